Background: an optimization exercise with open tools, aiming at a short achievable clock period and few clock cycles. Do not read the settings as production practice. Where RTL was checked, it was by simulation tests only, not by an equivalence proof against the original. The runs stand in the order in which they began. Some may have run side by side, so a run need not build on the results above it, and the first need not be the original design. The series may have gaps, and a smaller design here may also do less where the tests do not look. For run 2, only the layout was checked, not whether the RTL still works.

==> flow/design.v <==
module mem_region_controller #(
    parameter int DATA_WIDTH     = 8,
    parameter int ADDR_WIDTH     = 20,
    parameter int INT_ADDR_WIDTH = 8,
    parameter int LEN_WIDTH      = 4,
    parameter int EXT_TIMEOUT    = 64
) (
    input  logic                  i_clk,
    input  logic                  i_rst_n,
    input  logic                  i_cmd_valid,
    output logic                  o_cmd_ready,
    input  logic                  i_cmd_we,
    input  logic [ADDR_WIDTH-1:0] i_cmd_addr,
    input  logic [LEN_WIDTH-1:0]  i_cmd_len,
    input  logic [DATA_WIDTH-1:0] i_wr_data,
    input  logic                  i_wr_valid,
    output logic                  o_wr_ready,
    output logic [DATA_WIDTH-1:0] o_rd_data,
    output logic                  o_rd_valid,
    output logic                  o_busy,
    output logic                  o_done,
    output logic                  o_err,
    output logic                  o_ext_req,
    output logic                  o_ext_we,
    output logic [ADDR_WIDTH-1:0] o_ext_addr,
    output logic [DATA_WIDTH-1:0] o_ext_wdata,
    input  logic [DATA_WIDTH-1:0] i_ext_rdata,
    input  logic                  i_ext_ack
);
    localparam int TMO_WIDTH = $clog2(EXT_TIMEOUT + 1);
    localparam logic [TMO_WIDTH-1:0]  TMO_LOAD = TMO_WIDTH'(EXT_TIMEOUT - 1);
    localparam logic [ADDR_WIDTH:0]   INT_SIZE = {{ADDR_WIDTH{1'b0}}, 1'b1} << INT_ADDR_WIDTH;
    localparam logic [ADDR_WIDTH:0]   ADDR_MAX = {1'b0, {ADDR_WIDTH{1'b1}}};
    typedef enum logic [2:0] {
        S_IDLE,
        S_INT_WR,
        S_INT_RD,
        S_INT_RD_LAST,
        S_EXT_WR,
        S_EXT_RD,
        S_FIN
    } state_t;
    state_t                    r_state;
    state_t                    w_state_nxt;
    logic [ADDR_WIDTH-1:0]     r_addr;
    logic [LEN_WIDTH-1:0]      r_cnt;
    logic                      r_err;
    logic [TMO_WIDTH-1:0]      r_tmo;
    logic                      r_ext_req;
    logic                      r_ext_we;
    logic [ADDR_WIDTH-1:0]     r_ext_addr;
    logic [DATA_WIDTH-1:0]     r_ext_wdata;
    logic [DATA_WIDTH-1:0]     r_rd_data;
    logic                      r_rd_valid;
    logic [DATA_WIDTH-1:0]     mem [0:(2**INT_ADDR_WIDTH)-1];
    logic [ADDR_WIDTH:0]       w_start;
    logic [ADDR_WIDTH:0]       w_end;
    logic                      w_start_int;
    logic                      w_cmd_err;
    logic                      w_last;
    logic                      w_wr_fire;
    logic                      w_ext_ack;
    logic                      w_ext_tmo;
    logic [INT_ADDR_WIDTH-1:0] w_mem_idx;
    assign w_start     = {1'b0, i_cmd_addr};
    assign w_end       = w_start + {{(ADDR_WIDTH + 1 - LEN_WIDTH){1'b0}}, i_cmd_len};
    assign w_start_int = (w_start < INT_SIZE);
    assign w_cmd_err   = (w_end > ADDR_MAX) || (w_start_int && (w_end >= INT_SIZE));
    assign w_last      = (r_cnt == '0);
    assign w_wr_fire   = i_wr_valid && o_wr_ready;
    assign w_ext_ack   = r_ext_req && i_ext_ack;
    assign w_ext_tmo   = r_ext_req && !i_ext_ack && (r_tmo == '0);
    assign w_mem_idx   = r_addr[INT_ADDR_WIDTH-1:0];
    assign o_cmd_ready = (r_state == S_IDLE);
    assign o_busy      = (r_state != S_IDLE);
    assign o_done      = (r_state == S_FIN);
    assign o_err       = (r_state == S_FIN) && r_err;
    assign o_wr_ready  = (r_state == S_INT_WR) || ((r_state == S_EXT_WR) && !r_ext_req);
    assign o_ext_req   = r_ext_req;
    assign o_ext_we    = r_ext_we;
    assign o_ext_addr  = r_ext_addr;
    assign o_ext_wdata = r_ext_wdata;
    assign o_rd_data   = r_rd_data;
    assign o_rd_valid  = r_rd_valid;
    always_ff @(posedge i_clk or negedge i_rst_n) begin
        if (!i_rst_n) begin
            r_state <= S_IDLE;
        end else begin
            r_state <= w_state_nxt;
        end
    end
    always_comb begin
        w_state_nxt = r_state;
        case (r_state)
            S_IDLE: begin
                if (i_cmd_valid) begin
                    if (w_cmd_err) begin
                        w_state_nxt = S_FIN;
                    end else if (w_start_int) begin
                        w_state_nxt = i_cmd_we ? S_INT_WR : S_INT_RD;
                    end else begin
                        w_state_nxt = i_cmd_we ? S_EXT_WR : S_EXT_RD;
                    end
                end
            end
            S_INT_WR: begin
                if (w_wr_fire && w_last) begin
                    w_state_nxt = S_FIN;
                end
            end
            S_INT_RD: begin
                if (w_last) begin
                    w_state_nxt = S_INT_RD_LAST;
                end
            end
            S_INT_RD_LAST: w_state_nxt = S_FIN;
            S_EXT_WR, S_EXT_RD: begin
                if ((w_ext_ack && w_last) || w_ext_tmo) begin
                    w_state_nxt = S_FIN;
                end
            end
            S_FIN:   w_state_nxt = S_IDLE;
            default: w_state_nxt = S_IDLE;
        endcase
    end
    always_ff @(posedge i_clk or negedge i_rst_n) begin
        if (!i_rst_n) begin
            r_addr      <= '0;
            r_cnt       <= '0;
            r_err       <= 1'b0;
            r_tmo       <= '0;
            r_ext_req   <= 1'b0;
            r_ext_we    <= 1'b0;
            r_ext_addr  <= '0;
            r_ext_wdata <= '0;
            r_rd_data   <= '0;
            r_rd_valid  <= 1'b0;
        end else begin
            r_rd_valid <= 1'b0;
            case (r_state)
                S_IDLE: begin
                    if (i_cmd_valid) begin
                        r_addr <= i_cmd_addr;
                        r_cnt  <= i_cmd_len;
                        r_err  <= w_cmd_err;
                    end
                end
                S_INT_WR: begin
                    if (i_wr_valid) begin
                        r_addr <= r_addr + ADDR_WIDTH'(1);
                        r_cnt  <= r_cnt - LEN_WIDTH'(1);
                    end
                end
                S_INT_RD: begin
                    r_rd_data  <= mem[w_mem_idx];
                    r_rd_valid <= 1'b1;
                    r_addr     <= r_addr + ADDR_WIDTH'(1);
                    r_cnt      <= r_cnt - LEN_WIDTH'(1);
                end
                S_EXT_WR, S_EXT_RD: begin
                    if (!r_ext_req) begin
                        if ((r_state == S_EXT_RD) || i_wr_valid) begin
                            r_ext_req  <= 1'b1;
                            r_ext_we   <= (r_state == S_EXT_WR);
                            r_ext_addr <= r_addr;
                            r_tmo      <= TMO_LOAD;
                            if (r_state == S_EXT_WR) begin
                                r_ext_wdata <= i_wr_data;
                            end
                        end
                    end else if (i_ext_ack) begin
                        r_ext_req <= 1'b0;
                        r_ext_we  <= 1'b0;
                        r_addr    <= r_addr + ADDR_WIDTH'(1);
                        r_cnt     <= r_cnt - LEN_WIDTH'(1);
                        if (r_state == S_EXT_RD) begin
                            r_rd_data  <= i_ext_rdata;
                            r_rd_valid <= 1'b1;
                        end
                    end else if (r_tmo == '0) begin
                        r_ext_req <= 1'b0;
                        r_ext_we  <= 1'b0;
                        r_err     <= 1'b1;
                    end else begin
                        r_tmo <= r_tmo - TMO_WIDTH'(1);
                    end
                end
                default: ;
            endcase
        end
    end
    always_ff @(posedge i_clk) begin
        if ((r_state == S_INT_WR) && i_wr_valid) begin
            mem[w_mem_idx] <= i_wr_data;
        end
    end
endmodule
==> flow/run.sh <==
#!/bin/bash
# synth_recipe.tcl (not shown) runs the flow's synth.tcl, then flattens the netlist and writes it again
# the make line also repeats each setting of config.mk as NAME=value (left out here)
make -C /OpenROAD-flow-scripts/flow DESIGN_CONFIG=/design/flow/config.mk WORK_HOME=/design/flow/orfs CLKGATE_MAP_FILE= SYNTH_SCRIPT=/design/flow/synth_recipe.tcl finish
==> flow/config.mk <==
export PLATFORM = sky130hd
export DESIGN_NAME = mem_region_controller
export DESIGN_NICKNAME = mem_region_controller
export VERILOG_FILES = /design/flow/design.v
export SDC_FILE = /design/flow/constraint.sdc
export NUM_CORES = 4
export LEC_CHECK = 0
export CAP_MARGIN = 20
export CORE_MARGIN = 2
export CORE_UTILIZATION = 40
export SLEW_MARGIN = 20
==> flow/constraint.sdc <==
create_clock -name core_clock -period 4.0 [get_ports {i_clk}]
set_input_delay 0.8000 -clock core_clock [delete_from_list [all_inputs] [get_ports {i_clk}]]
set_output_delay 0.8000 -clock core_clock [all_outputs]
set_load 0.01 [all_outputs]
==> reports/results.tsv, run 1 <==
metric	value	unit
status	complete, no violations	
drt_iter0_markers	6477	
skew	37.4	ps
ant_nets	0	
synthTopCellsByArea	edfxtp_1 (74%), mux4_2 (15%), dfrtp_1 (2.2%)	
clock.fmax	270	MHz
grtUsageTotal	0.224	
cts_resized	0	
max_cap_viol_count	0	
finalSetupTns	0	ps
setup_viol	0	
coreArea	0.207	mm^2
ios	90	
routedWlPerCell	31.3	um
yosysMostFrequentCell	edfxtp_1	
layout-drive-gt1-share	0.293	
clk_latency	860	ps
cp.arrival	4440	ps
die_area	0.213	mm^2
gp_congestion	0.943	
grt_pass1_vias	43800	
cts_tree	done	
drc_errors	0	
drt_wl_total	239000	um
clk_path_buf_depth	3	
setup.worst_path.start_class	register	
dpl.hpwl	157000	um
viasPerCell	5.85	
synth_nets	4142	
critical_path_class	reg2reg	
die-width	461	um
max_slew.worst_pin.slew	1210	ps
synth-async-reset-ratio	0.0349	
start_util	0.403	
synth_edf_count	2048	
finalWorstSetupSlack	292	ps
finish.utilization	0.473	
first_pass_iters	6	
hold_viol_final	0	
hold_start	i_wr_data[7]	
ys_warn_count	1	
ys_seq_area_frac	0.758	
post-synth-top-area-cell	edfxtp_1	
hold_ws	401	ps
required	4730	ps
hold_class	in2reg	
r2r-start	r_addr[0]$_DFFE_PN0P_	
synthCells	4083	
port_buffers	89	
finalCritPeriodShare	0.927	
hold_depth	1	
finalMaxSlewViolations	0	
synth_cell_type_count	74	
ff2ff_path_depth	9	
rsz0062_at_grt	no	
crit_fanout	28	
rrSetupSlack	290	ps
syn_to_final_growth	17.3	%
grt_pass1_wl	336000	um
die_h	461	um
vias	44600	
synthTopCellsByCount	edfxtp_1 (2048), mux4_2 (550), nor2_1 (319)	
root_buffer	clkbuf_16	
overflow	0	
rows	167	
layout.nets	4705	
r2r_end	r_rd_data[1]$_DFFE_PN0P_	
min_to	mem[119][7]$_DFFE_PP_	
slew_headroom	0.191	
synth_area	0.0836	mm^2
ys_ff_latch	2122	
cts.htree.levels	4	
place_ws	320	ps
avgSynthCellArea	20.5	um^2
synth_top_area_frac	0.736	
cts_sinks	2122	
synth-main-ff-cell	edfxtp_1	
cts.clk_slew.worst_paths	70	ps
critical_path.startpoint	r_addr[0]$_DFFE_PN0P_	
cts_buffers	213	
antenna_found_initial	5	
grt_start_max_net_pins	132	
finalCriticalPeriod	3710	ps
end_kind	register	
==> timing repair <==
item,CTS,global route
endpoints found under the setup margin,0,0
setup buffers,0,0
hold buffers,1,0
hold endpoints to repair,34,0
==> how the worst max path moves through the flow <==
stage	slack, ps	cells after the start	endpoint
2_1_floorplan	790	10	r_state[1]$_DFFE_PN0P_
3_3_place_gp	210	11	r_state[1]$_DFFE_PN0P_
3_5_place_dp	320	11	r_state[1]$_DFFE_PN0P_
4_1_cts	380	9	r_rd_data[1]$_DFFE_PN0P_
5_1_grt	220	9	r_rd_data[1]$_DFFE_PN0P_
6_report	290	9	r_rd_data[1]$_DFFE_PN0P_
==> registers in the layout, indices dropped and copies added (netlist names) <==
register     cells
r_ext_we         1
r_ext_wdata      8
r_rd_valid       1
r_ext_addr      20
r_err            1
r_rd_data        8
r_cnt            4
r_tmo            7
r_state          3
r_ext_req        1
r_addr          20
mem           2048
==> per-layer routing <==
layer,GRT usage,part of all wire,routed length (um)
met5,0,0,0
met4,0.0942,0.045,10700
met3,0.0481,0.097,23200
met2,0.341,0.46,110000
met1,0.314,0.40,95100
==> layout by cell type, fill, tap and decap left out, drive strengths merged, types with 9 or more instances in the layout <==
cell / count
a211oi: 9
a21oi: 92
a221oi: 11
a22o: 16
a22oi: 39
a31oi: 14
and2: 10
and3: 15
buf: 513
bufinv: 18
clkbuf: 271
clkdlybuf4s50: 80
clkinv: 103
dfrtp: 74
edfxtp: 2048
ha: 12
inv: 23
mux2: 9
mux2i: 73
mux4: 550
nand2: 183
nand3: 56
nand4: 13
nor2: 319
nor2b: 10
nor3: 26
nor4: 15
o211ai: 11
o21ai: 52
o22ai: 25
o32ai: 13
or3: 9
==> through the flow <==
step / cell area (um^2) / cells
after floorplan: 83600 / 4083
after global placement: 91100 / 7217
after detailed placement: 91100 / 7217
after CTS: 98000 / 7612
after global routing: 98000 / 7614
final: 98000 / 7616
==> final cells by class <==
| type | instances | area, um^2 |
|---|---|---|
| Clock buffer | 263 | 5600 |
| Multi-Input combinational cell | 1689 | 18900 |
| Antenna cell | 3 | 7.51 |
| Sequential cell | 2122 | 63400 |
| Tap cell | 2788 | 3490 |
| Fill cell | 17200 | 109000 |
| Timing Repair Buffer | 602 | 5320 |
| Inverter | 18 | 75.1 |
| Clock inverter | 131 | 1240 |
==> kinds of logic after synthesis <==
| logic type | Yosys count | share of synthesized area |
|---|---|---|
| buffers and inverters | 272 | 0.0167 |
| adders and majority gates | 13 | 0.00204 |
| DFF | 2122 | 0.758 |
| AOI/OAI and AO/OA | 339 | 0.0272 |
| xor gates and xnor gates | 9 | 0.000944 |
| muxes | 632 | 0.158 |
| and+or+nand+nor | 696 | 0.0367 |
==> worst max-delay path: stages, from the launching register on <==
cell and delay (ps):
dfrtp_4 590, buf_12 290, buf_4 410, mux4_2 570, mux2i_1 310, o22ai_1 150
nor3_1 440, nand3_1 250, a2111oi_2 390, a31oi_1 130
Testbench counts, summed over its fixed seeds: cycles 62,851.
Power of run 1 is not shown: the default activity estimate is doubtful for this run.
==> inputs of run 2 (changes only) <==
==> flow/design.v (replaced) <==
module mem_region_controller (
    input  logic        i_clk,
    input  logic        i_rst_n,
    input  logic        i_cmd_valid,
    output logic        o_cmd_ready,
    input  logic        i_cmd_we,
    input  logic [19:0] i_cmd_addr,
    input  logic [3:0]  i_cmd_len,
    input  logic [7:0]  i_wr_data,
    input  logic        i_wr_valid,
    output logic        o_wr_ready,
    output logic [7:0]  o_rd_data,
    output logic        o_rd_valid,
    output logic        o_busy,
    output logic        o_done,
    output logic        o_err,
    output logic        o_ext_req,
    output logic        o_ext_we,
    output logic [19:0] o_ext_addr,
    output logic [7:0]  o_ext_wdata,
    input  logic [7:0]  i_ext_rdata,
    input  logic        i_ext_ack
);
    logic        r_rdy;        
    logic        r_dn;         
    logic        r_err;        
    logic        r_dn_err;     
    logic        r_iwr;        
    logic        r_iwl;        
    logic        r_strm;       
    logic        r_sw;         
    logic        r_sw1;        
    logic        r_l1ld;       
    logic        r_swgo;       
    logic        r_last;       
    logic [3:0]  r_cnt;        
    logic        r_el;         
    logic        r_ewe;        
    logic        r_erd;        
    logic        r_rreq;       
    logic        r_req;        
    logic        r_hold;       
    logic        r_ewgo;       
    logic        r_wrdy;       
    logic        r_nwv;        
    logic        r_nack;       
    logic        r_dany;       
    logic        r_cany;       
    logic [19:0] r_eaddr;
    logic [5:0]  r_tmo;
    logic        r_tmo0;
    logic [7:0]  r_wdata;
    logic [7:0]  r_waddr;
    logic        r_rd_valid;
    logic        r_t1;         
    logic        r_t2;         
    logic        r_lw_v;       
    logic [15:0]   r_hsel;     
    logic [3:0]    r_hb;       
    logic [7:0]    r_pa;       
    logic [31:0]   r_bsel;     
    logic [7:0]    r_ba;       
    logic [7:0]    r_lw_a;     
    logic [7:0]    r_lw_d;
    logic [255:0]  r_L;        
    logic [7:0]    r_rd_data;
    logic [2047:0] mem;
    logic [4:0] c_lo_sum;
    logic       c_int, c_err, c_len0, c_len1;
    assign c_lo_sum = {1'b0, i_cmd_addr[3:0]} + {1'b0, i_cmd_len};
    assign c_int    = (i_cmd_addr[19:8] == 12'd0);
    assign c_err    = c_lo_sum[4] & ((&i_cmd_addr[19:4]) | (c_int & (&i_cmd_addr[7:4])));
    assign c_len0   = (i_cmd_len == 4'd0);
    assign c_len1   = (i_cmd_len == 4'd1);
    logic xfer, accept, fast;
    assign o_ext_req   = r_req | (r_ewgo & i_wr_valid);
    assign xfer        = o_ext_req & i_ext_ack;
    assign o_cmd_ready = (i_wr_valid | r_nwv) & (i_ext_ack | r_nack) & r_cany;
    assign o_busy      = ~o_cmd_ready;
    assign o_done      = (i_wr_valid | r_nwv) & (i_ext_ack | r_nack) & r_dany;
    assign o_err       = r_dn_err;
    assign o_wr_ready  = r_wrdy;
    assign o_ext_we    = r_ewe;
    assign o_ext_addr  = r_eaddr;
    assign o_ext_wdata = r_wdata | (i_wr_data & {8{~r_hold}});
    assign o_rd_valid  = r_rd_valid | (r_rreq & i_ext_ack);
    assign o_rd_data   = r_rd_data | (i_ext_rdata & {8{r_erd}});
    assign accept = i_cmd_valid & o_cmd_ready;
    assign fast   = r_t2 & (r_pa == i_cmd_addr[7:0]) & ~((&i_cmd_addr[3:0]) & ~c_len0);
    logic iwr_fire, acc_rd, acc_fast, rd_now;
    assign iwr_fire = r_iwr & i_wr_valid;
    assign acc_rd   = accept & c_int & ~i_cmd_we & ~c_err;
    assign acc_fast = acc_rd & fast;
    assign rd_now   = acc_fast | r_strm | r_swgo;
    logic rd_more;
    assign rd_more  = (acc_fast & ~c_len0) | ((r_strm | r_swgo) & ~r_last);
    logic        n_rdy, n_dn, n_err, n_iwr, n_iwl, n_strm, n_sw, n_sw1, n_swgo, n_last, n_l1ld;
    logic [3:0]  n_cnt;
    logic        n_el, n_ewe, n_erd, n_rreq, n_hold, n_ewgo, n_rd_valid;
    logic [19:0] n_eaddr;
    logic [5:0]  n_tmo;
    logic        n_tmo0;
    logic [7:0]  n_wdata, n_waddr;
    always_ff @(posedge i_clk) begin
        for (int i = 0; i < 256; i++) begin
            if (iwr_fire && (r_waddr == 8'(i))) begin
                mem[i*8 +: 8] <= i_wr_data;
            end
        end
    end
    logic [127:0] line_c;
    always_comb begin
        line_c = '0;
        for (int l = 0; l < 16; l++) begin
            line_c = line_c | ({128{r_hsel[l]}} & mem[l*128 +: 128]);
        end
    end
    always_ff @(posedge i_clk) begin
        if (!((r_strm & ~r_last) | r_swgo)) begin
            r_L[127:0] <= line_c;
        end
        if (!r_strm | r_l1ld) begin
            r_L[255:128] <= line_c;
        end
    end
    always_ff @(posedge i_clk) begin
        if (acc_fast | r_sw1) begin
            r_hsel <= {r_hsel[14:0], r_hsel[15]};
            r_hb   <= r_hb + 4'd1;
        end else begin
            for (int l = 0; l < 16; l++) r_hsel[l] <= (i_cmd_addr[7:4] == 4'(l));
            r_hb <= i_cmd_addr[7:4];
        end
        if (!r_sw) begin
            r_pa <= i_cmd_addr[7:0];
        end
        if (rd_more) begin
            r_bsel <= {r_bsel[30:0], 1'b0};
            r_ba   <= r_ba + 8'd1;
        end else if (!r_sw) begin
            for (int j = 0; j < 32; j++) r_bsel[j] <= (j < 16) && (i_cmd_addr[3:0] == 4'(j));
            r_ba   <= i_cmd_addr[7:0];
        end
        if (iwr_fire) begin
            r_lw_a <= r_waddr;
            r_lw_d <= i_wr_data;
        end
    end
    logic [7:0] byte_c, rdata_c;
    always_comb begin
        byte_c = 8'd0;
        for (int j = 0; j < 32; j++) byte_c = byte_c | ({8{r_bsel[j]}} & r_L[j*8 +: 8]);
    end
    assign rdata_c = (iwr_fire && (r_waddr == r_ba)) ? i_wr_data :
                     (r_lw_v && (r_lw_a == r_ba))    ? r_lw_d    : byte_c;
    always_ff @(posedge i_clk) begin
        r_rd_data <= n_erd ? 8'd0 : rdata_c;
    end
    always_ff @(posedge i_clk or negedge i_rst_n) begin
        if (!i_rst_n) begin
            r_t1 <= 1'b0;
            r_t2 <= 1'b0;
            r_lw_v <= 1'b0;
        end else begin
            if (iwr_fire) r_lw_v <= 1'b1;
            r_t1 <= i_cmd_valid & ~accept & ~r_sw;
            r_t2 <= r_t1 & i_cmd_valid & ~accept & ~r_sw & ~(r_strm & ~r_last) &
                    (r_pa == i_cmd_addr[7:0]);
        end
    end
    always_comb begin
        n_rdy      = r_rdy;
        n_dn       = 1'b0;
        n_err      = r_err;
        n_iwr      = r_iwr;
        n_iwl      = r_iwl;
        n_strm     = r_strm;
        n_sw       = r_sw;
        n_swgo     = 1'b0;
        n_sw1      = 1'b0;
        n_l1ld     = 1'b0;
        n_last     = r_last;
        n_cnt      = r_cnt;
        n_el       = r_el;
        n_ewe      = r_ewe;
        n_erd      = r_erd;
        n_rreq     = r_rreq;
        n_hold     = r_hold;
        n_ewgo     = r_ewgo;
        n_rd_valid = rd_now;
        n_eaddr    = r_eaddr;
        n_tmo      = r_tmo;
        n_tmo0     = r_tmo0;
        n_wdata    = r_wdata;
        n_waddr    = r_waddr;
        if (accept) begin
            n_err   = c_err;
            n_iwr   = 1'b0;
            n_iwl   = 1'b0;
            n_strm  = 1'b0;
            n_sw    = 1'b0;
            n_el    = 1'b0;
            n_ewe   = 1'b0;
            n_erd   = 1'b0;
            n_rreq  = 1'b0;
            n_hold  = 1'b0;
            n_ewgo  = 1'b0;
            n_rdy   = 1'b0;
            n_cnt   = i_cmd_len;
            n_last  = c_len0;
            n_eaddr = i_cmd_addr;
            n_waddr = i_cmd_addr[7:0];
            n_wdata = 8'd0;
            n_tmo   = 6'd63;
            n_tmo0  = 1'b0;
            if (c_err) begin
                n_dn  = 1'b1;
                n_rdy = 1'b1;
            end else if (c_int) begin
                if (i_cmd_we) begin
                    n_iwr = 1'b1;
                    n_iwl = c_len0;
                end else if (fast) begin
                    n_cnt  = i_cmd_len - 4'd1;
                    n_last = c_len1;
                    if (c_len0) begin
                        n_dn  = 1'b1;
                        n_rdy = 1'b1;
                    end else begin
                        n_strm = 1'b1;
                        n_l1ld = 1'b1;
                    end
                end else begin
                    n_sw  = 1'b1;
                    n_sw1 = 1'b1;
                end
            end else begin
                n_el   = c_len0;
                n_ewe  = i_cmd_we;
                n_erd  = ~i_cmd_we;
                n_rreq = ~i_cmd_we;
                n_ewgo = i_cmd_we;
            end
        end else begin
            if (iwr_fire) begin
                n_waddr = r_waddr + 8'd1;
                n_cnt   = r_cnt - 4'd1;
                n_iwl   = (r_cnt == 4'd1);
                if (r_iwl) begin
                    n_iwr = 1'b0;
                    n_rdy = 1'b1;
                end
            end
            if (r_sw) begin
                if (r_swgo) begin
                    n_sw   = 1'b0;
                    n_cnt  = r_cnt - 4'd1;
                    n_last = (r_cnt == 4'd1);
                    if (r_last) begin
                        n_dn  = 1'b1;
                        n_rdy = 1'b1;
                    end else begin
                        n_strm = 1'b1;
                    end
                end else begin
                    n_swgo = 1'b1;
                end
            end
            if (r_strm) begin
                n_cnt  = r_cnt - 4'd1;
                n_last = (r_cnt == 4'd1);
                if (r_last) begin
                    n_strm = 1'b0;
                    n_dn   = 1'b1;
                    n_rdy  = 1'b1;
                end
            end
            if (xfer) begin
                n_eaddr = r_eaddr + 20'd1;
                n_cnt   = r_cnt - 4'd1;
                n_el    = (r_cnt == 4'd1);
                n_tmo   = 6'd63;
                n_tmo0  = 1'b0;
                n_hold  = 1'b0;
                if (r_el) begin
                    n_rreq = 1'b0;
                    n_ewgo = 1'b0;
                    n_rdy  = 1'b1;
                end else begin
                    n_ewgo = r_ewe;
                end
            end else if (r_req) begin
                if (r_tmo0) begin
                    n_rreq = 1'b0;
                    n_hold = 1'b0;
                    n_ewgo = 1'b0;
                    n_el   = 1'b0;
                    n_dn   = 1'b1;
                    n_err  = 1'b1;
                    n_rdy  = 1'b1;
                end else begin
                    n_tmo  = r_tmo - 6'd1;
                    n_tmo0 = (r_tmo == 6'd1);
                end
            end else if (r_ewgo & i_wr_valid) begin
                n_hold  = 1'b1;
                n_ewgo  = 1'b0;
                n_wdata = i_wr_data;
                n_tmo   = 6'd62;
                n_tmo0  = 1'b0;
            end
            if (xfer | (r_req & r_tmo0)) begin
                n_wdata = 8'd0;
            end
        end
    end
    always_ff @(posedge i_clk or negedge i_rst_n) begin
        if (!i_rst_n) begin
            r_rdy      <= 1'b1;
            r_dn       <= 1'b0;
            r_err      <= 1'b0;
            r_dn_err   <= 1'b0;
            r_iwr      <= 1'b0;
            r_iwl      <= 1'b0;
            r_strm     <= 1'b0;
            r_sw       <= 1'b0;
            r_swgo     <= 1'b0;
            r_sw1      <= 1'b0;
            r_l1ld     <= 1'b0;
            r_last     <= 1'b0;
            r_cnt      <= 4'd0;
            r_el       <= 1'b0;
            r_ewe      <= 1'b0;
            r_erd      <= 1'b0;
            r_rreq     <= 1'b0;
            r_req      <= 1'b0;
            r_hold     <= 1'b0;
            r_ewgo     <= 1'b0;
            r_wrdy     <= 1'b0;
            r_nwv      <= 1'b1;
            r_nack     <= 1'b1;
            r_dany     <= 1'b0;
            r_cany     <= 1'b1;
            r_rd_valid <= 1'b0;
            r_eaddr    <= 20'd0;
            r_tmo      <= 6'd0;
            r_tmo0     <= 1'b0;
            r_wdata    <= 8'd0;
            r_waddr    <= 8'd0;
        end else begin
            r_rdy      <= n_rdy;
            r_dn       <= n_dn;
            r_err      <= n_err;
            r_dn_err   <= n_dn & n_err;
            r_iwr      <= n_iwr;
            r_iwl      <= n_iwl;
            r_strm     <= n_strm;
            r_sw       <= n_sw;
            r_swgo     <= n_swgo;
            r_sw1      <= n_sw1;
            r_l1ld     <= n_l1ld;
            r_last     <= n_last;
            r_cnt      <= n_cnt;
            r_el       <= n_el;
            r_ewe      <= n_ewe;
            r_erd      <= n_erd;
            r_rreq     <= n_rreq;
            r_req      <= n_rreq | n_hold;
            r_hold     <= n_hold;
            r_ewgo     <= n_ewgo;
            r_wrdy     <= n_iwr | n_ewgo;
            r_nwv      <= ~(n_iwl | (n_el & n_ewgo));
            r_nack     <= ~(n_el & (n_rreq | n_hold | n_ewgo));
            r_dany     <= n_dn | n_iwl | n_el;
            r_cany     <= n_rdy | n_iwl | n_el;
            r_rd_valid <= n_rd_valid;
            r_eaddr    <= n_eaddr;
            r_tmo      <= n_tmo;
            r_tmo0     <= n_tmo0;
            r_wdata    <= n_wdata;
            r_waddr    <= n_waddr;
        end
    end
endmodule
--- a/flow/config.mk
+++ b/flow/config.mk
@@ -7,5 +7,9 @@
 export LEC_CHECK = 0
+export ABC_CLOCK_PERIOD_IN_PS = 2000
 export CAP_MARGIN = 20
 export CORE_MARGIN = 2
-export CORE_UTILIZATION = 40
+export CORE_UTILIZATION = 60
+export CTS_CLUSTER_DIAMETER = 60
+export CTS_CLUSTER_SIZE = 30
+export SETUP_SLACK_MARGIN = 1.8
 export SLEW_MARGIN = 20
==> reports/results.tsv, run 2 <==
metric	value	unit
status	complete, no violations	
finalSetupTns	0	ps
slew_headroom	0.299	
reg_top3	mem x2048, r_L x256, r_bsel x32	
avgSynthCellArea	18.3	um^2
hold_class	in2async	
rsz0062_at_grt	yes	
wl_met2	132000	um
dpl.hpwl	174000	um
crit_top_cell	buf_12	
setup_viol	0	
hold_buffers	0	
regMostFlops	mem	
m1WireLength	110000	um
yosysMostFrequentCell	edfxtp_1	
layout.nets	5618	
ios	90	
synthTopCellsByCount	edfxtp_1 (2367), a22o_1 (521), a221oi_1 (520)	
crit_buf_inv	5	
overflow	0	
cts_buffers	147	
placed_area	0.0965	mm^2
synth_edf_count	2367	
end_kind	register	
cp_top_family	simple AND/OR/NAND/NOR gates	
gp_congestion	1.00	
cts.htree.levels	4	
critical_path_class	in2reg	
finalCriticalPeriod	2610	ps
syn_to_final_growth	17.8	%
ys_ff_latch	2466	
die_area	0.154	mm^2
clk_path_buf_depth	3	
ant_nets	0	
largest_reg_flops	2048	
synth-async-reset-ratio	0.0300	
synthCells	4952	
required	4520	ps
viasPerCell	7.13	
skew	40.4	ps
clock.fmax	383	MHz
root_buffer	clkbuf_16	
setup.worst_path.start_class	input port	
synth_nets	5013	
layout_commonest_cell	edfxtp_1	
antenna_found_initial	17	
layout_common_cells	edfxtp_1 (2367), buf_4 (570), a22o_1 (519)	
cts_sinks	2466	
r2r_end	r_bsel[22]$_SDFFCE_PP0P_	
grt_pass1_wl	401000	um
rrSetupSlack	1410	ps
stdcell_area	0.107	mm^2
hold_viol_final	0	
synthTopCellsByArea	edfxtp_1 (79%), a22o_1 (5.0%), a221oi_1 (5.0%)	
drt_wl_total	293000	um
fin_cells	7702	
drc_errors	0	
grt_start_max_net_pins	150	
synth_cell_type_count	74	
crit_cells	10	
clk_latency	820	ps
start_util	0.604	
synth-main-ff-cell	edfxtp_1	
placedCellCount	7100	
critPathSlowestCell	or4b_4	
highest_layer	met5	
rows	142	
crit_fanout	5	
coreArea	0.150	mm^2
grt_pass1_vias	51200	
wl_met3	38300	um
r2r-start	r_nwv$_DFF_PN1_	
finalCritPeriodShare	0.652	
die-width	392	um
post-synth-top-area-cell	edfxtp_1	
finalMaxSlewViolations	0	
ff2ff_path_depth	9	
drt_iter0_markers	9198	
cp.arrival	3130	ps
cts_tree	done	
die_h	392	um
grtUsageTotal	0.378	
port_buffers	89	
path_cells	dlygate4sd2_1, nor4_4, nand3_2, or4b_4, o32ai_4, buf_4, or2_4, buf_12, buf_12, buf_16	
synth_area	0.0905	mm^2
layout-drive-gt1-share	0.249	
cts.clk_slew.worst_paths	80	ps
max_stage_delay	610	ps
ys_seq_area_frac	0.812	
max_slew.worst_pin.slew	1050	ps
first_pass_iters	6	
routedWlPerCell	38.1	um
ys_warn_count	1	
num-fill-cells	9411	
vias	54900	
synth_top_area_frac	0.786	
hold_ws	164	ps
max_cap_viol_count	0	
-- run 2: cell types whose count changed in the layout (fill, tap and decap cells not counted), sizes merged, moves of 52 or more --
cell / delta
mux4: -550
a221oi: +509
a22o: +505
edfxtp: +319
buf: +236
nand4: +160
clkbuf: -110
a22oi: +76
nand2: -76
clkdlybuf4s50: -70
clkinv: -63
mux2i: -62
inv: +52
-- run 2: worst reg2reg max path, cell delays in order, from the launching register on --
cell and delay, ps:
dfstp_2 560, o221ai_4 150, nor3_4 160, or4b_4 520
o32ai_4 260, buf_4 160, or2_4 150, buf_12 130
buf_12 120, buf_16 120
-- run 2: repair_timing --
| action | CTS | global route |
|---|---|---|
| pin swaps | 139 | 33 |
| setup endpoints to repair | 2463 | 1078 |
| setup buffers | 229 | 79 |
| resized for setup | 479 | 147 |
| gates cloned | 15 | 1 |
| hold endpoints to repair | 0 | 0 |
-- run 2: kinds of logic after synthesis --
kind of cell / after synthesis / synth area share
compound gates: 1289 / 0.120
xor+xnor: 62 / 0.00600
fa+ha+maj: 15 / 0.00207
buf+inv: 354 / 0.0159
flops: 2466 / 0.812
mux: 29 / 0.00350
simple gates: 737 / 0.0405
-- run 2: layer usage --
metal  vias to the layer above  track usage
met4                         2        0.134
met1                     28500        0.555
met5                         -            0
li1                      22000            -
met2                      3890        0.563
met3                       584       0.0866
-- run 2: how the worst max path moves through the flow --
stage,end,start,slack [ps]
global route,r_bsel[14]$_DFFE_PP_,r_nack$_DFF_PN1_,1360
global placement,r_bsel[20]$_SDFFCE_PP0P_,i_cmd_addr[15],320
detailed placement,mem[613]$_DFFE_PP_,i_wr_valid,250
floorplan,r_ba[0]$_DFFE_PP_,i_cmd_addr[2],790
finish,r_bsel[22]$_SDFFCE_PP0P_,i_cmd_addr[12],1390
CTS,r_bsel[8]$_DFFE_PP_,r_nack$_DFF_PN1_,1330
-- run 2: area by class of cell --
| class | count | area [um^2] | share of cell area |
|---|---|---|---|
| antenna | 7 | 17.5 | 0.000164 |
| timing repair buffer | 786 | 7430 | 0.0698 |
| clock inverter | 112 | 1330 | 0.0125 |
| timing repair inverter | 1 | 5.00 | 0.0000470 |
| clock buffer | 159 | 3890 | 0.0365 |
| tap | 2016 | 2520 | 0.0237 |
| inverter | 23 | 93.8 | 0.000881 |
| multi-input combinational | 2132 | 17700 | 0.166 |
| sequential | 2466 | 73500 | 0.690 |
-- run 2: metrics by stage --
stage / util / worst slack (ps)
floorplan: - / 788
global placement: 0.644 / 317
detailed placement: 0.644 / 255
CTS: 0.702 / 1330
global route: 0.711 / 1360
finish: 0.711 / 1390
Power of run 2 is not shown: the default activity estimate is doubtful for this run.
==> inputs of run 3 (changes only) <==
--- a/flow/design.v
+++ b/flow/design.v
@@ -44,6 +44,6 @@
     logic        r_wrdy;       
-    logic        r_nwv;        
-    logic        r_nack;       
+    logic        r_nd_wv;      
+    logic        r_nd_ack;     
     logic        r_dany;       
-    logic        r_cany;       
+    logic        r_cnot;       
     logic [19:0] r_eaddr;
@@ -58,6 +58,6 @@
     logic [15:0]   r_hsel;     
-    logic [3:0]    r_hb;       
     logic [7:0]    r_pa;       
+    logic [15:0]   r_b0sel;    
     logic [31:0]   r_bsel;     
-    logic [7:0]    r_ba;       
+    logic [7:0]    r_ba1;      
     logic [7:0]    r_lw_a;     
@@ -77,5 +77,5 @@
     assign xfer        = o_ext_req & i_ext_ack;
-    assign o_cmd_ready = (i_wr_valid | r_nwv) & (i_ext_ack | r_nack) & r_cany;
-    assign o_busy      = ~o_cmd_ready;
-    assign o_done      = (i_wr_valid | r_nwv) & (i_ext_ack | r_nack) & r_dany;
+    assign o_busy      = r_cnot | (r_nd_wv & ~i_wr_valid) | (r_nd_ack & ~i_ext_ack);
+    assign o_cmd_ready = ~o_busy;
+    assign o_done      = r_dany & ~((r_nd_wv & ~i_wr_valid) | (r_nd_ack & ~i_ext_ack));
     assign o_err       = r_dn_err;
@@ -84,3 +84,3 @@
     assign o_ext_addr  = r_eaddr;
-    assign o_ext_wdata = r_wdata | (i_wr_data & {8{~r_hold}});
+    assign o_ext_wdata = r_wdata | (i_wr_data & {8{r_ewgo}});
     assign o_rd_valid  = r_rd_valid | (r_rreq & i_ext_ack);
@@ -94,4 +94,2 @@
     assign rd_now   = acc_fast | r_strm | r_swgo;
-    logic rd_more;
-    assign rd_more  = (acc_fast & ~c_len0) | ((r_strm | r_swgo) & ~r_last);
     logic        n_rdy, n_dn, n_err, n_iwr, n_iwl, n_strm, n_sw, n_sw1, n_swgo, n_last, n_l1ld;
@@ -128,6 +126,4 @@
             r_hsel <= {r_hsel[14:0], r_hsel[15]};
-            r_hb   <= r_hb + 4'd1;
         end else begin
             for (int l = 0; l < 16; l++) r_hsel[l] <= (i_cmd_addr[7:4] == 4'(l));
-            r_hb <= i_cmd_addr[7:4];
         end
@@ -136,8 +132,11 @@
         end
-        if (rd_more) begin
+        if (!r_sw) begin
+            for (int j = 0; j < 16; j++) r_b0sel[j] <= (i_cmd_addr[3:0] == 4'(j));
+        end
+        if (r_strm & ~r_last) begin
             r_bsel <= {r_bsel[30:0], 1'b0};
-            r_ba   <= r_ba + 8'd1;
+            r_ba1  <= r_ba1 + 8'd1;
         end else if (!r_sw) begin
-            for (int j = 0; j < 32; j++) r_bsel[j] <= (j < 16) && (i_cmd_addr[3:0] == 4'(j));
-            r_ba   <= i_cmd_addr[7:0];
+            for (int j = 0; j < 32; j++) r_bsel[j] <= (j >= 1) && (j <= 16) && (i_cmd_addr[3:0] == 4'(j - 1));
+            r_ba1  <= i_cmd_addr[7:0] + 8'd1;
         end
@@ -148,9 +147,13 @@
     end
-    logic [7:0] byte_c, rdata_c;
+    logic [7:0] byte0_c, bytes_c, byte_c, ba_c, rdata_c;
     always_comb begin
-        byte_c = 8'd0;
-        for (int j = 0; j < 32; j++) byte_c = byte_c | ({8{r_bsel[j]}} & r_L[j*8 +: 8]);
+        byte0_c = 8'd0;
+        for (int j = 0; j < 16; j++) byte0_c = byte0_c | ({8{r_b0sel[j]}} & r_L[j*8 +: 8]);
+        bytes_c = 8'd0;
+        for (int j = 0; j < 32; j++) bytes_c = bytes_c | ({8{r_bsel[j]}} & r_L[j*8 +: 8]);
     end
-    assign rdata_c = (iwr_fire && (r_waddr == r_ba)) ? i_wr_data :
-                     (r_lw_v && (r_lw_a == r_ba))    ? r_lw_d    : byte_c;
+    assign byte_c  = r_strm ? bytes_c : byte0_c;
+    assign ba_c    = r_strm ? r_ba1 : r_pa;
+    assign rdata_c = (iwr_fire && (r_waddr == r_pa)) ? i_wr_data :
+                     (r_lw_v && (r_lw_a == ba_c))    ? r_lw_d    : byte_c;
     always_ff @(posedge i_clk) begin
@@ -339,6 +342,6 @@
             r_wrdy     <= 1'b0;
-            r_nwv      <= 1'b1;
-            r_nack     <= 1'b1;
+            r_nd_wv    <= 1'b0;
+            r_nd_ack   <= 1'b0;
             r_dany     <= 1'b0;
-            r_cany     <= 1'b1;
+            r_cnot     <= 1'b0;
             r_rd_valid <= 1'b0;
@@ -371,6 +374,6 @@
             r_wrdy     <= n_iwr | n_ewgo;
-            r_nwv      <= ~(n_iwl | (n_el & n_ewgo));
-            r_nack     <= ~(n_el & (n_rreq | n_hold | n_ewgo));
+            r_nd_wv    <= n_iwl | (n_el & n_ewgo);
+            r_nd_ack   <= n_el;
             r_dany     <= n_dn | n_iwl | n_el;
-            r_cany     <= n_rdy | n_iwl | n_el;
+            r_cnot     <= ~(n_rdy | n_iwl | n_el);
             r_rd_valid <= n_rd_valid;
==> reports/results.tsv, run 3 <==
metric	value	unit
start_util	0.603	
drc_errors	0	
yosysMostFrequentCell	edfxtp_1	
finalWorstSetupSlack	1450	ps
clk_path_buf_depth	3	
grt_use_met3	0.0919	
status	complete, no violations	
port_buffers	89	
largest_reg_flops	2048	
gr-max-usage-layer	met2	
grt_use_met1	0.561	
cts.clk_slew.worst_paths	80	ps
fin_cells	7888	
layout_common_cells	edfxtp_1 (2383), buf_4 (625), a22o_1 (564)	
rrSetupSlack	1530	ps
placedCellCount	7271	
hold_viol_final	0	
drt_iter0_markers	9601	
avgSynthCellArea	18.0	um^2
clk_latency	820	ps
ios	90	
synth_comb_area_leader	compound AO/OA/AOI/OAI gates	
synthCells	5084	
ys_ff_latch	2480	
grt_pass1_wl	425000	um
die_area	0.156	mm^2
ys_seq_area_frac	0.807	
synth_edf_count	2383	
setup.worst_path.start_class	register	
syn_to_final_growth	17.3	%
first_pass_iters	6	
layout-drive-gt1-share	0.239	
end_kind	output port	
rsz0062_at_grt	yes	
synth_area	0.0915	mm^2
cp.arrival	1750	ps
vias	56700	
hold_buffers	0	
clock.fmax	392	MHz
use_met2	0.595	
ys_warn_count	1	
placed_area	0.0980	mm^2
synth-main-ff-cell	edfxtp_1	
viasPerCell	7.19	
die-width	394	um
finalMaxSlewViolations	0	
finalCritPeriodShare	0.638	
max_cap_viol_count	0	
yosys.area_share.simple	0.0411	
r2r-start	r_ewgo$_DFF_PN0_	
synth_nets	5145	
gp_congestion	1.02	
hold_class	in2async	
post-synth-top-area-cell	edfxtp_1	
synthTopCellsByArea	edfxtp_1 (78%), a22o_1 (5.4%), a221oi_1 (5.4%)	
coreArea	0.152	mm^2
ff2ff_path_depth	15	
layout.nets	5786	
max_slew.worst_pin.slew	1280	ps
required	3200	ps
slew_headroom	0.149	
crit_fanout	4	
synth_cell_type_count	66	
setup_viol	0	
die_h	394	um
routedWlPerCell	39.5	um
cts_buffers	144	
cts_sinks	2480	
synthAdderAreaFrac	0.00205	
regMostFlops	mem	
synth_top_area_frac	0.782	
synth_compound_area_frac	0.125	
grtUsageTotal	0.394	
dpl.hpwl	190000	um
place_ws	165	ps
drt_wl_total	311000	um
finalCriticalPeriod	2550	ps
synth-async-reset-ratio	0.0294	
grt_pass1_vias	53400	
cts.htree.levels	4	
synthTopCellsByCount	edfxtp_1 (2383), a22o_1 (564), a221oi_1 (563)	
rows	143	
synthMuxAreaShare	0.00295	
reg_top3	mem x2048, r_L x256, r_bsel x31	
stdcell_area	0.107	mm^2
antenna_found_initial	24	
synth-xor-area-share	0.00603	
skew	53.2	ps
overflow	0	
finalSetupTns	0	ps
r2r_end	r_cnt[3]$_DFF_PN0_	
critical_path_class	reg2out	
ant_nets	0	
grt_start_max_net_pins	168	
cts_tree	done	
layout_commonest_cell	edfxtp_1	
root_buffer	clkbuf_16	
run 3: kinds of logic after synthesis:
family / after synthesis
xor gates and xnor gates: 63
and+or+nand+nor: 787
buffers and inverters: 364
AOI/OAI and AO/OA: 1349
muxes: 26
adders and majority gates: 15
DFF: 2480
run 3: metal layers:
metal / routed length (um) / vias to the layer above
met5: 278 / -
met2: 142000 / 4170
met4: 15700 / 14
met3: 40300 / 682
li1: - / 22600
met1: 113000 / 29200
run 3: area by class of cell:
cell class                      count  area (um^2)
Timing Repair Buffer              835         7540
Fill cell                        9750        44400
Clock inverter                    111         1270
Inverter                           21         83.8
Tap cell                         2030         2540
Antenna cell                       15         37.5
Multi-Input combinational cell   2243        18100
Sequential cell                  2480        73900
Clock buffer                      153         3760
run 3: critical path: stages (launching register included):
cell and delay, ps:
dfrtp_2 480, buf_6 150, a21oi_4 140, inv_2 70, buf_6 120
run 3: per-stage QoR:
step / hold slack (ps) / utilization
finish: 139 / 0.707
floorplan: 423 / -
global placement: 461 / 0.646
global route: 207 / 0.707
CTS: 165 / 0.698
detailed placement: 466 / 0.646
run 3: timing repair:
action,CTS,global route
setup buffers,259,73
cloned,2,4
setup endpoints to repair,2447,1115
resized for setup,392,137
pin swaps,104,56
run 3: how the worst max path moves through the flow:
stage                          endpoint         startpoint
detailed placement   mem[772]$_DFFE_PP_         i_wr_valid
floorplan              r_L[0]$_DFFE_PN_   r_strm$_DFF_PN0_
global route                  o_ext_req   r_ewgo$_DFF_PN0_
global placement    mem[1282]$_DFFE_PP_         i_wr_valid
finish                        o_ext_req   r_ewgo$_DFF_PN0_
CTS                              o_busy  r_nd_wv$_DFF_PN0_
Testbench counts for the RTL of run 3, summed over its fixed seeds: cycles 42,281.
Power of run 3 is not shown: the default activity estimate is doubtful for this run.
==> inputs of run 4 (changes only) <==
--- a/flow/design.v
+++ b/flow/design.v
@@ -26,3 +26,2 @@
     logic        r_err;        
-    logic        r_dn_err;     
     logic        r_iwr;        
@@ -36,20 +35,10 @@
     logic [3:0]  r_cnt;        
-    logic        r_el;         
+    logic        r_ext;        
     logic        r_ewe;        
-    logic        r_erd;        
-    logic        r_rreq;       
-    logic        r_req;        
     logic        r_hold;       
-    logic        r_ewgo;       
-    logic        r_wrdy;       
-    logic        r_nd_wv;      
-    logic        r_nd_ack;     
-    logic        r_dany;       
-    logic        r_cnot;       
-    logic [19:0] r_eaddr;
+    logic        r_el;         
     logic [5:0]  r_tmo;
     logic        r_tmo0;
-    logic [7:0]  r_wdata;
+    logic [19:0] r_eaddr;
     logic [7:0]  r_waddr;
-    logic        r_rd_valid;
     logic        r_t1;         
@@ -57,2 +46,15 @@
     logic        r_lw_v;       
+    logic        r_oreq;       
+    logic        r_ogo;        
+    logic        r_orq;        
+    logic        r_rd_valid;   
+    logic        r_wrdy;       
+    logic        r_nd_wv;      
+    logic        r_nd_ack;     
+    logic        r_dany;       
+    logic        r_cnot;       
+    logic        r_dn_err;     
+    logic        r_erd;        
+    logic        r_nhold;      
+    logic [7:0]  r_wdata;      
     logic [15:0]   r_hsel;     
@@ -74,5 +76,3 @@
     assign c_len1   = (i_cmd_len == 4'd1);
-    logic xfer, accept, fast;
-    assign o_ext_req   = r_req | (r_ewgo & i_wr_valid);
-    assign xfer        = o_ext_req & i_ext_ack;
+    assign o_ext_req   = r_oreq | (r_ogo & i_wr_valid);
     assign o_busy      = r_cnot | (r_nd_wv & ~i_wr_valid) | (r_nd_ack & ~i_ext_ack);
@@ -84,8 +84,13 @@
     assign o_ext_addr  = r_eaddr;
-    assign o_ext_wdata = r_wdata | (i_wr_data & {8{r_ewgo}});
-    assign o_rd_valid  = r_rd_valid | (r_rreq & i_ext_ack);
+    assign o_ext_wdata = r_wdata | (i_wr_data & {8{r_nhold}});
+    assign o_rd_valid  = r_rd_valid | (r_orq & i_ext_ack);
     assign o_rd_data   = r_rd_data | (i_ext_rdata & {8{r_erd}});
-    assign accept = i_cmd_valid & o_cmd_ready;
+    logic xreq, xfer, accept, fast;
+    assign xreq   = r_ext & (~r_ewe | r_hold | i_wr_valid);
+    assign xfer   = xreq & i_ext_ack;
+    assign accept = i_cmd_valid & (r_rdy | (r_iwl & i_wr_valid) | (r_el & xfer));
     assign fast   = r_t2 & (r_pa == i_cmd_addr[7:0]) & ~((&i_cmd_addr[3:0]) & ~c_len0);
-    logic iwr_fire, acc_rd, acc_fast, rd_now;
+    logic med;
+    assign med    = r_t1 & (r_pa == i_cmd_addr[7:0]);
+    logic iwr_fire, acc_rd, acc_fast, acc_med, rd_now;
     assign iwr_fire = r_iwr & i_wr_valid;
@@ -93,2 +98,3 @@
     assign acc_fast = acc_rd & fast;
+    assign acc_med  = acc_rd & ~fast & med;
     assign rd_now   = acc_fast | r_strm | r_swgo;
@@ -96,7 +102,8 @@
     logic [3:0]  n_cnt;
-    logic        n_el, n_ewe, n_erd, n_rreq, n_hold, n_ewgo, n_rd_valid;
-    logic [19:0] n_eaddr;
+    logic        n_ext, n_ewe, n_hold, n_el;
     logic [5:0]  n_tmo;
     logic        n_tmo0;
+    logic [19:0] n_eaddr;
     logic [7:0]  n_wdata, n_waddr;
+    logic        n_erd;
     always_ff @(posedge i_clk) begin
@@ -124,3 +131,3 @@
     always_ff @(posedge i_clk) begin
-        if (acc_fast | r_sw1) begin
+        if (acc_fast | acc_med | r_sw1) begin
             r_hsel <= {r_hsel[14:0], r_hsel[15]};
@@ -163,4 +170,4 @@
         if (!i_rst_n) begin
-            r_t1 <= 1'b0;
-            r_t2 <= 1'b0;
+            r_t1   <= 1'b0;
+            r_t2   <= 1'b0;
             r_lw_v <= 1'b0;
@@ -174,26 +181,24 @@
     always_comb begin
-        n_rdy      = r_rdy;
-        n_dn       = 1'b0;
-        n_err      = r_err;
-        n_iwr      = r_iwr;
-        n_iwl      = r_iwl;
-        n_strm     = r_strm;
-        n_sw       = r_sw;
-        n_swgo     = 1'b0;
-        n_sw1      = 1'b0;
-        n_l1ld     = 1'b0;
-        n_last     = r_last;
-        n_cnt      = r_cnt;
-        n_el       = r_el;
-        n_ewe      = r_ewe;
-        n_erd      = r_erd;
-        n_rreq     = r_rreq;
-        n_hold     = r_hold;
-        n_ewgo     = r_ewgo;
-        n_rd_valid = rd_now;
-        n_eaddr    = r_eaddr;
-        n_tmo      = r_tmo;
-        n_tmo0     = r_tmo0;
-        n_wdata    = r_wdata;
-        n_waddr    = r_waddr;
+        n_rdy   = r_rdy;
+        n_dn    = 1'b0;
+        n_err   = r_err;
+        n_iwr   = r_iwr;
+        n_iwl   = r_iwl;
+        n_strm  = r_strm;
+        n_sw    = r_sw;
+        n_sw1   = 1'b0;
+        n_swgo  = 1'b0;
+        n_l1ld  = 1'b0;
+        n_last  = r_last;
+        n_cnt   = r_cnt;
+        n_ext   = r_ext;
+        n_ewe   = r_ewe;
+        n_hold  = r_hold;
+        n_el    = r_el;
+        n_tmo   = r_tmo;
+        n_tmo0  = r_tmo0;
+        n_eaddr = r_eaddr;
+        n_wdata = r_wdata;
+        n_waddr = r_waddr;
+        n_erd   = r_erd;
         if (accept) begin
@@ -204,8 +209,7 @@
             n_sw    = 1'b0;
-            n_el    = 1'b0;
+            n_ext   = 1'b0;
             n_ewe   = 1'b0;
-            n_erd   = 1'b0;
-            n_rreq  = 1'b0;
             n_hold  = 1'b0;
-            n_ewgo  = 1'b0;
+            n_el    = 1'b0;
+            n_erd   = 1'b0;
             n_rdy   = 1'b0;
@@ -235,2 +239,5 @@
                     end
+                end else if (med) begin
+                    n_sw   = 1'b1;
+                    n_swgo = 1'b1;
                 end else begin
@@ -240,7 +247,6 @@
             end else begin
-                n_el   = c_len0;
-                n_ewe  = i_cmd_we;
-                n_erd  = ~i_cmd_we;
-                n_rreq = ~i_cmd_we;
-                n_ewgo = i_cmd_we;
+                n_ext = 1'b1;
+                n_ewe = i_cmd_we;
+                n_erd = ~i_cmd_we;
+                n_el  = c_len0;
             end
@@ -287,18 +293,16 @@
                 n_hold  = 1'b0;
+                n_wdata = 8'd0;
                 if (r_el) begin
-                    n_rreq = 1'b0;
-                    n_ewgo = 1'b0;
-                    n_rdy  = 1'b1;
-                end else begin
-                    n_ewgo = r_ewe;
+                    n_ext = 1'b0;
+                    n_rdy = 1'b1;
                 end
-            end else if (r_req) begin
+            end else if (r_ext & (~r_ewe | r_hold)) begin
                 if (r_tmo0) begin
-                    n_rreq = 1'b0;
-                    n_hold = 1'b0;
-                    n_ewgo = 1'b0;
-                    n_el   = 1'b0;
-                    n_dn   = 1'b1;
-                    n_err  = 1'b1;
-                    n_rdy  = 1'b1;
+                    n_ext   = 1'b0;
+                    n_hold  = 1'b0;
+                    n_el    = 1'b0;
+                    n_wdata = 8'd0;
+                    n_dn    = 1'b1;
+                    n_err   = 1'b1;
+                    n_rdy   = 1'b1;
                 end else begin
@@ -307,5 +311,4 @@
                 end
-            end else if (r_ewgo & i_wr_valid) begin
+            end else if (r_ext & i_wr_valid) begin
                 n_hold  = 1'b1;
-                n_ewgo  = 1'b0;
                 n_wdata = i_wr_data;
@@ -314,7 +317,11 @@
             end
-            if (xfer | (r_req & r_tmo0)) begin
-                n_wdata = 8'd0;
-            end
         end
     end
+    always_ff @(posedge i_clk) begin
+        r_ewe   <= n_ewe;
+        r_eaddr <= n_eaddr;
+        r_wdata <= n_wdata;
+        r_erd   <= n_erd;
+        r_nhold <= ~n_hold;
+    end
     always_ff @(posedge i_clk or negedge i_rst_n) begin
@@ -324,3 +331,2 @@
             r_err      <= 1'b0;
-            r_dn_err   <= 1'b0;
             r_iwr      <= 1'b0;
@@ -329,4 +335,4 @@
             r_sw       <= 1'b0;
-            r_swgo     <= 1'b0;
             r_sw1      <= 1'b0;
+            r_swgo     <= 1'b0;
             r_l1ld     <= 1'b0;
@@ -334,9 +340,12 @@
             r_cnt      <= 4'd0;
-            r_el       <= 1'b0;
-            r_ewe      <= 1'b0;
-            r_erd      <= 1'b0;
-            r_rreq     <= 1'b0;
-            r_req      <= 1'b0;
+            r_ext      <= 1'b0;
             r_hold     <= 1'b0;
-            r_ewgo     <= 1'b0;
+            r_el       <= 1'b0;
+            r_tmo      <= 6'd0;
+            r_tmo0     <= 1'b0;
+            r_waddr    <= 8'd0;
+            r_oreq     <= 1'b0;
+            r_ogo      <= 1'b0;
+            r_orq      <= 1'b0;
+            r_rd_valid <= 1'b0;
             r_wrdy     <= 1'b0;
@@ -346,8 +355,3 @@
             r_cnot     <= 1'b0;
-            r_rd_valid <= 1'b0;
-            r_eaddr    <= 20'd0;
-            r_tmo      <= 6'd0;
-            r_tmo0     <= 1'b0;
-            r_wdata    <= 8'd0;
-            r_waddr    <= 8'd0;
+            r_dn_err   <= 1'b0;
         end else begin
@@ -356,3 +360,2 @@
             r_err      <= n_err;
-            r_dn_err   <= n_dn & n_err;
             r_iwr      <= n_iwr;
@@ -361,4 +364,4 @@
             r_sw       <= n_sw;
-            r_swgo     <= n_swgo;
             r_sw1      <= n_sw1;
+            r_swgo     <= n_swgo;
             r_l1ld     <= n_l1ld;
@@ -366,20 +369,18 @@
             r_cnt      <= n_cnt;
-            r_el       <= n_el;
-            r_ewe      <= n_ewe;
-            r_erd      <= n_erd;
-            r_rreq     <= n_rreq;
-            r_req      <= n_rreq | n_hold;
+            r_ext      <= n_ext;
             r_hold     <= n_hold;
-            r_ewgo     <= n_ewgo;
-            r_wrdy     <= n_iwr | n_ewgo;
-            r_nd_wv    <= n_iwl | (n_el & n_ewgo);
-            r_nd_ack   <= n_el;
-            r_dany     <= n_dn | n_iwl | n_el;
-            r_cnot     <= ~(n_rdy | n_iwl | n_el);
-            r_rd_valid <= n_rd_valid;
-            r_eaddr    <= n_eaddr;
+            r_el       <= n_el;
             r_tmo      <= n_tmo;
             r_tmo0     <= n_tmo0;
-            r_wdata    <= n_wdata;
             r_waddr    <= n_waddr;
+            r_oreq     <= n_ext & (~n_ewe | n_hold);
+            r_ogo      <= n_ext & n_ewe & ~n_hold;
+            r_orq      <= n_ext & ~n_ewe;
+            r_rd_valid <= rd_now;
+            r_wrdy     <= n_iwr | (n_ext & n_ewe & ~n_hold);
+            r_nd_wv    <= n_iwl | (n_el & n_ewe & ~n_hold);
+            r_nd_ack   <= n_el;
+            r_dany     <= n_dn | n_iwl | n_el;
+            r_cnot     <= ~(n_rdy | n_iwl | n_el);
+            r_dn_err   <= n_dn & n_err;
         end
==> flow/flow/run.sh (new file) <==
#!/bin/bash
# Standard layout (standard.sh: standard synthesis, ORFS place/CTS/route),
# with the port buffers that placement inserts made plain buffers (buf_8) instead
# of the library's default pick; every input and output port still gets its own
# buffer. The make output goes to run_standard.log in this folder.
set -euo pipefail
export BUFFER_PORTS_ARGS="-buffer_cell sky130_fd_sc_hd__buf_8"
bash standard.sh finish > run_standard.log 2>&1
==> flow/standard.sh (new file) <==
#!/bin/bash
# synth_recipe.tcl (not shown) runs the flow's synth.tcl, then flattens the netlist and writes it again
# the make line also repeats each setting of config.mk as NAME=value (left out here)
make -C /OpenROAD-flow-scripts/flow DESIGN_CONFIG=/design/flow/config.mk WORK_HOME=/design/flow/orfs CLKGATE_MAP_FILE= SYNTH_SCRIPT=/design/flow/synth_recipe.tcl "${@:-finish}"
removed: flow/run.sh
==> reports/results.tsv, run 4 <==
metric	value	unit
status	complete, no violations	
hold_viol_final	0	
finalMaxSlewViolations	0	
coreArea	0.152	mm^2
syn_to_final_growth	17.2	%
drc_errors	0	
die-width	396	um
antenna_found_initial	16	
cts.htree.levels	4	
critPathSlowestCell	dfrtp_1	
synth_area	0.0920	mm^2
rsz0062_at_grt	yes	
r2r_end	r_dany$_DFF_PN0_	
finalSetupTns	0	ps
slew_headroom	0.317	
max_cap_viol_count	0	
hold_start	i_cmd_addr[5]	
post-synth-top-area-cell	edfxtp_1	
setup_viol	0	
start_util	0.605	
ys_ff_latch	2482	
viasPerCell	7.30	
synth-main-ff-cell	edfxtp_1	
required	4730	ps
yosysMostFrequentCell	edfxtp_1	
synth_top_area_frac	0.784	
root_buffer	clkbuf_16	
clock.fmax	388	MHz
end_kind	register	
layout_commonest_cell	edfxtp_1	
ys_warn_count	1	
critical_path_class	reg2reg	
num-fill-cells	9513	
grtUsageTotal	0.396	
vias	56700	
die_area	0.156	mm^2
grt_pass1_vias	52800	
cts.clk_slew.worst_paths	80	ps
cts_buffers	144	
hold_depth	1	
die_h	396	um
clk_latency	820	ps
max_stage_delay	380	ps
synth_cell_type_count	75	
rows	143	
gp_congestion	1.01	
layout-drive-gt1-share	0.229	
overflow	0	
min_to	r_pa[5]$_DFFE_PN_	
first_pass_iters	9	
finalCritPeriodShare	0.644	
synth_edf_count	2403	
ff2ff_path_depth	18	
ios	90	
finalCriticalPeriod	2580	ps
r2r-start	r_el$_DFF_PN0_	
grt_pass1_wl	427000	um
synthTopCellsByCount	edfxtp_1 (2403), a221oi_1 (544), a22o_1 (544)	
layout.nets	5659	
max_slew.worst_pin.slew	1020	ps
crit_fanout	3	
layout_common_cells	edfxtp_1 (2403), a22o_1 (544), a221oi_1 (499)	
dpl.hpwl	190000	um
routedWlPerCell	40.5	um
rrSetupSlack	1420	ps
crit_top_cell	buf_6	
synthCells	5117	
drt_iter0_markers	9177	
path_cells	inv_2, buf_4, buf_6, buf_6, buf_6, buf_6, buf_6, buf_6, buf_6, buf_6, buf_6, buf_6, buf_6, a31o_4, mux2_4, a2bb2oi_4, nand2_2, or3_1	
setup.worst_path.start_class	register	
ant_nets	0	
regMostFlops	mem	
clk_path_buf_depth	3	
grt_start_max_net_pins	137	
synthTopCellsByArea	edfxtp_1 (78%), a221oi_1 (5.2%), a22o_1 (5.2%)	
largest_reg_flops	2048	
hold_class	in2reg	
cp.arrival	3310	ps
port_buffers	89	
skew	49.7	ps
synth_nets	5178	
avgSynthCellArea	18.0	um^2
drt_wl_total	314000	um
synth-async-reset-ratio	0.0177	
cts_sinks	2482	
ys_seq_area_frac	0.804	
cts_tree	done	
reg_top3	mem x2048, r_L x256, r_bsel x31	
==> run 4: cell count changes after synthesis, sizes merged, moves of 17 or more <==
cell	before	now
edfxtp	2383	2403
a22o	564	544
a22oi	69	105
nand2	157	130
nand3	45	68
and2	20	39
dfrtp	72	43
a221oi	563	545
a21oi	39	56
nand4	165	148
mux2	8	27
==> run 4: routing by layer <==
| layer | track usage | part of all wire | vias to the layer above |
|---|---|---|---|
| met2 | 0.585 | 0.45 | 4314 |
| li1 | - | - | 22400 |
| met1 | 0.570 | 0.37 | 29200 |
| met5 | 0 | 0.00015 | - |
| met4 | 0.169 | 0.052 | 6 |
| met3 | 0.0973 | 0.13 | 705 |
==> run 4: cell type report <==
class	instances	area (um^2)	share of cell area
clock inverters	105	1260	0.0117
inverters	30	113	0.00104
clock buffers	158	3830	0.0355
well taps	2030	2540	0.0236
repair buffers	678	7390	0.0686
diodes	15	37.5	0.000348
flip-flops and latches	2482	74000	0.687
multi-input cells	2262	18600	0.172
==> run 4: how the worst max path moves through the flow <==
| stage | end | from | slack, ps | cells after the start |
|---|---|---|---|---|
| 6_report | r_dany$_DFF_PN0_ | r_el$_DFF_PN0_ | 1420 | 18 |
| 5_1_grt | r_dany$_DFF_PN0_ | r_el$_DFF_PN0_ | 1390 | 18 |
| 4_1_cts | o_cmd_ready | r_el$_DFF_PN0_ | 1420 | 5 |
| 3_5_place_dp | mem[1747]$_DFFE_PP_ | i_wr_valid | 570 | 6 |
| 3_3_place_gp | mem[272]$_DFFE_PP_ | i_wr_valid | 560 | 6 |
| 2_1_floorplan | r_L[0]$_DFFE_PN_ | r_strm$_DFF_PN0_ | 840 | 4 |
==> run 4: repair_timing <==
| action | CTS | global route |
|---|---|---|
| gates resized for setup | 273 | 97 |
| endpoints found under the setup margin | 2460 | 758 |
| cloned | 2 | 1 |
| pin swaps | 109 | 27 |
| setup buffers | 236 | 49 |
| hold endpoints to repair | 43 | 0 |
| hold buffers | 1 | 0 |
==> run 4: logic make-up (layout without fill, tap and decap cells) <==
| family | after synthesis | count (layout) | synth area share |
|---|---|---|---|
| and+or+nand+nor | 787 | 787 | 0.0424 |
| xor gates and xnor gates | 61 | 61 | 0.00581 |
| adders and majority gates | 15 | 15 | 0.00204 |
| DFF | 2482 | 2482 | 0.804 |
| other | 0 | 15 | 0 |
| muxes | 56 | 56 | 0.00683 |
| buffers and inverters | 374 | 971 | 0.0158 |
| AOI/OAI and AO/OA | 1342 | 1343 | 0.123 |
==> run 4: critical path, delay by kind of cell (launching register included) <==
| kind | cells | cell delay, ps |
|---|---|---|
| buffers and inverters | 13 | 1300 |
| DFF | 1 | 380 |
| AOI/OAI and AO/OA | 2 | 350 |
| muxes | 1 | 270 |
| and+or+nand+nor | 2 | 210 |
==> run 4: stage by stage <==
stage / hold slack [ps] / area (um^2) / worst slack, ps / utilization / std cells
finish: 250 / 108000 / 1420 / 0.709 / 7760
global route: 228 / 108000 / 1390 / 0.709 / 7745
CTS: 202 / 107000 / 1420 / 0.702 / 7694
detailed placement: 439 / 98100 / 574 / 0.645 / 7192
global placement: 436 / 98100 / 555 / 0.645 / 7192
floorplan: 417 / 92800 / 840 / - / 5117
Testbench counts for the RTL of run 4, summed over its fixed seeds: cycles 42,198.
Power of run 4 is not shown: the default activity estimate is doubtful for this run.
==> inputs of run 5 (changes only) <==
--- a/flow/design.v
+++ b/flow/design.v
@@ -380,4 +380,4 @@
             r_wrdy     <= n_iwr | (n_ext & n_ewe & ~n_hold);
-            r_nd_wv    <= n_iwl | (n_el & n_ewe & ~n_hold);
-            r_nd_ack   <= n_el;
+            r_nd_wv    <= n_iwl | (n_el & n_ewe & ~n_hold) | ~(n_rdy | n_iwl | n_el);
+            r_nd_ack   <= n_el | ~(n_rdy | n_iwl);
             r_dany     <= n_dn | n_iwl | n_el;
==> reports/results.tsv, run 5 <==
metric	value	unit
yosys.area_share.simple	0.0420	
die_area	0.157	mm^2
finalSetupTns	0	ps
grt_start_max_net_pins	141	
finalCritPeriodShare	0.625	
drc_errors	0	
synth_nets	5161	
reg_top3	mem x2048, r_L x256, r_bsel x31	
max_slew.worst_pin.slew	1020	ps
gr-max-usage-layer	met2	
die_h	396	um
syn_to_final_growth	17.6	%
grtUsageTotal	0.401	
routedWlPerCell	40.7	um
ys_ff_latch	2483	
synthTopCellsByArea	edfxtp_1 (78%), a221oi_1 (5.2%), a22o_1 (5.2%)	
first_pass_iters	7	
synth_compound_area_frac	0.123	
overflow	0	
end_kind	output port	
clock.fmax	400	MHz
viasPerCell	7.30	
synth_cell_type_count	74	
grt_use_met3	0.103	
rows	143	
clk_path_buf_depth	3	
ios	90	
vias	57000	
skew	68.3	ps
coreArea	0.152	mm^2
hold_viol_final	0	
post-synth-top-area-cell	edfxtp_1	
drt_iter0_markers	10400	
layout-drive-gt1-share	0.242	
hold_ws	203	ps
avgSynthCellArea	18.1	um^2
gp_congestion	1.00	
synth_comb_area_leader	compound AO/OA/AOI/OAI gates	
drt_wl_total	318000	um
use_met2	0.598	
hold_class	in2reg	
grt_pass1_vias	53400	
grt_use_met1	0.565	
root_buffer	clkbuf_16	
cts.clk_slew.worst_paths	80	ps
synth_top_area_frac	0.783	
grt_pass1_wl	432000	um
cts.htree.levels	4	
max_cap_viol_count	0	
clk_latency	840	ps
cts_sinks	2483	
synthTopCellsByCount	edfxtp_1 (2403), a221oi_1 (544), a22o_1 (544)	
regMostFlops	mem	
synth-async-reset-ratio	0.0181	
ys_warn_count	1	
synth-xor-area-share	0.00580	
die-width	396	um
setup.worst_path.start_class	register	
finalCriticalPeriod	2500	ps
required	3200	ps
ant_nets	0	
synthMuxAreaShare	0.00674	
critical_path_class	reg2out	
dpl.hpwl	190000	um
synthCells	5100	
cts_tree	done	
cp.arrival	1700	ps
num-fill-cells	9410	
start_util	0.605	
synth_edf_count	2403	
synthAdderAreaFrac	0.00204	
yosysMostFrequentCell	edfxtp_1	
setup_viol	0	
layout_common_cells	edfxtp_1 (2403), a22o_1 (544), buf_4 (523)	
antenna_found_initial	19	
port_buffers	89	
layout_commonest_cell	edfxtp_1	
cts_buffers	144	
largest_reg_flops	2048	
slew_headroom	0.320	
synth_area	0.0921	mm^2
ys_seq_area_frac	0.803	
crit_fanout	2	
status	complete, no violations	
finalMaxSlewViolations	0	
synth-main-ff-cell	edfxtp_1	
rsz0062_at_grt	yes	
layout.nets	5709	
==> run 5: final timing paths <==
path | start | endpoint | slack [ps] | depth (start not counted)
setup / recovery | r_nd_wv$_DFF_PN0_ | o_cmd_ready | 1500 | 5
max in group asynchronous | i_rst_n | r_waddr[4]$_DFFE_PN0P_ | 3170 | 2
hold / removal | i_cmd_we | r_orq$_DFF_PN0_ | 200 | 2
setup reg to reg | r_b0sel[10]$_DFFE_PN_ | r_rd_data[1]$_SDFF_PP0_ | 1680 | 7
hold reg to reg | r_t1$_DFF_PN0_ | r_sw1$_DFF_PN0_ | 500 | 1
min in group asynchronous | i_rst_n | r_wrdy$_DFF_PN0_ | 490 | 2
==> run 5: repair_timing <==
action                                  4_1_cts  5_1_grt
setup buffers                               283       60
hold buffers                                  1        0
pin swaps                                   123       31
gates cloned                                  4        2
endpoints found under the setup margin     2394     1075
endpoints found under the hold margin        44        0
resized for setup                           308       83
==> run 5: area by class of cell <==
class	instances	area (um^2)	area share
repair inverters	1	5.00	0.0000462
well taps	2030	2540	0.0234
clock inverters	104	1320	0.0122
multi-input cells	2255	18700	0.173
diodes	9	22.5	0.000208
flip-flops and latches	2483	74100	0.684
clock buffers	158	3750	0.0346
repair buffers	741	7760	0.0717
inverters	22	108	0.000993
==> run 5: metrics by stage <==
stage                     worst slack (ps)  cells   util  area [um^2]
after floorplan                        578   5100      -        92800
after global placement                 768   7182  0.643        97900
after detailed placement               751   7182  0.643        97900
after CTS                             1460   7732  0.704       107000
after global routing                  1430   7794  0.711       108000
final                                 1500   7803  0.711       108000
==> run 5: cell families after synthesis <==
| logic type | Yosys count |
|---|---|
| simple gates | 785 |
| compound gates | 1336 |
| fa+ha+maj | 15 |
| buf+inv | 365 |
| xor+xnor | 61 |
| mux | 55 |
| flops | 2483 |
==> run 5: metal layers <==
layer / routed length, um / vias to the layer above
met2: 141000 / 4538
met5: 138 / -
met3: 45200 / 762
li1: - / 22500
met4: 19400 / 11
met1: 112000 / 29100
==> run 5: worst max-delay path: stages (launching register included) <==
cell,delay [ps]
dfrtp_1,380
inv_2,50
o22ai_2,70
or2_4,260
inv_2,70
buf_8,90
Testbench counts for the RTL of run 5, summed over its fixed seeds: cycles 42,198.
Power of run 5 is not shown: the default activity estimate is doubtful for this run.
==> inputs of run 6 (changes only) <==
--- a/flow/design.v
+++ b/flow/design.v
@@ -26,2 +26,3 @@
     logic        r_err;        
+    logic        r_dn_err;     
     logic        r_iwr;        
@@ -35,10 +36,20 @@
     logic [3:0]  r_cnt;        
-    logic        r_ext;        
+    logic        r_el;         
     logic        r_ewe;        
+    logic        r_erd;        
+    logic        r_rreq;       
+    logic        r_req;        
     logic        r_hold;       
-    logic        r_el;         
+    logic        r_ewgo;       
+    logic        r_wrdy;       
+    logic        r_nd_wv;      
+    logic        r_nd_ack;     
+    logic        r_dany;       
+    logic        r_cnot;       
+    logic [19:0] r_eaddr;
     logic [5:0]  r_tmo;
     logic        r_tmo0;
-    logic [19:0] r_eaddr;
+    logic [7:0]  r_wdata;
     logic [7:0]  r_waddr;
+    logic        r_rd_valid;
     logic        r_t1;         
@@ -46,15 +57,2 @@
     logic        r_lw_v;       
-    logic        r_oreq;       
-    logic        r_ogo;        
-    logic        r_orq;        
-    logic        r_rd_valid;   
-    logic        r_wrdy;       
-    logic        r_nd_wv;      
-    logic        r_nd_ack;     
-    logic        r_dany;       
-    logic        r_cnot;       
-    logic        r_dn_err;     
-    logic        r_erd;        
-    logic        r_nhold;      
-    logic [7:0]  r_wdata;      
     logic [15:0]   r_hsel;     
@@ -76,3 +74,5 @@
     assign c_len1   = (i_cmd_len == 4'd1);
-    assign o_ext_req   = r_oreq | (r_ogo & i_wr_valid);
+    logic xfer, accept, fast;
+    assign o_ext_req   = r_req | (r_ewgo & i_wr_valid);
+    assign xfer        = o_ext_req & i_ext_ack;
     assign o_busy      = r_cnot | (r_nd_wv & ~i_wr_valid) | (r_nd_ack & ~i_ext_ack);
@@ -84,13 +84,8 @@
     assign o_ext_addr  = r_eaddr;
-    assign o_ext_wdata = r_wdata | (i_wr_data & {8{r_nhold}});
-    assign o_rd_valid  = r_rd_valid | (r_orq & i_ext_ack);
+    assign o_ext_wdata = r_wdata | (i_wr_data & {8{r_ewgo}});
+    assign o_rd_valid  = r_rd_valid | (r_rreq & i_ext_ack);
     assign o_rd_data   = r_rd_data | (i_ext_rdata & {8{r_erd}});
-    logic xreq, xfer, accept, fast;
-    assign xreq   = r_ext & (~r_ewe | r_hold | i_wr_valid);
-    assign xfer   = xreq & i_ext_ack;
-    assign accept = i_cmd_valid & (r_rdy | (r_iwl & i_wr_valid) | (r_el & xfer));
+    assign accept = i_cmd_valid & o_cmd_ready;
     assign fast   = r_t2 & (r_pa == i_cmd_addr[7:0]) & ~((&i_cmd_addr[3:0]) & ~c_len0);
-    logic med;
-    assign med    = r_t1 & (r_pa == i_cmd_addr[7:0]);
-    logic iwr_fire, acc_rd, acc_fast, acc_med, rd_now;
+    logic iwr_fire, acc_rd, acc_fast, rd_now;
     assign iwr_fire = r_iwr & i_wr_valid;
@@ -98,3 +93,2 @@
     assign acc_fast = acc_rd & fast;
-    assign acc_med  = acc_rd & ~fast & med;
     assign rd_now   = acc_fast | r_strm | r_swgo;
@@ -102,8 +96,7 @@
     logic [3:0]  n_cnt;
-    logic        n_ext, n_ewe, n_hold, n_el;
+    logic        n_el, n_ewe, n_erd, n_rreq, n_hold, n_ewgo, n_rd_valid;
+    logic [19:0] n_eaddr;
     logic [5:0]  n_tmo;
     logic        n_tmo0;
-    logic [19:0] n_eaddr;
     logic [7:0]  n_wdata, n_waddr;
-    logic        n_erd;
     always_ff @(posedge i_clk) begin
@@ -131,3 +124,3 @@
     always_ff @(posedge i_clk) begin
-        if (acc_fast | acc_med | r_sw1) begin
+        if (acc_fast | r_sw1) begin
             r_hsel <= {r_hsel[14:0], r_hsel[15]};
@@ -170,4 +163,4 @@
         if (!i_rst_n) begin
-            r_t1   <= 1'b0;
-            r_t2   <= 1'b0;
+            r_t1 <= 1'b0;
+            r_t2 <= 1'b0;
             r_lw_v <= 1'b0;
@@ -181,24 +174,26 @@
     always_comb begin
-        n_rdy   = r_rdy;
-        n_dn    = 1'b0;
-        n_err   = r_err;
-        n_iwr   = r_iwr;
-        n_iwl   = r_iwl;
-        n_strm  = r_strm;
-        n_sw    = r_sw;
-        n_sw1   = 1'b0;
-        n_swgo  = 1'b0;
-        n_l1ld  = 1'b0;
-        n_last  = r_last;
-        n_cnt   = r_cnt;
-        n_ext   = r_ext;
-        n_ewe   = r_ewe;
-        n_hold  = r_hold;
-        n_el    = r_el;
-        n_tmo   = r_tmo;
-        n_tmo0  = r_tmo0;
-        n_eaddr = r_eaddr;
-        n_wdata = r_wdata;
-        n_waddr = r_waddr;
-        n_erd   = r_erd;
+        n_rdy      = r_rdy;
+        n_dn       = 1'b0;
+        n_err      = r_err;
+        n_iwr      = r_iwr;
+        n_iwl      = r_iwl;
+        n_strm     = r_strm;
+        n_sw       = r_sw;
+        n_swgo     = 1'b0;
+        n_sw1      = 1'b0;
+        n_l1ld     = 1'b0;
+        n_last     = r_last;
+        n_cnt      = r_cnt;
+        n_el       = r_el;
+        n_ewe      = r_ewe;
+        n_erd      = r_erd;
+        n_rreq     = r_rreq;
+        n_hold     = r_hold;
+        n_ewgo     = r_ewgo;
+        n_rd_valid = rd_now;
+        n_eaddr    = r_eaddr;
+        n_tmo      = r_tmo;
+        n_tmo0     = r_tmo0;
+        n_wdata    = r_wdata;
+        n_waddr    = r_waddr;
         if (accept) begin
@@ -209,7 +204,8 @@
             n_sw    = 1'b0;
-            n_ext   = 1'b0;
-            n_ewe   = 1'b0;
-            n_hold  = 1'b0;
             n_el    = 1'b0;
+            n_ewe   = 1'b0;
             n_erd   = 1'b0;
+            n_rreq  = 1'b0;
+            n_hold  = 1'b0;
+            n_ewgo  = 1'b0;
             n_rdy   = 1'b0;
@@ -239,5 +235,2 @@
                     end
-                end else if (med) begin
-                    n_sw   = 1'b1;
-                    n_swgo = 1'b1;
                 end else begin
@@ -247,6 +240,7 @@
             end else begin
-                n_ext = 1'b1;
-                n_ewe = i_cmd_we;
-                n_erd = ~i_cmd_we;
-                n_el  = c_len0;
+                n_el   = c_len0;
+                n_ewe  = i_cmd_we;
+                n_erd  = ~i_cmd_we;
+                n_rreq = ~i_cmd_we;
+                n_ewgo = i_cmd_we;
             end
@@ -293,16 +287,18 @@
                 n_hold  = 1'b0;
-                n_wdata = 8'd0;
                 if (r_el) begin
-                    n_ext = 1'b0;
-                    n_rdy = 1'b1;
+                    n_rreq = 1'b0;
+                    n_ewgo = 1'b0;
+                    n_rdy  = 1'b1;
+                end else begin
+                    n_ewgo = r_ewe;
                 end
-            end else if (r_ext & (~r_ewe | r_hold)) begin
+            end else if (r_req) begin
                 if (r_tmo0) begin
-                    n_ext   = 1'b0;
-                    n_hold  = 1'b0;
-                    n_el    = 1'b0;
-                    n_wdata = 8'd0;
-                    n_dn    = 1'b1;
-                    n_err   = 1'b1;
-                    n_rdy   = 1'b1;
+                    n_rreq = 1'b0;
+                    n_hold = 1'b0;
+                    n_ewgo = 1'b0;
+                    n_el   = 1'b0;
+                    n_dn   = 1'b1;
+                    n_err  = 1'b1;
+                    n_rdy  = 1'b1;
                 end else begin
@@ -311,4 +307,5 @@
                 end
-            end else if (r_ext & i_wr_valid) begin
+            end else if (r_ewgo & i_wr_valid) begin
                 n_hold  = 1'b1;
+                n_ewgo  = 1'b0;
                 n_wdata = i_wr_data;
@@ -317,2 +314,5 @@
             end
+            if (xfer | (r_req & r_tmo0)) begin
+                n_wdata = 8'd0;
+            end
         end
@@ -321,6 +321,5 @@
         r_ewe   <= n_ewe;
+        r_erd   <= n_erd;
         r_eaddr <= n_eaddr;
         r_wdata <= n_wdata;
-        r_erd   <= n_erd;
-        r_nhold <= ~n_hold;
     end
@@ -331,2 +330,3 @@
             r_err      <= 1'b0;
+            r_dn_err   <= 1'b0;
             r_iwr      <= 1'b0;
@@ -335,4 +335,4 @@
             r_sw       <= 1'b0;
-            r_sw1      <= 1'b0;
             r_swgo     <= 1'b0;
+            r_sw1      <= 1'b0;
             r_l1ld     <= 1'b0;
@@ -340,12 +340,7 @@
             r_cnt      <= 4'd0;
-            r_ext      <= 1'b0;
-            r_hold     <= 1'b0;
             r_el       <= 1'b0;
-            r_tmo      <= 6'd0;
-            r_tmo0     <= 1'b0;
-            r_waddr    <= 8'd0;
-            r_oreq     <= 1'b0;
-            r_ogo      <= 1'b0;
-            r_orq      <= 1'b0;
-            r_rd_valid <= 1'b0;
+            r_rreq     <= 1'b0;
+            r_req      <= 1'b0;
+            r_hold     <= 1'b0;
+            r_ewgo     <= 1'b0;
             r_wrdy     <= 1'b0;
@@ -355,3 +350,6 @@
             r_cnot     <= 1'b0;
-            r_dn_err   <= 1'b0;
+            r_rd_valid <= 1'b0;
+            r_tmo      <= 6'd0;
+            r_tmo0     <= 1'b0;
+            r_waddr    <= 8'd0;
         end else begin
@@ -360,2 +358,3 @@
             r_err      <= n_err;
+            r_dn_err   <= n_dn & n_err;
             r_iwr      <= n_iwr;
@@ -364,4 +363,4 @@
             r_sw       <= n_sw;
-            r_sw1      <= n_sw1;
             r_swgo     <= n_swgo;
+            r_sw1      <= n_sw1;
             r_l1ld     <= n_l1ld;
@@ -369,5 +368,13 @@
             r_cnt      <= n_cnt;
-            r_ext      <= n_ext;
-            r_hold     <= n_hold;
             r_el       <= n_el;
+            r_rreq     <= n_rreq;
+            r_req      <= n_rreq | n_hold;
+            r_hold     <= n_hold;
+            r_ewgo     <= n_ewgo;
+            r_wrdy     <= n_iwr | n_ewgo;
+            r_nd_wv    <= n_iwl | (n_el & n_ewgo);
+            r_nd_ack   <= n_el;
+            r_dany     <= n_dn | n_iwl | n_el;
+            r_cnot     <= ~(n_rdy | n_iwl | n_el);
+            r_rd_valid <= n_rd_valid;
             r_tmo      <= n_tmo;
@@ -375,12 +382,2 @@
             r_waddr    <= n_waddr;
-            r_oreq     <= n_ext & (~n_ewe | n_hold);
-            r_ogo      <= n_ext & n_ewe & ~n_hold;
-            r_orq      <= n_ext & ~n_ewe;
-            r_rd_valid <= rd_now;
-            r_wrdy     <= n_iwr | (n_ext & n_ewe & ~n_hold);
-            r_nd_wv    <= n_iwl | (n_el & n_ewe & ~n_hold) | ~(n_rdy | n_iwl | n_el);
-            r_nd_ack   <= n_el | ~(n_rdy | n_iwl);
-            r_dany     <= n_dn | n_iwl | n_el;
-            r_cnot     <= ~(n_rdy | n_iwl | n_el);
-            r_dn_err   <= n_dn & n_err;
         end
==> reports/results.tsv, run 6 <==
metric	value	unit
synth_nets	5110	
ys_seq_area_frac	0.808	
routedWlPerCell	40.0	um
placedCellCount	7120	
ys_warn_count	1	
hold_class	in2reg	
coreArea	0.152	mm^2
crit_fanout	3	
finalCriticalPeriod	2540	ps
grtUsageTotal	0.389	
max_cap_viol_count	0	
antenna_found_initial	18	
post-synth-top-area-cell	edfxtp_1	
regMostFlops	mem	
setup.worst_path.start_class	register	
r2r-start	r_hsel[4]$_DFF_P_	
cts_sinks	2480	
max_slew.worst_pin.slew	1030	ps
cts.clk_slew.worst_paths	90	ps
grt_pass1_vias	53000	
avgSynthCellArea	18.1	um^2
viasPerCell	7.32	
min_to	r_hsel[1]$_DFF_P_	
rows	143	
start_util	0.603	
hold_start	i_cmd_addr[7]	
grt_start_max_net_pins	147	
placed_area	0.0975	mm^2
synth-main-ff-cell	edfxtp_1	
reg_top3	mem x2048, r_L x256, r_bsel x31	
slew_headroom	0.312	
clk_path_buf_depth	3	
layout_commonest_cell	edfxtp_1	
synthTopCellsByCount	edfxtp_1 (2404), a22o_1 (561), a221oi_1 (560)	
finalSetupTns	0	ps
cts.htree.levels	4	
max_stage_delay	460	ps
drt_wl_total	307000	um
yosysMostFrequentCell	edfxtp_1	
hold_ws	243	ps
ff2ff_path_depth	4	
gp_congestion	1.06	
synthCells	5049	
skew	37.7	ps
setup_viol	0	
status	complete, no violations	
ios	90	
finalCritPeriodShare	0.636	
required	3200	ps
clock.fmax	393	MHz
overflow	0	
r2r_end	r_L[0]$_DFFE_PN_	
drt_iter0_markers	9527	
fin_cells	7691	
synth-async-reset-ratio	0.0173	
critical_path_class	reg2out	
synthTopCellsByArea	edfxtp_1 (79%), a22o_1 (5.4%), a221oi_1 (5.4%)	
rrSetupSlack	1730	ps
largest_reg_flops	2048	
clk_latency	820	ps
synth_edf_count	2404	
vias	56300	
hold_depth	2	
synth_area	0.0915	mm^2
grt_pass1_wl	421000	um
path_cells	buf_4, a21oi_4, inv_4, buf_8	
die-width	395	um
die_h	395	um
rsz0062_at_grt	yes	
cp.arrival	1740	ps
root_buffer	clkbuf_16	
drc_errors	0	
dpl.hpwl	188000	um
hold_viol_final	0	
layout.nets	5591	
synth_top_area_frac	0.789	
cts_tree	done	
die_area	0.156	mm^2
end_kind	output port	
finalMaxSlewViolations	0	
first_pass_iters	7	
ant_nets	0	
cts_buffers	146	
layout_common_cells	edfxtp_1 (2404), a22o_1 (561), a221oi_1 (494)	
layout-drive-gt1-share	0.232	
critPathSlowestCell	dfrtp_2	
port_buffers	89	
stdcell_area	0.108	mm^2
synth_cell_type_count	62	
ys_ff_latch	2480	
syn_to_final_growth	17.5	%
run 6: stage by stage:
stage	utilization	worst slack (ps)
6_report	0.709	1460
4_1_cts	0.699	1420
3_5_place_dp	0.643	699
3_3_place_gp	0.643	823
5_1_grt	0.708	1410
2_1_floorplan	-	886
run 6: metal layers:
metal / up-vias / track usage / routed length [um]
li1: 22200 / - / -
met1: 29000 / 0.566 / 114000
met2: 4446 / 0.577 / 139000
met3: 613 / 0.0989 / 42300
met4: 8 / 0.143 / 12800
met5: - / 0 / 60
run 6: kinds of logic after synthesis:
group	synth area share
multiplexers	0.00469
buffers and inverters	0.0154
flip-flops	0.808
AND/OR/NAND/NOR	0.0403
XOR/XNOR	0.00608
AO/OA/AOI/OAI	0.124
adder cells (fa/ha/maj)	0.00205
run 6: timing repair:
action                     4_1_cts  5_1_grt
pin swaps                      120       27
setup endpoints to repair     2401     1082
gates resized for setup        271       89
setup buffers                  187      103
cloned                           0        1
hold buffers                     1        0
hold endpoints to repair        42        0
run 6: cell type report:
type                    count  area, um^2
inverters                  22         100
well taps                2030        2540
diodes                      6        15.0
fillers                  9602       44200
multi-input cells        2204       18200
repair buffers            676        7180
flip-flops and latches   2480       74000
clock buffers             151        3760
clock inverters           122        1740
run 6: worst max-delay path by stage:
stage / endpoint / startpoint / slack [ps]
after floorplan: r_L[0]$_DFFE_PN_ / r_strm$_DFF_PN0_ / 890
after global placement: mem[1236]$_DFFE_PP_ / i_wr_valid / 820
after detailed placement: mem[2005]$_DFFE_PP_ / i_wr_valid / 700
after CTS: o_ext_wdata[6] / r_ewgo$_DFF_PN0_ / 1420
after global routing: o_ext_req / r_ewgo$_DFF_PN0_ / 1410
final: o_ext_req / r_ewgo$_DFF_PN0_ / 1460
run 6: critical path, delay by kind of cell (launching register included):
family	cells	cell delay, ps
AO/OA/AOI/OAI	1	150
buffers and inverters	3	330
flip-flops	1	460
Testbench counts for the RTL of run 6, summed over its fixed seeds: cycles 42,281.
Power of run 6 is not shown: the default activity estimate is doubtful for this run.
==> inputs of run 7 (changes only) <==
==> flow/design.v: back to that of run 5 <==
--- a/flow/config.mk
+++ b/flow/config.mk
@@ -13,3 +13,3 @@
 export CTS_CLUSTER_SIZE = 30
-export SETUP_SLACK_MARGIN = 1.8
+export SETUP_SLACK_MARGIN = 2.0
 export SLEW_MARGIN = 20
==> reports/results.tsv, run 7 <==
metric	value	unit
status	complete, no violations	
vias	57900	
port_buffers	89	
die-width	396	um
hold_viol_final	0	
num-fill-cells	9071	
cts_tree	done	
layout_common_cells	edfxtp_1 (2403), a22o_1 (542), buf_4 (503)	
endpoint	o_cmd_ready	
synth_cell_type_count	74	
grt_start_max_net_pins	129	
antenna_found_initial	23	
synth_top_area_frac	0.783	
ios	90	
drc_errors	0	
use_met2	0.599	
ys_seq_area_frac	0.803	
die_area	0.157	mm^2
ys_warn_count	1	
layout.nets	5825	
coreArea	0.152	mm^2
syn_to_final_growth	21.8	%
ff2ff_path_depth	6	
hold_class	in2reg	
synthTopCellsByCount	edfxtp_1 (2403), a221oi_1 (544), a22o_1 (544)	
grt_use_met3	0.118	
ant_nets	0	
clk_latency	820	ps
rows	143	
synthCells	5100	
finalSetupTns	0	ps
rsz0062_at_grt	yes	
critical_path.startpoint	r_nd_wv$_DFF_PN0_	
crit_fanout	2	
finalMaxSlewViolations	0	
max_cap_viol_count	0	
synth-async-reset-ratio	0.0181	
routedWlPerCell	41.3	um
r2r_end	mem[1895]$_DFFE_PP_	
cts_buffers	144	
max_stage_delay	360	ps
setup.worst_path.start_class	register	
die_h	396	um
largest_reg_flops	2048	
root_buffer	clkbuf_16	
setup_viol	0	
skew	49.9	ps
synth-main-ff-cell	edfxtp_1	
regMostFlops	mem	
critical_path_class	reg2out	
viasPerCell	7.31	
layout-drive-gt1-share	0.295	
first_pass_iters	8	
synth_nets	5161	
end_kind	output port	
path_cells	inv_1, o22ai_2, or2_4, inv_2, buf_8	
avgSynthCellArea	18.1	um^2
drt_iter0_markers	9743	
gr-max-usage-layer	met2	
overflow	0	
cts_sinks	2483	
cp.arrival	1690	ps
yosysMostFrequentCell	edfxtp_1	
required	3200	ps
finalCriticalPeriod	2490	ps
gp_congestion	1.03	
r2r-start	r_waddr[2]$_DFFE_PN0P_	
synthTopCellsByArea	edfxtp_1 (78%), a221oi_1 (5.2%), a22o_1 (5.2%)	
rrSetupSlack	1510	ps
ys_ff_latch	2483	
drt_wl_total	327000	um
critPathSlowestCell	dfrtp_1	
synth_edf_count	2403	
post-synth-top-area-cell	edfxtp_1	
reg_top3	mem x2048, r_L x256, r_bsel x31	
cts.htree.levels	4	
dpl.hpwl	187000	um
max_slew.worst_pin.slew	1090	ps
grt_use_met1	0.570	
slew_headroom	0.271	
start_util	0.605	
finalCritPeriodShare	0.623	
synth_area	0.0921	mm^2
clock.fmax	401	MHz
layout_commonest_cell	edfxtp_1	
clk_path_buf_depth	3	
grtUsageTotal	0.407	
cts.clk_slew.worst_paths	70	ps
grt_pass1_vias	54300	
grt_pass1_wl	438000	um
-- run 7: changes by cell type after synthesis, moves of 10 or more --
cell	before	now
a22oi_1	73	114
nand2_1	108	130
clkbuf_8	0	21
a22o_1	561	544
a221oi_1	560	544
buf_1	41	26
clkbuf_1	292	277
nand4_1	169	154
nor2_1	294	309
xnor2_1	20	32
mux2_4	0	10
-- run 7: what timing repair did --
action,in CTS,in global routing
pin swaps,229,118
setup buffers,415,102
hold endpoints to repair,44,0
hold buffers,1,0
endpoints found under the setup margin,2509,2125
cloned,8,17
gates resized for setup,610,257
-- run 7: area by class of cell --
type	count	area, um^2	share of cell area
tap	2030	2540	0.0226
sequential	2483	74100	0.660
antenna	9	22.5	0.000201
timing repair buffer	855	9880	0.0880
clock buffer	156	3780	0.0336
multi-input combinational	2258	20600	0.183
clock inverter	108	1270	0.0113
inverter	22	114	0.00101
-- run 7: routing by layer --
layer / routed length [um] / vias up
met4: 17800 / 18
met2: 146000 / 4500
met1: 116000 / 29800
met5: 122 / -
li1: - / 22800
met3: 47500 / 777
-- run 7: cell families (layout without fill, tap and decap cells) --
logic type / after synthesis / in the layout / share of synthesized area
other: 0 / 9 / 0
AO/OA/AOI/OAI: 1336 / 1336 / 0.123
AND/OR/NAND/NOR: 785 / 791 / 0.0420
XOR/XNOR: 61 / 61 / 0.00580
buffers and inverters: 365 / 1141 / 0.0178
adder cells (fa/ha/maj): 15 / 15 / 0.00204
multiplexers: 55 / 55 / 0.00674
flip-flops: 2483 / 2483 / 0.803
-- run 7: how the worst min path moves through the flow --
stage | startpoint | endpoint | slack, ps | cells past startpoint
CTS | i_cmd_we | r_orq$_DFF_PN0_ | 210 | 2
detailed placement | r_t1$_DFF_PN0_ | r_sw1$_DFF_PN0_ | 480 | 1
global route | i_cmd_we | r_orq$_DFF_PN0_ | 220 | 2
global placement | r_wdata[0]$_SDFFE_PP0P_ | r_wdata[0]$_SDFFE_PP0P_ | 480 | 2
finish | i_cmd_we | r_orq$_DFF_PN0_ | 240 | 2
floorplan | r_waddr[6]$_DFFE_PN0P_ | r_lw_a[6]$_DFFE_PP_ | 420 | 0
-- run 7: worst max-delay path, delay by kind of cell, from the launching register on --
family	cells	cell delay, ps
AO/OA/AOI/OAI	1	70
flip-flops	1	360
AND/OR/NAND/NOR	1	260
buffers and inverters	3	230
-- run 7: through the flow --
step / utilization / setup WS [ps] / instance area [um^2] / hold WS [ps] / std cells
2_1_floorplan: - / 578 / 92800 / 420 / 5100
3_3_place_gp: 0.639 / 898 / 97200 / 480 / 7104
3_5_place_dp: 0.639 / 879 / 97200 / 475 / 7104
4_1_cts: 0.720 / 1450 / 110000 / 206 / 7792
5_1_grt: 0.737 / 1450 / 112000 / 220 / 7912
6_report: 0.737 / 1510 / 112000 / 241 / 7921
Testbench counts for the RTL of run 7, summed over its fixed seeds: cycles 42,198.
Power of run 7 is not shown: the default activity estimate is doubtful for this run.
==> inputs of run 8 (changes only) <==
--- a/flow/design.v
+++ b/flow/design.v
@@ -53,4 +53,9 @@
     logic        r_nd_ack;     
-    logic        r_dany;       
     logic        r_cnot;       
+    logic        r_c_rdy;      
+    logic        r_c_nwv;      
+    logic        r_c_nack;     
+    logic        r_dany;       
+    logic        r_d_nwv;      
+    logic        r_d_nack;     
     logic        r_dn_err;     
@@ -78,4 +83,4 @@
     assign o_busy      = r_cnot | (r_nd_wv & ~i_wr_valid) | (r_nd_ack & ~i_ext_ack);
-    assign o_cmd_ready = ~o_busy;
-    assign o_done      = r_dany & ~((r_nd_wv & ~i_wr_valid) | (r_nd_ack & ~i_ext_ack));
+    assign o_cmd_ready = ~r_c_rdy & (i_wr_valid | ~r_c_nwv) & (i_ext_ack | ~r_c_nack);
+    assign o_done      = r_dany & (i_wr_valid | r_d_nwv) & (i_ext_ack | r_d_nack);
     assign o_err       = r_dn_err;
@@ -84,5 +89,5 @@
     assign o_ext_addr  = r_eaddr;
-    assign o_ext_wdata = r_wdata | (i_wr_data & {8{r_nhold}});
+    assign o_ext_wdata = r_wdata | (i_wr_data & {{4{r_ogo}}, {4{r_nhold}}});
     assign o_rd_valid  = r_rd_valid | (r_orq & i_ext_ack);
-    assign o_rd_data   = r_rd_data | (i_ext_rdata & {8{r_erd}});
+    assign o_rd_data   = r_rd_data | (i_ext_rdata & {{4{r_orq}}, {4{r_erd}}});
     logic xreq, xfer, accept, fast;
@@ -353,4 +358,9 @@
             r_nd_ack   <= 1'b0;
-            r_dany     <= 1'b0;
             r_cnot     <= 1'b0;
+            r_c_rdy    <= 1'b0;
+            r_c_nwv    <= 1'b0;
+            r_c_nack   <= 1'b0;
+            r_dany     <= 1'b0;
+            r_d_nwv    <= 1'b0;
+            r_d_nack   <= 1'b0;
             r_dn_err   <= 1'b0;
@@ -382,4 +392,9 @@
             r_nd_ack   <= n_el | ~(n_rdy | n_iwl);
-            r_dany     <= n_dn | n_iwl | n_el;
             r_cnot     <= ~(n_rdy | n_iwl | n_el);
+            r_c_rdy    <= ~(n_rdy | n_iwl | n_el);
+            r_c_nwv    <= ~(n_rdy | (n_el & ~(n_ewe & ~n_hold)));
+            r_c_nack   <= ~(n_rdy | n_iwl);
+            r_dany     <= n_dn | n_iwl | n_el;
+            r_d_nwv    <= n_dn | (n_el & ~(n_ewe & ~n_hold));
+            r_d_nack   <= n_dn | n_iwl;
             r_dn_err   <= n_dn & n_err;
==> flow/run.sh (new file) <==
#!/bin/bash
# synth_recipe.tcl (not shown) runs the flow's synth.tcl, then flattens the netlist and writes it again
# the make line also repeats each setting of config.mk as NAME=value (left out here)
make -C /OpenROAD-flow-scripts/flow DESIGN_CONFIG=/design/flow/config.mk WORK_HOME=/design/flow/orfs CLKGATE_MAP_FILE= SYNTH_SCRIPT=/design/flow/synth_recipe.tcl finish
--- a/flow/config.mk
+++ b/flow/config.mk
@@ -13,3 +13,3 @@
 export CTS_CLUSTER_SIZE = 30
-export SETUP_SLACK_MARGIN = 2.0
+export SETUP_SLACK_MARGIN = 1.8
 export SLEW_MARGIN = 20
removed: flow/flow/run.sh
removed: flow/standard.sh
==> reports/results.tsv, run 8 <==
metric	value	unit
synth_area	0.0920	mm^2
max_slew.worst_pin.slew	1150	ps
cp_top_family	flip-flops	
gp_congestion	0.995	
multi_input_area	0.0185	mm^2
synth_top_area_frac	0.784	
die-width	396	um
critPathSlowestCell	dfrtp_2	
rows	143	
synth_comb_area_leader	compound AO/OA/AOI/OAI gates	
ys_warn_count	1	
reg_top3	mem x2048, r_L x256, r_bsel x31	
end_kind	output port	
die_area	0.157	mm^2
clk_latency	820	ps
first_pass_iters	9	
grt_pass1_wl	427000	um
finalMaxSlewViolations	0	
finish.utilization	0.710	
required	3200	ps
crit_buf_inv	3	
drt_iter0_markers	9562	
cts_buffers	146	
finalWorstSetupSlack	1420	ps
hold_buffers	0	
coreArea	0.152	mm^2
synth-main-ff-cell	edfxtp_1	
synthTopCellsByArea	edfxtp_1 (78%), a221oi_1 (5.2%), a22o_1 (5.2%)	
cts_tree	done	
synth_compound_area_frac	0.124	
max_cap_viol_count	0	
synth_nets	5180	
port_buffers	89	
viasPerCell	7.23	
status	complete, no violations	
synth_cell_type_count	64	
die_h	396	um
dpl.hpwl	191000	um
start_util	0.605	
layout_common_cells	edfxtp_1 (2403), buf_4 (607), a22o_1 (544)	
hold_viol_final	0	
ys_seq_area_frac	0.805	
placedCellCount	7310	
crit_top_cell	buf_6	
rsz0062_at_grt	yes	
clock.fmax	388	MHz
layout_commonest_cell	edfxtp_1	
antenna_found_initial	26	
fin_cells	7888	
ios	90	
cp.arrival	1780	ps
synth-xor-area-share	0.00609	
crit_fanout	3	
critical_path_class	reg2out	
ys_ff_latch	2487	
vias	57000	
finalSetupTns	0	ps
skew	37.4	ps
slew_headroom	0.232	
hold_class	in2async	
synthCells	5119	
finalCritPeriodShare	0.644	
layout-drive-gt1-share	0.238	
synthTopCellsByCount	edfxtp_1 (2403), a221oi_1 (545), a22o_1 (544)	
drc_errors	0	
ant_nets	0	
yosysMostFrequentCell	edfxtp_1	
grt_start_max_net_pins	171	
setup_viol	0	
max_stage_delay	470	ps
cts.clk_slew.worst_paths	90	ps
syn_to_final_growth	17.4	%
setup.worst_path.start_class	register	
largest_reg_flops	2048	
synthAdderAreaFrac	0.00204	
clk_path_buf_depth	3	
root_buffer	clkbuf_16	
yosys.area_share.simple	0.0417	
num-fill-cells	9644	
grtUsageTotal	0.394	
drt_wl_total	312000	um
post-synth-top-area-cell	edfxtp_1	
cts_sinks	2487	
layout.nets	5793	
regMostFlops	mem	
synthMuxAreaShare	0.00610	
synth_edf_count	2403	
finalCriticalPeriod	2580	ps
grt_pass1_vias	53600	
path_cells	buf_6, buf_6, a21o_1, buf_2	
routedWlPerCell	39.6	um
synth-async-reset-ratio	0.0197	
place_ws	384	ps
avgSynthCellArea	18.0	um^2
seqCellArea	0.0742	mm^2
overflow	0	
cts.htree.levels	4	
==> run 8: changes by cell type in the layout (fill, tap and decap cells not counted), moves of 15 or more <==
cell / delta
buf_6: -32
nor2_2: +15
a221oi_2: -132
buf_8: -89
nor2_1: +82
buf_2: +27
buf_4: +104
a221oi_1: +143
buf_12: -70
nor2_4: -103
==> run 8: final cells by class <==
| type | count | share of cell area |
|---|---|---|
| Sequential cell | 2487 | 0.686 |
| Multi-Input combinational cell | 2271 | 0.171 |
| Timing Repair Buffer | 805 | 0.0686 |
| Tap cell | 2030 | 0.0235 |
| Clock inverter | 110 | 0.0137 |
| Inverter | 21 | 0.000776 |
| Clock buffer | 160 | 0.0361 |
| Antenna cell | 4 | 0.0000926 |
==> run 8: worst paths after layout <==
kind	slack [ps]	to	startpoint	cells past startpoint
min in group core_clock	310	mem[359]$_DFFE_PP_	i_wr_data[7]	1
worst min register to register	480	r_sw1$_DFF_PN0_	r_t1$_DFF_PN0_	1
worst max register to register	1720	r_L[135]$_DFFE_PP_	r_hsel[2]$_DFF_P_	4
worst min-delay path	110	r_tmo[5]$_DFFE_PN0P_	i_rst_n	2
max in group asynchronous	3390	r_waddr[7]$_DFFE_PN0P_	i_rst_n	2
worst max-delay path	1420	o_ext_req	r_ogo$_DFF_PN0_	4
==> run 8: routing by layer <==
layer | share of wire | global-route usage
met5 | 0.00057 | 0
met4 | 0.045 | 0.160
met3 | 0.14 | 0.104
met2 | 0.45 | 0.581
met1 | 0.37 | 0.567
==> run 8: kinds of logic after synthesis <==
| logic type | Yosys count |
|---|---|
| xor+xnor | 64 |
| buf+inv | 362 |
| mux | 52 |
| flops | 2487 |
| simple gates | 787 |
| fa+ha+maj | 15 |
| compound gates | 1352 |
==> run 8: worst register-to-register path, delay by kind of cell, from the launching register on <==
kind	cells	cell delay (ps)
AND/OR/NAND/NOR	1	260
buffers and inverters	1	420
AO/OA/AOI/OAI	2	750
flip-flops	1	550
==> run 8: stage by stage <==
step                      hold WS, ps  cell area, um^2
after floorplan                   418            92700
after CTS                        98.6           107000
final                             109           108000
after global placement            431            98400
after detailed placement          435            98400
after global routing              137           108000
==> run 8: timing repair <==
action | in CTS | in global routing
gates resized for setup | 412 | 141
pin swaps | 103 | 49
setup buffers | 242 | 59
gates cloned | 1 | 2
endpoints found under the setup margin | 2383 | 1101
endpoints found under the hold margin | 0 | 0
Testbench counts for the RTL of run 8, summed over its fixed seeds: cycles 42,198.
Power of run 8 is not shown: the default activity estimate is doubtful for this run.
==> inputs of run 9 (changes only) <==
--- a/flow/design.v
+++ b/flow/design.v
@@ -144,3 +144,5 @@
         end
-        if (!r_sw) begin
+        if (n_strm) begin
+            r_b0sel <= 16'd0;
+        end else if (!r_sw) begin
             for (int j = 0; j < 16; j++) r_b0sel[j] <= (i_cmd_addr[3:0] == 4'(j));
@@ -159,3 +161,3 @@
     end
-    logic [7:0] byte0_c, bytes_c, byte_c, ba_c, rdata_c;
+    logic [7:0] byte0_c, bytes_c, byte_c, rdata_c;
     always_comb begin
@@ -166,6 +168,7 @@
     end
-    assign byte_c  = r_strm ? bytes_c : byte0_c;
-    assign ba_c    = r_strm ? r_ba1 : r_pa;
+    logic lw_hit;
+    assign byte_c  = byte0_c | (bytes_c & {8{r_strm}});
+    assign lw_hit  = r_lw_v & (r_strm ? (r_lw_a == r_ba1) : (r_lw_a == r_pa));
     assign rdata_c = (iwr_fire && (r_waddr == r_pa)) ? i_wr_data :
-                     (r_lw_v && (r_lw_a == ba_c))    ? r_lw_d    : byte_c;
+                     lw_hit                          ? r_lw_d    : byte_c;
     always_ff @(posedge i_clk) begin
==> flow/flow/run.sh (new file) <==
#!/bin/bash
# Standard layout (standard.sh: standard synthesis, ORFS place/CTS/route),
# with the port buffers that placement inserts made plain buffers (buf_8) instead
# of the library's default pick; every input and output port still gets its own
# buffer. The make output goes to run_standard.log in this folder.
set -euo pipefail
export BUFFER_PORTS_ARGS="-buffer_cell sky130_fd_sc_hd__buf_8"
bash standard.sh finish > run_standard.log 2>&1
==> flow/standard.sh (new file) <==
#!/bin/bash
# synth_recipe.tcl (not shown) runs the flow's synth.tcl, then flattens the netlist and writes it again
# the make line also repeats each setting of config.mk as NAME=value (left out here)
make -C /OpenROAD-flow-scripts/flow DESIGN_CONFIG=/design/flow/config.mk WORK_HOME=/design/flow/orfs CLKGATE_MAP_FILE= SYNTH_SCRIPT=/design/flow/synth_recipe.tcl "${@:-finish}"
removed: flow/run.sh
==> reports/results.tsv, run 9 <==
metric	value	unit
synthAdderAreaFrac	0.00204	
grtUsageTotal	0.398	
max_stage_delay	600	ps
grt_pass1_wl	429000	um
cts.clk_slew.worst_paths	90	ps
synth_nets	5206	
ant_nets	0	
skew	46.4	ps
clk_path_buf_depth	3	
cts_buffers	147	
ys_ff_latch	2487	
drc_errors	0	
yosys.area_share.simple	0.0412	
grt_start_max_net_pins	169	
largest_reg_flops	2048	
multi_input_area	0.0190	mm^2
max_slew.worst_pin.slew	1030	ps
post-synth-top-area-cell	edfxtp_1	
gp_congestion	1.04	
synth_compound_area_frac	0.127	
status	complete, no violations	
viasPerCell	7.33	
critPathSlowestCell	o41ai_4	
synthTopCellsByCount	edfxtp_1 (2387), a22o_1 (552), a221oi_1 (550)	
rows	143	
syn_to_final_growth	18.0	%
die_area	0.156	mm^2
layout_common_cells	edfxtp_1 (2387), a22o_1 (552), a221oi_1 (500)	
hold_viol_final	0	
overflow	0	
required	4660	ps
critical_path_class	reg2reg	
finalCriticalPeriod	2520	ps
cts_sinks	2487	
ios	90	
finish.utilization	0.714	
max_cap_viol_count	0	
antenna_found_initial	18	
rsz0062_at_grt	yes	
finalCritPeriodShare	0.631	
ys_warn_count	1	
start_util	0.605	
synthCells	5145	
seqCellArea	0.0740	mm^2
coreArea	0.152	mm^2
dpl.hpwl	191000	um
cts.htree.levels	4	
fin_cells	7834	
regMostFlops	mem	
slew_headroom	0.313	
root_buffer	clkbuf_16	
setup.worst_path.start_class	register	
avgSynthCellArea	17.9	um^2
synth_top_area_frac	0.779	
die-width	396	um
synth_cell_type_count	81	
rrSetupSlack	1480	ps
num-fill-cells	9534	
synth-xor-area-share	0.00608	
yosysMostFrequentCell	edfxtp_1	
finalSetupTns	0	ps
synth-async-reset-ratio	0.0197	
setup_viol	0	
synth_edf_count	2387	
cts_tree	done	
port_buffers	89	
layout.nets	5729	
synth_comb_area_leader	compound AO/OA/AOI/OAI gates	
drt_iter0_markers	10300	
crit_fanout	9	
first_pass_iters	6	
layout-drive-gt1-share	0.237	
reg_top3	mem x2048, r_L x256, r_bsel x31	
synthMuxAreaShare	0.00445	
clk_latency	840	ps
vias	57400	
synthTopCellsByArea	edfxtp_1 (78%), a22o_1 (5.3%), a221oi_1 (5.2%)	
routedWlPerCell	40.5	um
ys_seq_area_frac	0.804	
synth-main-ff-cell	edfxtp_1	
die_h	396	um
finalMaxSlewViolations	0	
drt_wl_total	317000	um
layout_commonest_cell	edfxtp_1	
hold_class	in2reg	
cp.arrival	3190	ps
placedCellCount	7197	
grt_pass1_vias	53200	
clock.fmax	396	MHz
path_cells	a22o_1, a221oi_1, nand3_1, o41ai_4, o21ai_0	
synth_area	0.0920	mm^2
end_kind	register	
-- run 9: changes by cell type after synthesis, moves of 8 or more --
cell      before   now
nor2_1       304   325
and2_1        38    18
dfxtp_1       35    51
nand2_1      131   122
clkbuf_1     303   311
and4_1        12     1
o41ai_1        0    14
edfxtp_1    2403  2387
mux2_2        33     7
nand4_1      156   164
mux2_4         0    10
a22o_1       544   552
-- run 9: logic make-up (layout without fill, tap and decap cells) --
kind of cell	after synthesis	in the layout
DFF	2487	2487
xor gates and xnor gates	63	63
AOI/OAI and AO/OA	1381	1381
other	0	13
and+or+nand+nor	787	787
adders and majority gates	15	15
buffers and inverters	377	1023
muxes	35	35
-- run 9: per-stage QoR --
step	setup WS, ps	hold WS, ps	instance area (um^2)
4_1_cts	1490	204	107000
3_5_place_dp	740	488	98000
5_1_grt	1480	224	109000
3_3_place_gp	766	480	98000
6_report	1480	247	109000
2_1_floorplan	601	423	92800
-- run 9: final cells by class --
cell class,count,area share
inverters,26,0.00113
flip-flops and latches,2487,0.682
clock inverters,113,0.0131
repair buffers,725,0.0707
diodes,13,0.000300
well taps,2030,0.0234
multi-input cells,2281,0.175
clock buffers,159,0.0351
-- run 9: metal layers --
layer	wire (um)	vias to the layer above	global-route usage
li1	-	22700	-
met4	16100	14	0.167
met5	133	-	0
met2	141000	4418	0.582
met1	116000	29600	0.571
met3	44300	727	0.106
-- run 9: worst max-delay path, delay by kind of cell, from the launching register on --
| kind | cells | cell delay, ps |
|---|---|---|
| AOI/OAI and AO/OA | 4 | 1550 |
| DFF | 1 | 580 |
| and+or+nand+nor | 1 | 250 |
-- run 9: repair_timing --
item,in CTS,in global routing
endpoints found under the setup margin,2488,883
setup buffers,277,71
hold buffers,1,0
pin swaps,133,41
cloned,1,2
endpoints found under the hold margin,48,0
resized for setup,301,112
-- run 9: path summary, 6_finish.rpt --
kind | start | end | cells after the start
setup / recovery | r_b0sel[14]$_SDFFE_PP0N_ | r_rd_data[4]$_SDFF_PP0_ | 5
hold reg to reg | r_wdata[5]$_SDFFE_PP0P_ | r_wdata[5]$_SDFFE_PP0P_ | 2
hold / removal | i_cmd_addr[6] | r_pa[6]$_DFFE_PN_ | 1
min in group asynchronous | i_rst_n | r_tmo[4]$_DFFE_PN0P_ | 2
max in group asynchronous | i_rst_n | r_waddr[6]$_DFFE_PN0P_ | 2
setup reg to reg | r_b0sel[14]$_SDFFE_PP0N_ | r_rd_data[4]$_SDFF_PP0_ | 5
Testbench counts for the RTL of run 9, summed over its fixed seeds: cycles 42,198.
Power of run 9 is not shown: the default activity estimate is doubtful for this run.

-- static timing again, ports no longer ideal --
Ports are ideal in the flow. The routed layouts listed here were re-timed in OpenROAD.
Step 1 sets driving cells, clkbuf_16 on the clock port and buf_2 on the other inputs (assumed; they add their load-dependent delay and slew).
Step 2 also shifts input and output timing later by t, the mid clock arrival at the registers, as if the neighbouring blocks saw the same clock.
Three values: ideal, step 1, step 2; two values: the first two.
run	shift t [ns]	setup slack, ns	worst hold slack (ns)	clock arrival spread, ns
run 1	0.935	0.292 / 0.292 / 0.268	0.401 / 0.341 / 0.476	0.043 / 0.043
run 2	0.876	1.392 / 1.346 / 0.574	0.164 / 0.117 / 0.470	0.048 / 0.048
run 3	0.877	1.450 / 1.367 / 0.986	0.139 / 0.080 / 0.492	0.056 / 0.056
run 4	0.887	1.424 / 1.354 / 1.120	0.250 / 0.220 / 0.458	0.056 / 0.055
run 5	0.895	1.499 / 1.409 / 1.196	0.203 / 0.177 / 0.498	0.071 / 0.071
run 6	0.885	1.455 / 1.373 / 1.092	0.243 / 0.224 / 0.481	0.043 / 0.043
run 7	0.883	1.507 / 1.416 / 1.141	0.241 / 0.214 / 0.506	0.062 / 0.062
run 8	0.887	1.425 / 1.334 / 0.979	0.109 / 0.044 / 0.481	0.043 / 0.043
run 9	0.897	1.478 / 1.444 / 1.033	0.247 / 0.238 / 0.508	0.055 / 0.055
After both steps every run listed still meets setup and hold. The setup slack of run 2, which loses most, moves by -0.046 ns with the drivers and by -0.818 ns with both steps.
